This design comes from an exercise in tuning for small area and a short achievable clock period on the open sky130 flow, not from production work. At most, simulation tests tie the RTL to the original design; equivalence was not proved. The runs stand in the order in which they began. Some may have run side by side, so a run need not build on the results above it, and the first need not be the original design. The series may have gaps, and a smaller design here may also do less where the tests do not look. The RTL of runs 1 to 3 was laid out without a check of its function. Power is estimated from default activity; no workload was simulated.

$ cat flow/design.v
package pmp_pkg;
  typedef enum logic [1:0] {
    A_OFF   = 2'b00,
    A_TOR   = 2'b01,
    A_NA4   = 2'b10,
    A_NAPOT = 2'b11
  } pmp_amode_e;
  typedef struct packed {
    logic       locked;
    logic [1:0] reserved;
    logic [1:0] addr_mode;
    logic       x;
    logic       w;
    logic       r;
  } pmpcfg_t;
  typedef enum logic [1:0] {
    CSR_READ  = 2'b00,
    CSR_WRITE = 2'b01,
    CSR_SET   = 2'b10,
    CSR_CLEAR = 2'b11
  } csr_op_e;
  localparam logic [11:0] CSR_PMPCFG0  = 12'h3A0;
  localparam logic [11:0] CSR_PMPCFG2  = 12'h3A2;
  localparam logic [11:0] CSR_PMPADDR0 = 12'h3B0;
  localparam int          MAX_ENTRIES  = 16;
endpackage
import pmp_pkg::*;
module pmp_cfg_warl (
  input  pmp_pkg::pmpcfg_t old_cfg,
  input  logic [7:0] new_byte,
  input  logic       lock,
  output pmp_pkg::pmpcfg_t stored
);
  always_comb begin
    stored = old_cfg;
    if (!lock) begin
      stored.locked    = new_byte[7];
      stored.reserved  = 2'b00;
      stored.addr_mode = new_byte[4:3];
      stored.x         = new_byte[2];
      stored.w         = new_byte[1] & new_byte[0];
      stored.r         = new_byte[0];
    end
  end
endmodule
import pmp_pkg::*;
module pmp_csr_bank #(
  parameter int PMP_LEN    = 54,
  parameter int NR_ENTRIES = 16
) (
  input  logic                      clk_i,
  input  logic                      rst_i,
  input  logic                      req_valid_i,
  input  logic [11:0]               req_addr_i,
  input  logic [1:0]                req_op_i,
  input  logic [63:0]               req_wdata_i,
  input  logic [1:0]                priv_lvl_i,
  output logic                      rsp_valid_o,
  output logic [63:0]               rsp_rdata_o,
  output logic                      rsp_error_o,
  output logic [16*PMP_LEN-1:0]     conf_addr_o,
  output logic [127:0]              conf_o,
  output logic                      cfg_changed_o
);
  localparam int NE = 16;
  logic [NE-1:0][PMP_LEN-1:0] addr_q;
  logic [NE-1:0]              l_q, x_q, w_q, r_q;
  logic [NE-1:0][1:0]         a_q;
  logic [NE-1:0][7:0] cfg_byte;
  logic [PMP_LEN-1:0] addr_rd;           
  logic [63:0]        cfg_rd, old_val;   
  logic [63:0]        addr_nv, cfg_nv;   
  for (genvar k = 0; k < NE; k++) begin : g_cfg_byte
    assign cfg_byte[k] = {l_q[k], 2'b00, a_q[k], x_q[k], w_q[k], r_q[k]};
  end
  logic        is_cfg0, is_cfg2, is_cfg, is_addr, priv_ok, legal, wr;
  logic [3:0]  idx;
  logic [NE-1:0] addr_sel;
  logic        op_w, op_s;
  assign is_cfg0 = (req_addr_i == CSR_PMPCFG0);
  assign is_cfg2 = (req_addr_i == CSR_PMPCFG2);
  assign is_cfg  = is_cfg0 | is_cfg2;
  assign is_addr = (req_addr_i[11:4] == CSR_PMPADDR0[11:4]);
  assign priv_ok = (priv_lvl_i == 2'b11);
  assign legal   = priv_ok & (is_cfg | is_addr);
  assign idx     = req_addr_i[3:0];
  assign op_w    = (req_op_i == CSR_WRITE);
  assign op_s    = (req_op_i == CSR_SET);
  assign wr      = req_valid_i & !rst_i & legal & (req_op_i != CSR_READ);
  for (genvar i = 0; i < NE; i++) begin : g_sel
    assign addr_sel[i] = (idx == 4'(i));
  end
  logic [NE-1:0] addr_lock;
  for (genvar i = 0; i < NE; i++) begin : g_alock
    if (i + 1 < NE) begin : g_tor
      assign addr_lock[i] = l_q[i] | (l_q[i+1] & (a_q[i+1] == A_TOR));
    end else begin : g_last
      assign addr_lock[i] = l_q[i];
    end
  end
  logic [63:0] col_ld, col_val;
  assign col_ld  = {64{rst_i | op_w}} | req_wdata_i;
  assign col_val = rst_i ? 64'd0 : (op_w ? req_wdata_i : {64{op_s}});
  logic [NE-1:0] addr_en, cfg_en;
  for (genvar i = 0; i < NE; i++) begin : g_rows
    assign addr_en[i] = rst_i | (wr & is_addr & addr_sel[i] & !addr_lock[i]);
    if (i < 8) begin : g_c0
      assign cfg_en[i] = rst_i | (wr & is_cfg0 & !l_q[i]);
    end else begin : g_c2
      assign cfg_en[i] = rst_i | (wr & is_cfg2 & !l_q[i]);
    end
  end
  for (genvar i = 0; i < NE; i++) begin : g_addr
    for (genvar b = 0; b < PMP_LEN; b++) begin : g_bit
      always_ff @(posedge clk_i)
        if (addr_en[i]) addr_q[i][b] <= addr_nv[b];
    end
  end
  function automatic logic nb(input logic [63:0] ld, input logic [63:0] val,
                              input int c, input logic old);
    nb = ld[c] ? val[c] : old;
  endfunction
  for (genvar k = 0; k < NE; k++) begin : g_cfg
    localparam int C = (k % 8) * 8;
    always_ff @(posedge clk_i) begin
      if (cfg_en[k]) begin
        l_q[k]    <= cfg_nv[C+7];
        a_q[k][1] <= cfg_nv[C+4];
        a_q[k][0] <= cfg_nv[C+3];
        x_q[k]    <= cfg_nv[C+2];
        w_q[k]    <= cfg_nv[C+1] & cfg_nv[C+0];
        r_q[k]    <= cfg_nv[C+0];
      end
    end
  end
  always_comb begin
    addr_rd = '0;
    for (int i = 0; i < NE; i++)
      addr_rd = addr_rd | ({PMP_LEN{addr_sel[i]}} & addr_q[i]);
  end
  assign cfg_rd  = req_addr_i[1] ? cfg_byte[15:8] : cfg_byte[7:0];
  assign old_val = priv_ok ? ((is_addr ? {{(64-PMP_LEN){1'b0}}, addr_rd} : 64'd0) |
                              (is_cfg  ? cfg_rd : 64'd0))
                           : 64'd0;
  for (genvar b = 0; b < 64; b++) begin : g_nv
    if (b < PMP_LEN) begin : g_a
      assign addr_nv[b] = col_ld[b] ? col_val[b] : addr_rd[b];
    end else begin : g_z
      assign addr_nv[b] = 1'b0;
    end
    assign cfg_nv[b] = col_ld[b] ? col_val[b] : cfg_rd[b];
  end
  logic [63:0] adiff, cdiff;
  always_comb begin
    adiff = '0;
    for (int b = 0; b < PMP_LEN; b++)
      adiff[b] = col_ld[b] & (col_val[b] ^ addr_rd[b]);
    cdiff = '0;
    for (int j = 0; j < 8; j++) begin
      if (!cfg_rd[8*j+7]) begin
        cdiff[8*j+7] = col_ld[8*j+7] & (col_val[8*j+7] ^ cfg_rd[8*j+7]);
        cdiff[8*j+4] = col_ld[8*j+4] & (col_val[8*j+4] ^ cfg_rd[8*j+4]);
        cdiff[8*j+3] = col_ld[8*j+3] & (col_val[8*j+3] ^ cfg_rd[8*j+3]);
        cdiff[8*j+2] = col_ld[8*j+2] & (col_val[8*j+2] ^ cfg_rd[8*j+2]);
        cdiff[8*j+0] = col_ld[8*j+0] & (col_val[8*j+0] ^ cfg_rd[8*j+0]);
        cdiff[8*j+1] = (nb(col_ld, col_val, 8*j+1, cfg_rd[8*j+1]) &
                        nb(col_ld, col_val, 8*j+0, cfg_rd[8*j+0])) ^ cfg_rd[8*j+1];
      end
    end
  end
  logic chg_d;
  assign chg_d = wr & (is_addr ? (!(|(addr_sel & addr_lock)) & (|adiff)) : (|cdiff));
  always_ff @(posedge clk_i) begin
    rsp_valid_o <= req_valid_i & !rst_i;
    cfg_changed_o <= chg_d;
    rsp_rdata_o <= old_val;
    rsp_error_o <= !legal;
  end
  assign conf_o        = cfg_byte;
  assign conf_addr_o   = addr_q;
endmodule
$ cat flow/flow/run.sh
#!/bin/bash
# Layout: the standard ORFS flow (standard.sh), except that the input and
# output port buffers are the smallest buffer cell instead of the resizer's
# default pick (a 10 um2 delay buffer). Timing repair resizes them as needed.
set -o pipefail
export BUFFER_PORTS_ARGS="-buffer_cell sky130_fd_sc_hd__buf_1"
bash standard.sh > standard.log 2>&1
$ cat flow/standard.sh
#!/bin/bash
# synth_recipe.tcl (not shown) runs the flow's synth.tcl, then flattens the netlist and writes it again
# the make line also repeats each setting of config.mk as NAME=value (left out here)
make -C /OpenROAD-flow-scripts/flow DESIGN_CONFIG=/design/flow/config.mk WORK_HOME=/design/flow/orfs CLKGATE_MAP_FILE= SYNTH_SCRIPT=/design/flow/synth_recipe.tcl "${@:-finish}"
$ cat flow/config.mk
export PLATFORM = sky130hd
export DESIGN_NAME = pmp_csr_bank
export DESIGN_NICKNAME = pmp_csr_bank
export VERILOG_FILES = /design/flow/design.v
export SDC_FILE = /design/flow/constraint.sdc
export NUM_CORES = 4
export LEC_CHECK = 0
export CAP_MARGIN = 20
export CORE_MARGIN = 2
export CORE_UTILIZATION = 40
export SETUP_SLACK_MARGIN = 4.5
export SLEW_MARGIN = 20
$ cat flow/constraint.sdc
create_clock -name core_clock -period 8.0 [get_ports {clk_i}]
set_input_delay 1.6000 -clock core_clock [delete_from_list [all_inputs] [get_ports {clk_i}]]
set_output_delay 1.6000 -clock core_clock [all_outputs]
set_load 0.01 [all_outputs]
==> metrics.log, run 1 <==
[metrics] number of buffer cells added on primary ports: between 1000 and 1500
[metrics] number of warnings printed during yosys synthesis: 1
[metrics] number of instances on the worst hold path: 2
[metrics] average instance area after synthesis: 14.11 sq um
[metrics] net total in the final layout: ~4600
[metrics] status: no timing/DRC/antenna violations
[metrics] library cells used by synthesis: slightly below 90
[metrics] static leakage: roughly 21 nW
[metrics] area used by sequential logic in the layout: around 0.030 sq mm
[metrics] fraction of synthesis flops using an asynchronous set or reset pin: 0
[metrics] worst-path cell chain: clkbuf_8 > or2_2 > buf_4 > a21oi_2 > a2111oi_4 > nand3_1 > o21ai_0 > nand4_1 > a2111oi_2 > nand4_1 > nor4_4 > o2bb2ai_1
[metrics] Final period util: 0.5634
[metrics] logic gate share of total power: 0.198
[metrics] Slew @ Worst Pin: between 1000 and 1500 ps
[metrics] cell with the most instances on the worst path: sky130_fd_sc_hd__nand4_1
[metrics] wire length of the first global-routing pass: ~370 mm
[metrics] worst ir drop on vdd: ~200 uV
[metrics] floorplan die area: about 0.11 sq mm
[metrics] final number of max-transition violations: 0
[metrics] largest incremental delay on the critical path: approximately 600 ps
[metrics] Rows: around 120
[metrics] Die Span Y: 335.4 um
[metrics] CP max FO: 16
[metrics] routed via count: between 40000 and 50000
[metrics] post-route total power: 14.76 mW
[metrics] startpoint of the worst register-to-register path: addr_q[440]$_DFFE_PP_
[metrics] maximum count of clock buffers along a single path: 3
[metrics] post-synthesis sequential area ratio: 0.6854
[metrics] sequential share of power: 0.450
[metrics] Clock Latency Late Sink: between 700 and 800 ps
[metrics] GRT Overall Usage: 0.5048
[metrics] met3 usage: 0.2162
[metrics] critical path start-end classification: in -> reg
[metrics] number of enable flip-flop cells after synthesis: 960
[metrics] final hold violation count: 0
[metrics] DR pass1 iterations: 8
[metrics] Internal Pwr Total: a little over 10 mW
[metrics] upper clock frequency limit: about 220 MHz
[metrics] setup repair after global routing missed its margin: true
[metrics] reported max-cap violation count: 0
[metrics] total clock buffers created by CTS: 107
[metrics] final wirelength: 296.5 mm
[metrics] detailed-route vias per instance: ~7
[metrics] most common cell after layout, fill and taps aside: sky130_fd_sc_hd__buf_1
[metrics] vias in the first global route: approximately 38000
[metrics] Die W: 335.4 um
[metrics] dominant synthesized flop cell: sky130_fd_sc_hd__edfxtp_1
[metrics] final HPWL from detailed placement: ~200 mm
[metrics] cell count of the worst reg-to-reg path: 10
[metrics] Layout Skew: roughly 67 ps
[metrics] largest net degree at the start of global routing: between 60 and 70
[metrics] total grt overflow: 0
[metrics] area taken by multi-input logic gates: between 0.015 and 0.02 sq mm
[metrics] clock tree from TritonCTS: done
[metrics] post-synthesis instance area: between 0.04 and 0.05 sq mm
[metrics] filler instances: just over 9000
[metrics] number of design rule violations left after detail routing: 0
[metrics] crit path launch type: input pin
[metrics] number of DRC markers after the initial detailed-route iteration: roughly 8400
[metrics] r2r endpoint: cfg_changed_o$_DFF_P_
[metrics] power density over cell area: roughly 250 mW/mm^2
[metrics] CTS sink cnt: just over 1000
[metrics] Critical Path Sink Type: flip-flop
[metrics] antenna violations before repair: a little over 40
[metrics] Most Used Layer, Global Route: met2
[metrics] setup slack at placement: about 1100 ps
[metrics] crit path DAT: 5140 ps
[metrics] M1 GR Usage: 0.6169
[metrics] post-cts hold buffer count: 0
[metrics] final hold slack: approximately 600 ps
[metrics] aggregate negative setup slack: 0 ps
[metrics] Net Sw Frac: 0.3175
[metrics] global placer's final weighted congestion: between 1 and 1.5
[metrics] area delta synth->final: 36.17%
[metrics] number of buffer and inverter instances along the worst setup path: 2
[metrics] met2 layer usage reported by global route: 0.7290
[metrics] required time at the worst-slack endpoint: a little under 9000 ps
[metrics] switching power total: between 4 and 5 mW
[metrics] number of cells produced by synthesis: between 3000 and 4000
[metrics] clock root buffer: sky130_fd_sc_hd__clkbuf_16
[metrics] Worst Hold Class: reg -> reg
[metrics] standard cell core area: ~0.11 sq mm
[metrics] post-layout worst setup margin: between 3000 and 4000 ps
[metrics] Yosys reg bits: just over 1000
[metrics] worst hold path startpoint: w_q[7]$_DFFE_PP_
[metrics] Hold Path End: rsp_rdata_o[57]$_SDFF_PN0_
[metrics] time the final worst path needs with I/O delays and setup: around 4500 ps
[metrics] Clock power frac: 0.352
[metrics] count of boundary I/O pins: about 1100
[metrics] worst slew slack as a fraction of its limit: 0.1792
[metrics] Routed wire per std cell: a little under 50 um
[metrics] most used cells in the layout excluding fill and tap cells: sky130_fd_sc_hd__buf_1, sky130_fd_sc_hd__edfxtp_1, sky130_fd_sc_hd__buf_4
[metrics] library cell contributing the largest single delay on the critical path: sky130_fd_sc_hd__a2111oi_4
[metrics] clock-pin slew on the worst setup and hold paths: about 70 ps
[metrics] Register-to-Register Setup Slack: around 4500 ps
[metrics] final number of setup-violating endpoints: 0
[metrics] starting density of the core: 0.4036
[metrics] fraction of layout cells with a size suffix above 1: 0.2085
[metrics] Final ANT Viol Nets: 0
[metrics] family with the most delay on the worst path: compound AO/OA/AOI/OAI gates
[metrics] H-tree depth: 3
==> metrics by stage <==
| stage | cells | util | area [sq um] |
|---|---|---|---|
| after detailed placement | 5542 | 0.4716 | 51330 |
| final | 6046 | 0.5495 | 59820 |
| after global routing | 6029 | 0.5491 | 59770 |
| after floorplan | 3147 | - | 45910 |
| after CTS | 5963 | 0.5397 | 58750 |
| after global placement | 5542 | 0.4715 | 51330 |
==> flip-flops by register name, summed over array words and instances (netlist names) <==
name / count
rsp_rdata_o: 61
addr_q: 864
r_q: 16
a_q: 32
rsp_valid_o: 1
rsp_error_o: 1
w_q: 16
l_q: 16
cfg_changed_o: 1
x_q: 16
==> how the worst max path moves through the flow <==
stage                             start                     to  slack (ps)  depth (start not counted)
after detailed placement  req_addr_i[3]  cfg_changed_o$_DFF_P_        1090                         15
after floorplan           req_addr_i[3]  cfg_changed_o$_DFF_P_        3380                         17
final                     req_addr_i[2]  cfg_changed_o$_DFF_P_        3490                         12
after global routing      req_addr_i[1]  cfg_changed_o$_DFF_P_        3590                         12
after global placement    req_addr_i[3]  cfg_changed_o$_DFF_P_        1130                         15
after CTS                 req_addr_i[3]  cfg_changed_o$_DFF_P_        3710                         13
==> synth_stat cells (41+ instances only) <==
library cell               number  share of area
sky130_fd_sc_hd__edfxtp_1     960           0.66
sky130_fd_sc_hd__mux2i_1      165          0.038
sky130_fd_sc_hd__nand2_1      160          0.014
sky130_fd_sc_hd__o21ai_0      147          0.017
sky130_fd_sc_hd__a22oi_1      131          0.022
sky130_fd_sc_hd__o22ai_1      117          0.017
sky130_fd_sc_hd__clkbuf_1     114         0.0097
sky130_fd_sc_hd__a21oi_1      103          0.012
sky130_fd_sc_hd__nor2_1        93         0.0079
sky130_fd_sc_hd__nand3_1       79         0.0090
sky130_fd_sc_hd__inv_1         74         0.0063
sky130_fd_sc_hd__a22o_1        69          0.014
sky130_fd_sc_hd__a221oi_1      64          0.013
sky130_fd_sc_hd__dfxtp_1       64          0.029
sky130_fd_sc_hd__buf_4         59          0.010
sky130_fd_sc_hd__o31ai_1       48         0.0082
sky130_fd_sc_hd__buf_2         44         0.0050
sky130_fd_sc_hd__nand3b_1      41         0.0070
==> cell families (layout without fill, tap and decap cells) <==
family                    Yosys count  in the layout  synth area share
and+or+nand+nor                   590            594           0.07218
xor gates and xnor gates           10             10          0.001994
muxes                             199            199           0.04785
buffers and inverters             347           1778           0.03871
AOI/OAI and AO/OA                 942            965            0.1538
other                               1             62        0.00008537
DFF                              1024           1024            0.6854
==> power by group through the flow <==
stage               Clock, mW  Sequential, mW  Combinational, mW
floorplan                   0            6.83              0.922
finish                   5.20            6.65               2.92
detailed placement          0            6.73               2.35
CTS                      5.15            6.62               2.69
global route             5.34            6.66               2.88
global placement            0            6.72               2.34
==> worst min-delay path, delay by kind of cell, from the launching register on <==
kind,cells,cell delay [ps]
DFF,1,350
muxes,1,110
and+or+nand+nor,1,100
==> layer usage <==
layer / up-vias / share of wire
met4: 27 / 0.084
met5: - / 0.0013
met2: 4739 / 0.42
met3: 1180 / 0.17
li1: 15460 / -
met1: 20920 / 0.33
==> layout make-up <==
type                       count  share of cell area
antenna                       27            0.001130
clock buffer                 142             0.04834
clock inverter                60             0.01161
inverter                      77            0.004957
multi-input combinational   1803              0.2525
sequential                  1024              0.5034
tap                         1414             0.02958
timing repair buffer        1499              0.1486
==> repair_timing <==
| action | 4_1_cts | 5_1_grt |
|---|---|---|
| cloned | 43 | 6 |
| pin swaps | 97 | 39 |
| resized for setup | 260 | 57 |
| setup buffers | 176 | 44 |
| setup endpoints to repair | 1934 | 473 |
==> run 2: changes to the inputs <==
--- a/flow/design.v
+++ b/flow/design.v
@@ -169,12 +169,18 @@
     end
   end
-  logic chg_d;
-  assign chg_d = wr & (is_addr ? (!(|(addr_sel & addr_lock)) & (|adiff)) : (|cdiff));
+  logic       wa, wc;
+  logic [7:0] chg_d, chg_q;
+  assign wa = wr & is_addr & !(|(addr_sel & addr_lock));
+  assign wc = wr & is_cfg;
+  for (genvar j = 0; j < 8; j++) begin : g_chg
+    assign chg_d[j] = (wa & |adiff[8*j +: 8]) | (wc & |cdiff[8*j +: 8]);
+  end
   always_ff @(posedge clk_i) begin
     rsp_valid_o <= req_valid_i & !rst_i;
-    cfg_changed_o <= chg_d;
+    chg_q       <= chg_d;
     rsp_rdata_o <= old_val;
     rsp_error_o <= !legal;
   end
+  assign cfg_changed_o = |chg_q;
   assign conf_o        = cfg_byte;
   assign conf_addr_o   = addr_q;
--- a/flow/config.mk
+++ b/flow/config.mk
@@ -8,5 +8,5 @@
 export CAP_MARGIN = 20
 export CORE_MARGIN = 2
-export CORE_UTILIZATION = 40
-export SETUP_SLACK_MARGIN = 4.5
+export CORE_UTILIZATION = 50
+export SETUP_SLACK_MARGIN = 5
 export SLEW_MARGIN = 20
==> run 2 against run 1 <==
Effect of this change:
- the flow now stops in I/O pin placement
- synthesized cell count shrank 1.5%
- synthesized area is 0.47% lower
==> metrics.log, run 2 <==
[metrics] status: aborted with a tool error
[metrics] number of warnings printed during yosys synthesis: 1 (unchanged)
[metrics] largest cells by area after synthesis: sky130_fd_sc_hd__edfxtp_1, sky130_fd_sc_hd__mux2i_1, sky130_fd_sc_hd__a22oi_1, sky130_fd_sc_hd__dfxtp_1, sky130_fd_sc_hd__o22ai_1
[metrics] share of Yosys cell area claimed by the top area cell type: 0.6593 (+0.003099)
[metrics] library cells used by synthesis: 97 (+9.0%)
[metrics] Yosys reg bits: 1031 (+0.68%)
[metrics] post-synthesis sequential area ratio: 0.6918 (+0.006442)
[metrics] Die W: 299.7 um (-11%)
[metrics] commonest cells in the netlist: sky130_fd_sc_hd__edfxtp_1, sky130_fd_sc_hd__a22oi_1, sky130_fd_sc_hd__mux2i_1, sky130_fd_sc_hd__nand2_1, sky130_fd_sc_hd__o22ai_1
[metrics] fraction of synthesis flops using an asynchronous set or reset pin: 0 (unchanged)
[metrics] post-synthesis instance area: 0.04372 sq mm (-0.47%)
[metrics] average instance area after synthesis: 14.26 sq um (+1.1%)
[metrics] dominant cell type by area after synthesis: sky130_fd_sc_hd__edfxtp_1
[metrics] Die Span Y: 299.7 um (-11%)
[metrics] number of cells produced by synthesis: 3065 (-1.5%)
[metrics] number of enable flip-flop cells after synthesis: 960 (unchanged)
[metrics] Error: [ERROR PPL-0024] Number of IO pins (1142) exceeds maximum number of available positions (1082). Increase the die perimeter from 1198.84um to 1553.12um.
[metrics] dominant synthesized flop cell: sky130_fd_sc_hd__edfxtp_1
[metrics] starting density of the core: 0.5040 (+0.1004)
[metrics] Halt Stage: I/O pin placement
[metrics] top-count cell post-synth: sky130_fd_sc_hd__edfxtp_1
[metrics] Rows: 108 (-11%)
run 2: cell count changes after synthesis, moves of 21 or more:
cell | before | now
sky130_fd_sc_hd__nor2_1 | 93 | 137
sky130_fd_sc_hd__a221oi_1 | 64 | 32
sky130_fd_sc_hd__nand2_1 | 160 | 181
sky130_fd_sc_hd__o22ai_1 | 117 | 164
sky130_fd_sc_hd__inv_1 | 74 | 53
sky130_fd_sc_hd__o21ai_0 | 147 | 112
sky130_fd_sc_hd__nand3b_1 | 41 | 15
sky130_fd_sc_hd__or3b_2 | 28 | 4
sky130_fd_sc_hd__a22oi_1 | 131 | 196
sky130_fd_sc_hd__mux2i_1 | 165 | 195
sky130_fd_sc_hd__a22o_1 | 69 | 36
sky130_fd_sc_hd__nand3_1 | 79 | 49
sky130_fd_sc_hd__a21oi_1 | 103 | 64
run 2: cells by family after synthesis:
logic type,after synthesis,share of synthesized area
flops,1031,0.6918
buf+inv,332,0.03923
mux,218,0.05203
other cells,1,0.00008577
xor+xnor,9,0.001803
simple gates,562,0.06496
compound gates,912,0.1500
==> run 3: changes to the inputs <==
--- a/flow/config.mk
+++ b/flow/config.mk
@@ -8,5 +8,5 @@
 export CAP_MARGIN = 20
 export CORE_MARGIN = 2
-export CORE_UTILIZATION = 50
+export CORE_UTILIZATION = 45
 export SETUP_SLACK_MARGIN = 5
 export SLEW_MARGIN = 20
==> run 3 against run 2 <==
Effect of this change:
- the flow again stops in I/O pin placement
- synthesized cell count did not move
- synthesized area did not move
==> metrics.log, run 3 <==
[metrics] status: aborted with a tool error
[metrics] Halt Stage: I/O pin placement
[metrics] Error: [ERROR PPL-0024] Number of IO pins (1142) exceeds maximum number of available positions (1138). Increase the die perimeter from 1262.82um to 1553.12um.
[metrics] number of cells produced by synthesis: 3065 (unchanged)
[metrics] dominant synthesized flop cell: sky130_fd_sc_hd__edfxtp_1
[metrics] Die W: 315.7 um (+5.3%)
[metrics] post-synthesis sequential area ratio: 0.6918 (unchanged)
[metrics] top-count cell post-synth: sky130_fd_sc_hd__edfxtp_1
[metrics] post-synthesis instance area: 0.04372 sq mm (unchanged)
[metrics] largest cells by area after synthesis: sky130_fd_sc_hd__edfxtp_1, sky130_fd_sc_hd__mux2i_1, sky130_fd_sc_hd__a22oi_1, sky130_fd_sc_hd__dfxtp_1, sky130_fd_sc_hd__o22ai_1
[metrics] Die Span Y: 315.7 um (+5.3%)
[metrics] library cells used by synthesis: 97 (unchanged)
[metrics] number of enable flip-flop cells after synthesis: 960 (unchanged)
[metrics] starting density of the core: 0.4534 (-0.05054)
[metrics] Rows: 114 (+5.6%)
[metrics] dominant cell type by area after synthesis: sky130_fd_sc_hd__edfxtp_1
[metrics] commonest cells in the netlist: sky130_fd_sc_hd__edfxtp_1, sky130_fd_sc_hd__a22oi_1, sky130_fd_sc_hd__mux2i_1, sky130_fd_sc_hd__nand2_1, sky130_fd_sc_hd__o22ai_1
[metrics] number of warnings printed during yosys synthesis: 1 (unchanged)
[metrics] Yosys reg bits: 1031 (unchanged)
[metrics] fraction of synthesis flops using an asynchronous set or reset pin: 0 (unchanged)
[metrics] average instance area after synthesis: 14.26 sq um (unchanged)
[metrics] share of Yosys cell area claimed by the top area cell type: 0.6593 (unchanged)
-- run 3: cell counts after synthesis --
No cell type changed its count.
-- run 3: cell families after synthesis --
family                 share of synthesized area
AO/OA/AOI/OAI                             0.1500
XOR/XNOR                                0.001803
buffers and inverters                    0.03923
flip-flops                                0.6918
multiplexers                             0.05203
other                                 0.00008577
AND/OR/NAND/NOR                          0.06496
==> run 4: changes to the inputs <==
--- a/flow/design.v
+++ b/flow/design.v
@@ -68,7 +68,4 @@
   logic [NE-1:0][1:0]         a_q;
   logic [NE-1:0][7:0] cfg_byte;
-  logic [PMP_LEN-1:0] addr_rd;           
-  logic [63:0]        cfg_rd, old_val;   
-  logic [63:0]        addr_nv, cfg_nv;   
   for (genvar k = 0; k < NE; k++) begin : g_cfg_byte
     assign cfg_byte[k] = {l_q[k], 2'b00, a_q[k], x_q[k], w_q[k], r_q[k]};
@@ -114,5 +111,5 @@
     for (genvar b = 0; b < PMP_LEN; b++) begin : g_bit
       always_ff @(posedge clk_i)
-        if (addr_en[i]) addr_q[i][b] <= addr_nv[b];
+        if (addr_en[i] && col_ld[b]) addr_q[i][b] <= col_val[b];
     end
   end
@@ -125,13 +122,16 @@
     always_ff @(posedge clk_i) begin
       if (cfg_en[k]) begin
-        l_q[k]    <= cfg_nv[C+7];
-        a_q[k][1] <= cfg_nv[C+4];
-        a_q[k][0] <= cfg_nv[C+3];
-        x_q[k]    <= cfg_nv[C+2];
-        w_q[k]    <= cfg_nv[C+1] & cfg_nv[C+0];
-        r_q[k]    <= cfg_nv[C+0];
+        l_q[k]    <= nb(col_ld, col_val, C+7, l_q[k]);
+        a_q[k][1] <= nb(col_ld, col_val, C+4, a_q[k][1]);
+        a_q[k][0] <= nb(col_ld, col_val, C+3, a_q[k][0]);
+        x_q[k]    <= nb(col_ld, col_val, C+2, x_q[k]);
+        w_q[k]    <= nb(col_ld, col_val, C+1, w_q[k]) &
+                     nb(col_ld, col_val, C+0, r_q[k]);
+        r_q[k]    <= nb(col_ld, col_val, C+0, r_q[k]);
       end
     end
   end
+  logic [PMP_LEN-1:0] addr_rd;
+  logic [63:0]        cfg_rd, old_val;
   always_comb begin
     addr_rd = '0;
@@ -143,12 +143,4 @@
                               (is_cfg  ? cfg_rd : 64'd0))
                            : 64'd0;
-  for (genvar b = 0; b < 64; b++) begin : g_nv
-    if (b < PMP_LEN) begin : g_a
-      assign addr_nv[b] = col_ld[b] ? col_val[b] : addr_rd[b];
-    end else begin : g_z
-      assign addr_nv[b] = 1'b0;
-    end
-    assign cfg_nv[b] = col_ld[b] ? col_val[b] : cfg_rd[b];
-  end
   logic [63:0] adiff, cdiff;
   always_comb begin
--- a/flow/config.mk
+++ b/flow/config.mk
@@ -7,6 +7,6 @@
 export LEC_CHECK = 0
 export CAP_MARGIN = 20
-export CORE_MARGIN = 2
-export CORE_UTILIZATION = 45
+export CORE_AREA = 3 3 327 327
+export DIE_AREA = 0 0 330 330
 export SETUP_SLACK_MARGIN = 5
 export SLEW_MARGIN = 20
==> run 4 against run 3 <==
Effect of this change:
- now clean on timing, DRC and antenna
- synthesized area rose by 6.2%
- synthesized cell count is 27% higher
==> metrics.log, run 4 <==
[metrics] number of cells produced by synthesis: 3884 (+27%)
[metrics] post-placement cell count: 6145
[metrics] dominant cell type by area after synthesis: sky130_fd_sc_hd__edfxtp_1
[metrics] post-synthesis sequential area ratio: 0.6517 (-0.04015)
[metrics] number of design rule violations left after detail routing: 0
[metrics] vias in the first global route: a little over 40000
[metrics] setup slack at placement: about 2200 ps
[metrics] commonest cells in the netlist: sky130_fd_sc_hd__nor2_1, sky130_fd_sc_hd__edfxtp_1, sky130_fd_sc_hd__clkbuf_1, sky130_fd_sc_hd__a22oi_1, sky130_fd_sc_hd__mux2i_1
[metrics] Final ANT Viol Nets: 0
[metrics] H-tree depth: 3
[metrics] global placer's final weighted congestion: ~0.95
[metrics] Die Span Y: 330 um (+4.5%)
[metrics] post-layout worst setup margin: ~4500 ps
[metrics] clock tree from TritonCTS: done
[metrics] worst ir drop on vdd: 187.1 uV
[metrics] reported max-cap violation count: 0
[metrics] starting density of the core: 0.4472 (-0.006242)
[metrics] final wirelength: 284.8 mm
[metrics] DR pass1 iterations: 9
[metrics] area delta synth->final: 39.02%
[metrics] maximum count of clock buffers along a single path: 3
[metrics] Clock power frac: 0.344
[metrics] detailed-route vias per instance: 6.614
[metrics] final design area excluding fillers: about 0.065 sq mm
[metrics] switching power total: between 4 and 5 mW
[metrics] Internal Pwr Total: 10.61 mW
[metrics] final number of setup-violating endpoints: 0
[metrics] largest cells by area after synthesis: sky130_fd_sc_hd__edfxtp_1, sky130_fd_sc_hd__nor2_1, sky130_fd_sc_hd__mux2i_1, sky130_fd_sc_hd__dfxtp_1, sky130_fd_sc_hd__a22oi_1
[metrics] crit path DAT: just over 4000 ps
[metrics] wire length of the first global-routing pass: 359.1 mm
[metrics] top flop regs: addr_q x864, rsp_rdata_o x61, a_q x32
[metrics] Final Instance Count excl. Fillers: 6762
[metrics] area used by sequential logic in the layout: slightly above 0.03 sq mm
[metrics] Final period util: 0.4385
[metrics] GRT Overall Usage: 0.4945
[metrics] net total in the final layout: between 5000 and 6000
[metrics] CTS sink cnt: 1031
[metrics] filler instances: approximately 8600
[metrics] status: no timing/DRC/antenna violations
[metrics] final core occ: 0.6217
[metrics] number of DRC markers after the initial detailed-route iteration: roughly 7000
[metrics] post-detailed-placement cell area: between 0.05 and 0.06 sq mm
[metrics] routed via count: between 40000 and 50000
[metrics] largest net degree at the start of global routing: 42
[metrics] final number of max-transition violations: 0
[metrics] fraction of synthesis flops using an asynchronous set or reset pin: 0 (unchanged)
[metrics] Layout Skew: 22.65 ps
[metrics] logic gate share of total power: 0.204
[metrics] post-synthesis instance area: 0.04642 sq mm (+6.2%)
[metrics] most used cells in the layout excluding fill and tap cells: sky130_fd_sc_hd__edfxtp_1, sky130_fd_sc_hd__buf_1, sky130_fd_sc_hd__nor2_2
[metrics] Clock Latency Late Sink: 730 ps
[metrics] static leakage: between 20 and 25 nW
[metrics] final hold violation count: 0
[metrics] time the final worst path needs with I/O delays and setup: ~3500 ps
[metrics] library cells used by synthesis: 103 (+6.2%)
[metrics] aggregate negative setup slack: 0 ps
[metrics] clock root buffer: sky130_fd_sc_hd__clkbuf_16
[metrics] top-count cell post-synth: sky130_fd_sc_hd__nor2_1
[metrics] number of enable flip-flop cells after synthesis: 960 (unchanged)
[metrics] number of buffer cells added on primary ports: 1103
[metrics] number of warnings printed during yosys synthesis: 1 (unchanged)
[metrics] flip-flop count of the largest register after layout: about 860
[metrics] crit path launch type: input pin
[metrics] post-route total power: 15.37 mW
[metrics] Slew @ Worst Pin: 1182 ps
[metrics] dominant synthesized flop cell: sky130_fd_sc_hd__edfxtp_1
[metrics] clock-pin slew on the worst setup and hold paths: 60 ps
[metrics] most common cell after layout, fill and taps aside: sky130_fd_sc_hd__edfxtp_1
[metrics] CP max FO: 21
[metrics] average instance area after synthesis: 11.95 sq um (-16%)
[metrics] final hold slack: 620.3 ps
[metrics] total grt overflow: 0
[metrics] setup repair after global routing missed its margin: true
[metrics] Worst Hold Class: reg -> reg
[metrics] count of boundary I/O pins: around 1100
[metrics] power density over cell area: between 200 and 250 mW/mm^2
[metrics] Critical Path Sink Type: flip-flop
[metrics] Yosys reg bits: 1031 (unchanged)
[metrics] sequential share of power: 0.452
[metrics] antenna violations before repair: 31
[metrics] total clock buffers created by CTS: 110
[metrics] Net Sw Frac: 0.3096
[metrics] worst slew slack as a fraction of its limit: 0.2109
[metrics] post-cts hold buffer count: 0
[metrics] standard cell core area: around 0.10 sq mm
[metrics] Die W: 330 um (+4.5%)
[metrics] area taken by multi-input logic gates: ~0.018 sq mm
[metrics] fraction of layout cells with a size suffix above 1: 0.3463
[metrics] critical path start-end classification: in -> reg
[metrics] required time at the worst-slack endpoint: about 8600 ps
[metrics] Rows: 118 (+3.5%)
[metrics] final HPWL from detailed placement: around 180 mm
[metrics] upper clock frequency limit: around 290 MHz
[metrics] share of Yosys cell area claimed by the top area cell type: 0.6211 (-0.03827)
[metrics] floorplan die area: 0.1089 sq mm
[metrics] Routed wire per std cell: about 42 um
[metrics] largest register by flop count: addr_q
## run 4: cell count changes after synthesis, moves of 23 or more
cell	change
sky130_fd_sc_hd__mux2i_1	-51
sky130_fd_sc_hd__clkbuf_1	+77
sky130_fd_sc_hd__o31ai_1	-65
sky130_fd_sc_hd__o21ai_0	-29
sky130_fd_sc_hd__xnor2_1	+52
sky130_fd_sc_hd__buf_2	+23
sky130_fd_sc_hd__nor2_1	+1013
sky130_fd_sc_hd__nand2_1	-69
sky130_fd_sc_hd__a21oi_1	-30
sky130_fd_sc_hd__buf_1	-25
sky130_fd_sc_hd__o22ai_1	-49
sky130_fd_sc_hd__mux2_2	+24
## run 4: final timing paths
kind	from	to	slack (ps)	depth (start not counted)
max	req_addr_i[3]	chg_q[1]$_DFF_P_	4490	11
min	x_q[0]$_DFFE_PP_	rsp_rdata_o[2]$_SDFF_PN0_	620	2
max reg2reg	l_q[12]$_DFFE_PP_	chg_q[5]$_DFF_P_	4950	8
min reg2reg	x_q[0]$_DFFE_PP_	rsp_rdata_o[2]$_SDFF_PN0_	620	2
## run 4: metal layers
| layer | part of all wire | track usage | vias to the layer above |
|---|---|---|---|
| met4 | 0.093 | 0.3532 | 12 |
| li1 | - | - | 16960 |
| met5 | 0.00025 | 0 | - |
| met1 | 0.32 | 0.5898 | 22300 |
| met3 | 0.15 | 0.1882 | 1147 |
| met2 | 0.43 | 0.7352 | 4303 |
## run 4: cells by family (layout without fill, tap and decap cells)
group                     after synthesis  in the layout  synth area share
other                                   1             69        0.00008079
and+or+nand+nor                      1461           1482            0.1336
muxes                                 193            193           0.04488
xor gates and xnor gates               82             82           0.01563
buffers and inverters                 431           1838           0.04688
AOI/OAI and AO/OA                     685            687            0.1072
DFF                                  1031           1031            0.6517
## run 4: repair_timing
| action | CTS | global route |
|---|---|---|
| gates cloned | 45 | 17 |
| setup buffers | 251 | 64 |
| pin swaps | 100 | 57 |
| gates resized for setup | 568 | 199 |
| endpoints found under the setup margin | 2100 | 582 |
## run 4: worst max-delay path: stages
cell	delay (ps)
sky130_fd_sc_hd__clkbuf_16	170
sky130_fd_sc_hd__buf_16	180
sky130_fd_sc_hd__nor2b_4	150
sky130_fd_sc_hd__buf_8	180
sky130_fd_sc_hd__a22o_1	220
sky130_fd_sc_hd__a222oi_1	210
sky130_fd_sc_hd__or4b_4	550
sky130_fd_sc_hd__xnor2_2	160
sky130_fd_sc_hd__o221ai_1	140
sky130_fd_sc_hd__nor4_1	300
sky130_fd_sc_hd__o22ai_1	140
## run 4: final cells by class
cell class                      instances  area share
Clock buffer                          165     0.04977
Timing Repair Buffer                 1569      0.1608
Clock inverter                         41    0.007271
Inverter                               63    0.003859
Sequential cell                      1031      0.4688
Tap cell                             1380     0.02676
Antenna cell                           34    0.001318
Multi-Input combinational cell       2479      0.2815
## run 4: power groups by stage
stage / Clock (mW) / Combinational [mW] / Sequential [mW]
final: 5.29 / 3.14 / 6.94
after detailed placement: 0 / 2.52 / 7.03
after floorplan: 0 / 1.16 / 7.11
after CTS: 5.27 / 2.93 / 6.90
after global routing: 5.49 / 3.20 / 6.95
after global placement: 0 / 2.51 / 7.02
==> run 5: changes to the inputs <==
--- a/flow/config.mk
+++ b/flow/config.mk
@@ -11,2 +11,3 @@
 export SETUP_SLACK_MARGIN = 5
 export SLEW_MARGIN = 20
+export TNS_END_PERCENT = 5
==> run 5 against run 4 <==
Effect of this change:
- sequential power hardly changed
- largest cell class unchanged
- critical endpoint unchanged
- critical path depth unchanged
- non-clock buffer count fell by 66
==> metrics.log, run 5 <==
[metrics] status: no timing/DRC/antenna violations
[metrics] Worst Hold Class: reg -> reg
[metrics] number of buffer cells added on primary ports: 1103 (unchanged)
[metrics] time the final worst path needs with I/O delays and setup: 3589 ps (+80.56 ps)
[metrics] crit path launch type: input pin
[metrics] post-placement cell count: 6178 (+0.54%)
[metrics] Die W: 330 um (unchanged)
[metrics] final number of max-transition violations: 0 (unchanged)
[metrics] H-tree depth: 3 (unchanged)
[metrics] largest net degree at the start of global routing: 44 (+4.8%)
[metrics] Die Span Y: 330 um (unchanged)
[metrics] fraction of layout cells with a size suffix above 1: 0.1911 (-0.1552)
[metrics] area taken by multi-input logic gates: 0.01627 sq mm (-10%)
[metrics] dominant cell type by area after synthesis: sky130_fd_sc_hd__edfxtp_1
[metrics] standard cell core area: 0.1038 sq mm (unchanged)
[metrics] area delta synth->final: 31.50%
[metrics] final hold slack: 600.3 ps (-20.00 ps)
[metrics] clock-pin slew on the worst setup and hold paths: 60 ps (about the same)
[metrics] aggregate negative setup slack: 0 ps (unchanged)
[metrics] upper clock frequency limit: 278.6 MHz (-2.2%)
[metrics] flip-flop count of the largest register after layout: 864 (unchanged)
[metrics] post-cts hold buffer count: 0 (unchanged)
[metrics] final hold violation count: 0 (unchanged)
[metrics] final wirelength: 279.4 mm (-1.9%)
[metrics] total grt overflow: 0 (unchanged)
[metrics] number of instances on the worst hold path: 2 (unchanged)
[metrics] final core occ: 0.5881 (-0.03363)
[metrics] startpoint of the worst register-to-register path: l_q[11]$_DFFE_PP_
[metrics] area used by sequential logic in the layout: 0.03025 sq mm (unchanged)
[metrics] number of warnings printed during yosys synthesis: 1 (unchanged)
[metrics] global placer's final weighted congestion: 0.9577 (+0.69%)
[metrics] final HPWL from detailed placement: 180.1 mm (+0.97%)
[metrics] post-synthesis instance area: 0.04642 sq mm (unchanged)
[metrics] largest register by flop count: addr_q
[metrics] Clock Latency Late Sink: 720 ps (about the same)
[metrics] Hold Path End: rsp_rdata_o[13]$_SDFF_PN0_
[metrics] worst slew slack as a fraction of its limit: 0.2971 (+0.08620)
[metrics] Slew @ Worst Pin: 1049 ps (-132.0 ps)
[metrics] post-synthesis sequential area ratio: 0.6517 (unchanged)
[metrics] antenna violations before repair: 35 (+13%)
[metrics] final number of setup-violating endpoints: 0 (unchanged)
[metrics] clock tree from TritonCTS: done
[metrics] largest cells by area after synthesis: sky130_fd_sc_hd__edfxtp_1, sky130_fd_sc_hd__nor2_1, sky130_fd_sc_hd__mux2i_1, sky130_fd_sc_hd__dfxtp_1, sky130_fd_sc_hd__a22oi_1
[metrics] maximum count of clock buffers along a single path: 3 (unchanged)
[metrics] Layout Skew: 20.03 ps (-2.626 ps)
[metrics] reported max-cap violation count: 0 (unchanged)
[metrics] detailed-route vias per instance: 6.638 (+0.36%)
[metrics] number of DRC markers after the initial detailed-route iteration: 7406 (+5.5%)
[metrics] Register-to-Register Setup Slack: 4710 ps (-240 ps)
[metrics] top-count cell post-synth: sky130_fd_sc_hd__nor2_1
[metrics] routed via count: 44380 (-0.77%)
[metrics] CP max FO: 12 (-43%)
[metrics] dominant synthesized flop cell: sky130_fd_sc_hd__edfxtp_1
[metrics] number of enable flip-flop cells after synthesis: 960 (unchanged)
[metrics] static leakage: 21.85 nW (-5.0%)
[metrics] library cells used by synthesis: 103 (unchanged)
[metrics] worst hold path startpoint: addr_q[715]$_DFFE_PP_
[metrics] Routed wire per std cell: 41.79 um (-0.78%)
[metrics] starting density of the core: 0.4472 (unchanged)
[metrics] clock root buffer: sky130_fd_sc_hd__clkbuf_16
[metrics] most common cell after layout, fill and taps aside: sky130_fd_sc_hd__buf_1
[metrics] Final ANT Viol Nets: 0 (unchanged)
[metrics] commonest cells in the netlist: sky130_fd_sc_hd__nor2_1, sky130_fd_sc_hd__edfxtp_1, sky130_fd_sc_hd__clkbuf_1, sky130_fd_sc_hd__a22oi_1, sky130_fd_sc_hd__mux2i_1
[metrics] Final period util: 0.4486 (+0.01007)
[metrics] fraction of synthesis flops using an asynchronous set or reset pin: 0 (unchanged)
[metrics] setup repair after global routing missed its margin: true
[metrics] number of design rule violations left after detail routing: 0 (unchanged)
[metrics] Yosys reg bits: 1031 (unchanged)
[metrics] CTS sink cnt: 1031 (unchanged)
[metrics] Final Instance Count excl. Fillers: 6686 (-1.1%)
[metrics] wire length of the first global-routing pass: 357.1 mm (-0.56%)
[metrics] power density over cell area: 246.3 mW/mm^2 (+3.4%)
[metrics] most used cells in the layout excluding fill and tap cells: sky130_fd_sc_hd__buf_1, sky130_fd_sc_hd__nor2_1, sky130_fd_sc_hd__edfxtp_1
[metrics] critical path start-end classification: in -> reg
[metrics] total clock buffers created by CTS: 108 (-1.8%)
[metrics] DR pass1 iterations: 6 (-3)
[metrics] net total in the final layout: 5260 (-1.4%)
[metrics] vias in the first global route: 40340 (+0.0099%)
[metrics] r2r endpoint: chg_q[5]$_DFF_P_
[metrics] filler instances: 8923 (+4.1%)
[metrics] share of Yosys cell area claimed by the top area cell type: 0.6211 (unchanged)
[metrics] required time at the worst-slack endpoint: 8570 ps (about the same)
[metrics] Rows: 118 (unchanged)
[metrics] crit path DAT: 4160 ps (+70 ps)
[metrics] number of cells produced by synthesis: 3884 (unchanged)
[metrics] worst ir drop on vdd: 189.1 uV (+1.1%)
[metrics] cell count of the worst reg-to-reg path: 7 (-1)
[metrics] GRT Overall Usage: 0.4915 (-0.002974)
[metrics] post-route total power: 15.03 mW (-2.2%)
[metrics] floorplan die area: 0.1089 sq mm (unchanged)
[metrics] top flop regs: addr_q x864, rsp_rdata_o x61, a_q x32
[metrics] average instance area after synthesis: 11.95 sq um (unchanged)
[metrics] Critical Path Sink Type: flip-flop
[metrics] count of boundary I/O pins: 1142 (unchanged)
-- run 5: cell counts after synthesis --
Identical to the previous run, type by type.
-- run 5: final cells by class --
cell class,instances,share of cell area
flip-flops and latches,1031,0.4956
diodes,37,0.001517
well taps,1380,0.02829
repair buffers,1503,0.1450
multi-input cells,2470,0.2666
clock inverters,59,0.009204
clock buffers,143,0.04965
inverters,63,0.004059
-- run 5: routing by layer --
metal | routed length [um] | part of all wire | global-route usage | vias to the layer above
met1 | 90430 | 0.32 | 0.5869 | 22030
met4 | 25640 | 0.092 | 0.3697 | 16
met5 | 231 | 0.00083 | 0 | -
met2 | 119000 | 0.43 | 0.7168 | 4427
met3 | 44090 | 0.16 | 0.1931 | 1123
li1 | - | - | - | 16780
-- run 5: worst max path at each step --
stage / startpoint / to / slack [ps] / cells past startpoint
finish: req_addr_i[1] / chg_q[1]$_DFF_P_ / 4410 / 11
global route: req_addr_i[2] / chg_q[4]$_DFF_P_ / 4420 / 13
global placement: req_addr_i[6] / addr_q[626]$_DFFE_PP_ / 2250 / 8
detailed placement: req_addr_i[6] / addr_q[635]$_DFFE_PP_ / 2340 / 9
CTS: req_addr_i[3] / chg_q[4]$_DFF_P_ / 4530 / 10
floorplan: req_addr_i[2] / chg_q[3]$_DFF_P_ / 4340 / 12
-- run 5: what timing repair did --
action,in CTS,in global routing
setup endpoints to repair,2035,1149
gates cloned,34,6
pin swaps,62,80
setup buffers,157,71
resized for setup,312,158
-- run 5: worst max-delay path, stage by stage --
cell,delay (ps)
sky130_fd_sc_hd__clkbuf_16,170
sky130_fd_sc_hd__buf_12,170
sky130_fd_sc_hd__buf_4,150
sky130_fd_sc_hd__and4bb_4,810
sky130_fd_sc_hd__a22oi_1,160
sky130_fd_sc_hd__o211ai_1,160
sky130_fd_sc_hd__nor3_2,90
sky130_fd_sc_hd__xnor2_1,240
sky130_fd_sc_hd__o221ai_1,190
sky130_fd_sc_hd__nor4_2,200
sky130_fd_sc_hd__o22ai_1,160
-- run 5: cells by family after synthesis --
group	synth area share
buffers and inverters	0.04688
AO/OA/AOI/OAI	0.1072
flip-flops	0.6517
XOR/XNOR	0.01563
multiplexers	0.04488
AND/OR/NAND/NOR	0.1336
other	0.00008079
-- run 5: metrics by stage --
stage	worst slack (ps)	area (sq um)
floorplan	4345	47030
finish	4411	61040
CTS	4525	59470
global placement	2254	52370
detailed placement	2339	52410
global route	4418	60980
-- run 5: power breakdown --
group          internal (mW)  total (mW)  switching [mW]
registers               6.52        6.94           0.413
clock network           3.00        5.22            2.22
logic                  0.866        2.87            2.01
total                   10.4        15.0            4.64
==> run 6: changes to the inputs <==
--- a/flow/config.mk
+++ b/flow/config.mk
@@ -6,4 +6,5 @@
 export NUM_CORES = 4
 export LEC_CHECK = 0
+export ABC_AREA = 1
 export CAP_MARGIN = 20
 export CORE_AREA = 3 3 327 327
==> run 6 against run 5 <==
Effect of this change:
- worst hold slack better by 33 ps
- utilization up 0.60 points
- synthesized cell count up 33%
- highest routed layer unchanged
- global-route usage down 2.1 points
- largest cell class unchanged
- critical endpoint is now cfg_changed_o
- critical path depth down 8
- sequential cell count unchanged
- via count up 7.0%
- clock-buffer cell count up 4
- synthesized area up 2.7%
- sequential share of layout area down 0.50 points
==> metrics.log, run 6 <==
[metrics] Yosys reg bits: 1031 (unchanged)
[metrics] final design area excluding fillers: 0.06166 sq mm (+1.0%)
[metrics] floorplan die area: 0.1089 sq mm (unchanged)
[metrics] Critical Path Sink Type: output port
[metrics] maximum count of clock buffers along a single path: 3 (unchanged)
[metrics] Worst Hold Class: reg -> reg
[metrics] worst slew slack as a fraction of its limit: 0.1978 (-0.09929)
[metrics] number of warnings printed during yosys synthesis: 1 (unchanged)
[metrics] most used cells in the layout excluding fill and tap cells: sky130_fd_sc_hd__nand2_1, sky130_fd_sc_hd__nor2_1, sky130_fd_sc_hd__buf_1
[metrics] reported max-cap violation count: 0 (unchanged)
[metrics] filler instances: 9307 (+4.3%)
[metrics] CP max FO: 1 (-11)
[metrics] dominant cell type by area after synthesis: sky130_fd_sc_hd__edfxtp_1
[metrics] post-detailed-placement cell area: 0.05333 sq mm (+1.8%)
[metrics] count of boundary I/O pins: 1142 (unchanged)
[metrics] clock tree from TritonCTS: done
[metrics] required time at the worst-slack endpoint: 6400 ps (-2170 ps)
[metrics] fraction of layout cells with a size suffix above 1: 0.1391 (-0.05202)
[metrics] status: no timing/DRC/antenna violations
[metrics] library cells used by synthesis: 42 (-59%)
[metrics] largest cells by area after synthesis: sky130_fd_sc_hd__edfxtp_1, sky130_fd_sc_hd__nand2_1, sky130_fd_sc_hd__nor2_1, sky130_fd_sc_hd__nand3_1, sky130_fd_sc_hd__dfxtp_1
[metrics] number of buffer cells added on primary ports: 1103 (unchanged)
[metrics] clock-pin slew on the worst setup and hold paths: 60 ps (about the same)
[metrics] number of enable flip-flop cells after synthesis: 960 (unchanged)
[metrics] largest register by flop count: addr_q
[metrics] Die W: 330 um (unchanged)
[metrics] number of cells produced by synthesis: 5148 (+33%)
[metrics] Clock Latency Late Sink: 730 ps (about the same)
[metrics] worst ir drop on vdd: 190.5 uV (+0.70%)
[metrics] average instance area after synthesis: 9.256 sq um (-23%)
[metrics] wire length of the first global-routing pass: 347.8 mm (-2.6%)
[metrics] clock root buffer: sky130_fd_sc_hd__clkbuf_16
[metrics] global placer's final weighted congestion: 0.9450 (-1.3%)
[metrics] largest net degree at the start of global routing: 73 (+66%)
[metrics] post-route total power: 14.68 mW (-2.3%)
[metrics] final hold violation count: 0 (unchanged)
[metrics] top flop regs: addr_q x864, rsp_rdata_o x61, a_q x32
[metrics] total clock buffers created by CTS: 111 (+2.8%)
[metrics] crit path DAT: 1740 ps (-2420 ps)
[metrics] time the final worst path needs with I/O delays and setup: 3337 ps (-252.2 ps)
[metrics] Rows: 118 (unchanged)
[metrics] final number of setup-violating endpoints: 0 (unchanged)
[metrics] number of design rule violations left after detail routing: 0 (unchanged)
[metrics] flip-flop count of the largest register after layout: 864 (unchanged)
[metrics] antenna violations before repair: 32 (-8.6%)
[metrics] static leakage: 24.96 nW (+14%)
[metrics] top-count cell post-synth: sky130_fd_sc_hd__nand2_1
[metrics] final number of max-transition violations: 0 (unchanged)
[metrics] commonest cells in the netlist: sky130_fd_sc_hd__nand2_1, sky130_fd_sc_hd__nor2_1, sky130_fd_sc_hd__edfxtp_1, sky130_fd_sc_hd__nand3_1, sky130_fd_sc_hd__inv_1
[metrics] total grt overflow: 0 (unchanged)
[metrics] aggregate negative setup slack: 0 ps (unchanged)
[metrics] H-tree depth: 3 (unchanged)
[metrics] critical path start-end classification: reg -> out
[metrics] Layout Skew: 27.18 ps (+7.152 ps)
[metrics] post-synthesis sequential area ratio: 0.6348 (-0.01689)
[metrics] detailed-route vias per instance: 6.016 (-9.4%)
[metrics] crit path launch type: flip-flop
[metrics] Final period util: 0.4171 (-0.03153)
[metrics] CTS sink cnt: 1031 (unchanged)
[metrics] Die Span Y: 330 um (unchanged)
[metrics] net total in the final layout: 6479 (+23%)
[metrics] routed via count: 47510 (+7.0%)
[metrics] most common cell after layout, fill and taps aside: sky130_fd_sc_hd__nand2_1
[metrics] final core occ: 0.5940 (+0.005955)
[metrics] upper clock frequency limit: 299.7 MHz (+7.6%)
[metrics] share of Yosys cell area claimed by the top area cell type: 0.6050 (-0.01610)
[metrics] post-cts hold buffer count: 0 (unchanged)
[metrics] Slew @ Worst Pin: 1203 ps (+153.8 ps)
[metrics] fraction of synthesis flops using an asynchronous set or reset pin: 0 (unchanged)
[metrics] power density over cell area: 238.1 mW/mm^2 (-3.3%)
[metrics] vias in the first global route: 42100 (+4.4%)
[metrics] setup repair after global routing missed its margin: true
[metrics] post-synthesis instance area: 0.04765 sq mm (+2.7%)
[metrics] Final ANT Viol Nets: 0 (unchanged)
[metrics] Routed wire per std cell: 34.36 um (-18%)
[metrics] standard cell core area: 0.1038 sq mm (unchanged)
[metrics] DR pass1 iterations: 7 (+1)
[metrics] final wirelength: 271.3 mm (-2.9%)
[metrics] final HPWL from detailed placement: 166.4 mm (-7.6%)
[metrics] dominant synthesized flop cell: sky130_fd_sc_hd__edfxtp_1
[metrics] area delta synth->final: 29.39%
[metrics] starting density of the core: 0.4591 (+0.01190)
[metrics] GRT Overall Usage: 0.4706 (-0.02088)
[metrics] number of DRC markers after the initial detailed-route iteration: 7760 (+4.8%)
## run 6: metrics by stage
| step | hold WS, ps | std cells | setup slack (ps) |
|---|---|---|---|
| after floorplan | 604.2 | 5182 | 4481 |
| after global placement | 594.8 | 7440 | 1466 |
| after detailed placement | 604.0 | 7441 | 1385 |
| after CTS | 620.0 | 7836 | 4694 |
| after global routing | 653.3 | 7889 | 4670 |
| final | 632.9 | 7897 | 4663 |
## run 6: critical path, cell delays in order (launching register included)
cell and delay, ps:
sky130_fd_sc_hd__dfxtp_2 340, sky130_fd_sc_hd__nor4_4 370, sky130_fd_sc_hd__nand2_1 130, sky130_fd_sc_hd__buf_6 170
## run 6: cell type report
type	count	area [sq um]	area share
antenna	25	62.56	0.001015
clock buffer	147	3045	0.04939
clock inverter	62	643.1	0.01043
inverter	261	1091	0.01770
multi-input combinational	3549	16360	0.2653
sequential	1031	30250	0.4906
tap	1380	1727	0.02800
timing repair buffer	1439	8461	0.1372
timing repair inverter	3	20.02	0.0003247
## run 6: worst paths after layout
check,startpoint,end,slack (ps),cells after the start
worst max register to register,l_q[15]$_DFFE_PP_,addr_q[773]$_DFFE_PP_,5450,7
worst min register to register,r_q[13]$_DFFE_PP_,r_q[13]$_DFFE_PP_,630,2
worst max-delay path,chg_q[0]$_DFF_P_,cfg_changed_o,4660,3
worst min-delay path,r_q[13]$_DFFE_PP_,r_q[13]$_DFFE_PP_,630,2
## run 6: layer usage
| layer | wire (um) | vias up | track usage |
|---|---|---|---|
| met5 | 101 | - | 0 |
| met2 | 116200 | 4301 | 0.6974 |
| met4 | 26910 | 16 | 0.3747 |
| li1 | - | 19370 | - |
| met1 | 87190 | 22720 | 0.5556 |
| met3 | 40940 | 1104 | 0.1670 |
## run 6: logic make-up after synthesis
| family | synth area share |
|---|---|
| AND/OR/NAND/NOR | 0.2659 |
| flip-flops | 0.6348 |
| buffers and inverters | 0.06047 |
| AO/OA/AOI/OAI | 0.03831 |
| XOR/XNOR | 0.0001838 |
| multiplexers | 0.0002101 |
| other | 0.00007870 |
## run 6: timing repair
action / CTS / global route
setup buffers: 145 / 22
cloned: 41 / 14
gates resized for setup: 436 / 115
pin swaps: 52 / 11
endpoints found under the setup margin: 2087 / 1142
## run 6: power by group
part | total [mW] | internal, mW | switching (mW)
Sequential | 6.82 | 6.47 | 0.346
Clock | 5.30 | 3.03 | 2.26
Combinational | 2.56 | 0.660 | 1.90
Total | 14.7 | 10.2 | 4.51
==> run 7: changes to the inputs <==
--- a/flow/design.v
+++ b/flow/design.v
@@ -162,9 +162,9 @@
   end
   logic       wa, wc;
-  logic [7:0] chg_d, chg_q;
+  logic [3:0] chg_d, chg_q;
   assign wa = wr & is_addr & !(|(addr_sel & addr_lock));
   assign wc = wr & is_cfg;
-  for (genvar j = 0; j < 8; j++) begin : g_chg
-    assign chg_d[j] = (wa & |adiff[8*j +: 8]) | (wc & |cdiff[8*j +: 8]);
+  for (genvar j = 0; j < 4; j++) begin : g_chg
+    assign chg_d[j] = (wa & |adiff[16*j +: 16]) | (wc & |cdiff[16*j +: 16]);
   end
   always_ff @(posedge clk_i) begin
--- a/flow/config.mk
+++ b/flow/config.mk
@@ -7,8 +7,8 @@
 export LEC_CHECK = 0
 export ABC_AREA = 1
-export CAP_MARGIN = 20
+export CAP_MARGIN = 10
 export CORE_AREA = 3 3 327 327
 export DIE_AREA = 0 0 330 330
 export SETUP_SLACK_MARGIN = 5
-export SLEW_MARGIN = 20
+export SLEW_MARGIN = 10
 export TNS_END_PERCENT = 5
==> run 7 against run 6 <==
Effect of this change:
- still clean
- fmax increased by 1.3%
- critical path depth decreased by 1
- clock power decreased by 0.9%
- design area decreased by 0.42%
- via count decreased by 1.2%
- routed wire length decreased by 3.7%
- cell count decreased by 0.82%
- synthesized cell count decreased by 0.93%
- register-to-register slack got worse by 130 ps
- sequential cell count decreased by 4
- critical path type unchanged
- critical endpoint unchanged
==> metrics.log, run 7 <==
[metrics] Clock Latency Late Sink: 720 ps (about the same)
[metrics] met3 usage: 0.1395 (-0.02749)
[metrics] top-count cell post-synth: sky130_fd_sc_hd__nand2_1
[metrics] largest net degree at the start of global routing: 64 (-12%)
[metrics] time the final worst path needs with I/O delays and setup: 3295 ps (-41.67 ps)
[metrics] number of enable flip-flop cells after synthesis: 960 (unchanged)
[metrics] post-cts hold buffer count: 0 (unchanged)
[metrics] final design area excluding fillers: 0.06140 sq mm (-0.42%)
[metrics] library cell contributing the largest single delay on the critical path: sky130_fd_sc_hd__or4_4
[metrics] Critical Path Sink Type: output port
[metrics] Die W: 330 um (unchanged)
[metrics] status: no timing/DRC/antenna violations
[metrics] global placer's final weighted congestion: 0.9712 (+2.8%)
[metrics] post-synthesis sequential area ratio: 0.6392 (+0.004361)
[metrics] final hold violation count: 0 (unchanged)
[metrics] flip-flop count of the largest register after layout: 864 (unchanged)
[metrics] largest cells by area after synthesis: sky130_fd_sc_hd__edfxtp_1, sky130_fd_sc_hd__nand2_1, sky130_fd_sc_hd__nor2_1, sky130_fd_sc_hd__dfxtp_1, sky130_fd_sc_hd__a21oi_1
[metrics] total clock buffers created by CTS: 111 (unchanged)
[metrics] Register-to-Register Setup Slack: 5320 ps (-130 ps)
[metrics] area delta synth->final: 30.08%
[metrics] number of instances on the worst hold path: 2 (unchanged)
[metrics] starting density of the core: 0.4548 (-0.004340)
[metrics] routed via count: 46940 (-1.2%)
[metrics] largest register by flop count: addr_q
[metrics] upper clock frequency limit: 303.5 MHz (+1.3%)
[metrics] Worst Hold Class: reg -> reg
[metrics] critical path start-end classification: reg -> out
[metrics] required time at the worst-slack endpoint: 6400 ps (about the same)
[metrics] antenna violations before repair: 31 (-3.1%)
[metrics] number of design rule violations left after detail routing: 0 (unchanged)
[metrics] standard cell core area: 0.1038 sq mm (unchanged)
[metrics] number of DRC markers after the initial detailed-route iteration: 7423 (-4.3%)
[metrics] GRT Overall Usage: 0.4487 (-0.02194)
[metrics] clock-pin slew on the worst setup and hold paths: 70 ps (about the same)
[metrics] fraction of layout cells with a size suffix above 1: 0.1419 (+0.002762)
[metrics] static leakage: 24.43 nW (-2.1%)
[metrics] worst ir drop on vdd: 175.7 uV (-7.8%)
[metrics] Final period util: 0.4119 (-0.005209)
[metrics] final hold slack: 628.9 ps (-3.934 ps)
[metrics] DR pass1 iterations: 6 (-1)
[metrics] number of warnings printed during yosys synthesis: 1 (unchanged)
[metrics] reported max-cap violation count: 0 (unchanged)
[metrics] H-tree depth: 3 (unchanged)
[metrics] detailed-route vias per instance: 5.993 (-0.38%)
[metrics] power density over cell area: 235.2 mW/mm^2 (-1.2%)
[metrics] clock root buffer: sky130_fd_sc_hd__clkbuf_16
[metrics] most common cell after layout, fill and taps aside: sky130_fd_sc_hd__nand2_1
[metrics] Most Used Layer, Global Route: met2
[metrics] vias in the first global route: 41530 (-1.4%)
[metrics] crit path DAT: 1690 ps (-50 ps)
[metrics] post-placement cell count: 7350 (-1.2%)
[metrics] Final Instance Count excl. Fillers: 7832 (-0.82%)
[metrics] fraction of synthesis flops using an asynchronous set or reset pin: 0 (unchanged)
[metrics] net total in the final layout: 6410 (-1.1%)
[metrics] filler instances: 9317 (+0.11%)
[metrics] Layout Skew: 32.58 ps (+5.401 ps)
[metrics] number of buffer cells added on primary ports: 1103 (unchanged)
[metrics] Rows: 118 (unchanged)
[metrics] final number of setup-violating endpoints: 0 (unchanged)
[metrics] Yosys reg bits: 1027 (-0.39%)
[metrics] Routed wire per std cell: 33.37 um (-2.9%)
[metrics] wire length of the first global-routing pass: 334.9 mm (-3.7%)
[metrics] share of Yosys cell area claimed by the top area cell type: 0.6108 (+0.005773)
[metrics] cell count of the worst reg-to-reg path: 3 (-4)
[metrics] largest incremental delay on the critical path: 520 ps (+150 ps)
[metrics] Die Span Y: 330 um (unchanged)
[metrics] total grt overflow: 0 (unchanged)
[metrics] crit path launch type: flip-flop
[metrics] library cells used by synthesis: 44 (+4.8%)
[metrics] final wirelength: 261.3 mm (-3.7%)
[metrics] CP max FO: 1 (unchanged)
[metrics] Final ANT Viol Nets: 0 (unchanged)
[metrics] clock tree from TritonCTS: done
[metrics] setup repair after global routing missed its margin: true
[metrics] aggregate negative setup slack: 0 ps (unchanged)
[metrics] worst-path cell chain: or4_4 > buf_6
[metrics] Slew @ Worst Pin: 1186 ps (-17.67 ps)
[metrics] dominant synthesized flop cell: sky130_fd_sc_hd__edfxtp_1
[metrics] commonest cells in the netlist: sky130_fd_sc_hd__nand2_1, sky130_fd_sc_hd__nor2_1, sky130_fd_sc_hd__edfxtp_1, sky130_fd_sc_hd__a21oi_1, sky130_fd_sc_hd__nand3_1
[metrics] number of cells produced by synthesis: 5100 (-0.93%)
[metrics] average instance area after synthesis: 9.255 sq um (about the same)
[metrics] floorplan die area: 0.1089 sq mm (unchanged)
[metrics] worst slew slack as a fraction of its limit: 0.2059 (+0.008088)
[metrics] count of boundary I/O pins: 1142 (unchanged)
[metrics] dominant cell type by area after synthesis: sky130_fd_sc_hd__edfxtp_1
[metrics] met2 layer usage reported by global route: 0.6721 (-0.02524)
[metrics] maximum count of clock buffers along a single path: 3 (unchanged)
[metrics] M1 GR Usage: 0.5580 (+0.002391)
[metrics] CTS sink cnt: 1027 (-0.39%)
[metrics] final HPWL from detailed placement: 165.1 mm (-0.76%)
[metrics] final number of max-transition violations: 0 (unchanged)
[metrics] top flop regs: addr_q x864, rsp_rdata_o x61, a_q x32
[metrics] most used cells in the layout excluding fill and tap cells: sky130_fd_sc_hd__nand2_1, sky130_fd_sc_hd__buf_1, sky130_fd_sc_hd__nor2_1
[metrics] post-synthesis instance area: 0.04720 sq mm (-0.95%)
[metrics] post-detailed-placement cell area: 0.05318 sq mm (-0.28%)
run 7: kinds of logic (layout without fill, tap and decap cells):
group / Yosys count / count (layout) / share of synthesized area
AOI/OAI and AO/OA: 547 / 548 / 0.06235
DFF: 1027 / 1027 / 0.6392
other: 1 / 65 / 0.00007945
buffers and inverters: 631 / 1908 / 0.05660
and+or+nand+nor: 2885 / 2895 / 0.2400
muxes: 4 / 4 / 0.0008483
xor gates and xnor gates: 5 / 5 / 0.0009277
run 7: layout make-up:
class	instances	area (sq um)	share of cell area
clock buffer	159	3173	0.05168
clock inverter	49	466.7	0.007601
timing repair inverter	11	86.33	0.001406
inverter	267	1202	0.01958
antenna	30	75.07	0.001223
sequential	1027	30170	0.4914
multi-input combinational	3487	16590	0.2702
timing repair buffer	1422	7905	0.1288
tap	1380	1727	0.02812
run 7: path summary, 6_finish.rpt:
kind                startpoint               endpoint
max           chg_q[2]$_DFF_P_          cfg_changed_o
min reg2reg  r_q[11]$_DFFE_PP_      r_q[11]$_DFFE_PP_
min          r_q[11]$_DFFE_PP_      r_q[11]$_DFFE_PP_
max reg2reg  a_q[28]$_DFFE_PP_  addr_q[720]$_DFFE_PP_
run 7: report_power, final:
| group | leakage (nW) | switching, mW | internal (mW) | total, mW |
|---|---|---|---|---|
| clock | 1.78 | 2.22 | 3.03 | 5.25 |
| combinational | 13.2 | 1.78 | 0.609 | 2.39 |
| sequential | 9.42 | 0.350 | 6.45 | 6.80 |
| total | 24.4 | 4.35 | 10.1 | 14.4 |
run 7: metal layers:
| layer | share of wire | routed length [um] |
|---|---|---|
| met1 | 0.34 | 87890 |
| met2 | 0.43 | 112300 |
| met3 | 0.15 | 38740 |
| met4 | 0.085 | 22340 |
| met5 | 0.00018 | 46 |
run 7: timing repair:
action | 4_1_cts | 5_1_grt
pin swaps | 38 | 51
resized for setup | 266 | 279
setup buffers | 113 | 81
cloned | 26 | 23
endpoints found under the setup margin | 2106 | 1160
hold endpoints to repair | 0 | 0
run 7: stage by stage:
stage	worst slack, ps	utilization	total power [mW]
after floorplan	4641	-	7.831
after global placement	1014	0.5124	8.937
after detailed placement	903.2	0.5124	8.965
after CTS	4640	0.5712	14.21
after global routing	4643	0.5911	14.75
final	4705	0.5915	14.44
run 7: worst max-delay path, delay by kind of cell (launching register included):
kind | cells | cell delay [ps]
DFF | 1 | 300
buffers and inverters | 1 | 170
and+or+nand+nor | 1 | 520
==> run 8: changes to the inputs <==
--- a/flow/config.mk
+++ b/flow/config.mk
@@ -7,8 +7,8 @@
 export LEC_CHECK = 0
 export ABC_AREA = 1
-export CAP_MARGIN = 10
+export CAP_MARGIN = 20
 export CORE_AREA = 3 3 327 327
 export DIE_AREA = 0 0 330 330
 export SETUP_SLACK_MARGIN = 5
-export SLEW_MARGIN = 10
-export TNS_END_PERCENT = 5
+export SLEW_MARGIN = 20
+export TNS_END_PERCENT = 30
==> run 8 against run 7 <==
Effect of this change:
- clock skew down 4.7 ps
- clock-buffer cell count shrank 15
- critical path depth is the same
- worst hold slack lost 38 ps
- utilization up 4.9 points
- power grew 3.3%
- largest cell class unchanged
==> metrics.log, run 8 <==
[metrics] status: no timing/DRC/antenna violations
[metrics] Clock power frac: 0.359 (-0.004)
[metrics] post-placement cell count: 7363 (+0.18%)
[metrics] Internal Pwr Total: 10.33 mW (+2.4%)
[metrics] Die Span Y: 330 um (unchanged)
[metrics] upper clock frequency limit: 301.2 MHz (-0.74%)
[metrics] clock tree from TritonCTS: done
[metrics] setup repair after global routing missed its margin: true
[metrics] Die W: 330 um (unchanged)
[metrics] wire length of the first global-routing pass: 354.6 mm (+5.9%)
[metrics] most common cell after layout, fill and taps aside: sky130_fd_sc_hd__nand2_1
[metrics] Rows: 118 (unchanged)
[metrics] Clock Latency Late Sink: 730 ps (about the same)
[metrics] number of DRC markers after the initial detailed-route iteration: 7604 (+2.4%)
[metrics] vias in the first global route: 43030 (+3.6%)
[metrics] sequential share of power: 0.455 (-0.016)
[metrics] Layout Skew: 27.85 ps (-4.730 ps)
[metrics] switching power total: 4.587 mW (+5.4%)
[metrics] crit path launch type: flip-flop
[metrics] area used by sequential logic in the layout: 0.03017 sq mm (unchanged)
[metrics] Net Sw Frac: 0.3075 (+0.006036)
[metrics] DR pass1 iterations: 7 (+1)
[metrics] final HPWL from detailed placement: 170.2 mm (+3.1%)
[metrics] floorplan die area: 0.1089 sq mm (unchanged)
[metrics] Final Instance Count excl. Fillers: 7997 (+2.1%)
[metrics] average instance area after synthesis: 9.255 sq um (unchanged)
[metrics] Slew @ Worst Pin: 1295 ps (+109.0 ps)
[metrics] standard cell core area: 0.1038 sq mm (unchanged)
[metrics] dominant cell type by area after synthesis: sky130_fd_sc_hd__edfxtp_1
[metrics] critical path startpoint: chg_q[2]$_DFF_P_
[metrics] top flop regs: addr_q x864, rsp_rdata_o x61, a_q x32
[metrics] Final ANT Viol Nets: 0 (unchanged)
[metrics] number of buffer cells added on primary ports: 1103 (unchanged)
[metrics] post-synthesis sequential area ratio: 0.6392 (unchanged)
[metrics] routed via count: 48570 (+3.5%)
[metrics] Critical Path Sink Type: output port
[metrics] share of Yosys cell area claimed by the top area cell type: 0.6108 (unchanged)
[metrics] top-count cell post-synth: sky130_fd_sc_hd__nand2_1
[metrics] area taken by multi-input logic gates: 0.01853 sq mm (+12%)
[metrics] worst slew slack as a fraction of its limit: 0.1369 (-0.06898)
[metrics] filler instances: 8735 (-6.2%)
[metrics] static leakage: 26.29 nW (+7.6%)
[metrics] GRT Overall Usage: 0.4793 (+0.03056)
[metrics] Yosys reg bits: 1027 (unchanged)
[metrics] maximum count of clock buffers along a single path: 3 (unchanged)
[metrics] area delta synth->final: 40.81%
[metrics] aggregate negative setup slack: 0 ps (unchanged)
[metrics] number of design rule violations left after detail routing: 0 (unchanged)
[metrics] largest cells by area after synthesis: sky130_fd_sc_hd__edfxtp_1, sky130_fd_sc_hd__nand2_1, sky130_fd_sc_hd__nor2_1, sky130_fd_sc_hd__dfxtp_1, sky130_fd_sc_hd__a21oi_1
[metrics] flip-flop count of the largest register after layout: 864 (unchanged)
[metrics] final number of setup-violating endpoints: 0 (unchanged)
[metrics] most used cells in the layout excluding fill and tap cells: sky130_fd_sc_hd__nand2_1, sky130_fd_sc_hd__buf_1, sky130_fd_sc_hd__edfxtp_1
[metrics] commonest cells in the netlist: sky130_fd_sc_hd__nand2_1, sky130_fd_sc_hd__nor2_1, sky130_fd_sc_hd__edfxtp_1, sky130_fd_sc_hd__a21oi_1, sky130_fd_sc_hd__nand3_1
[metrics] final hold violation count: 0 (unchanged)
[metrics] post-cts hold buffer count: 0 (unchanged)
[metrics] critical path start-end classification: reg -> out
[metrics] number of warnings printed during yosys synthesis: 1 (unchanged)
[metrics] count of boundary I/O pins: 1142 (unchanged)
[metrics] clock-pin slew on the worst setup and hold paths: 70 ps (about the same)
[metrics] antenna violations before repair: 29 (-6.5%)
[metrics] Routed wire per std cell: 35.46 um (+6.3%)
[metrics] starting density of the core: 0.4548 (unchanged)
[metrics] power density over cell area: 224.5 mW/mm^2 (-4.6%)
[metrics] worst hold path startpoint: x_q[15]$_DFFE_PP_
[metrics] global placer's final weighted congestion: 0.9579 (-1.4%)
[metrics] detailed-route vias per instance: 6.073 (+1.3%)
[metrics] post-synthesis instance area: 0.04720 sq mm (unchanged)
[metrics] largest net degree at the start of global routing: 68 (+6.3%)
[metrics] largest register by flop count: addr_q
[metrics] logic gate share of total power: 0.186 (+0.020)
[metrics] number of cells produced by synthesis: 5100 (unchanged)
[metrics] required time at the worst-slack endpoint: 6400 ps (about the same)
[metrics] worst ir drop on vdd: 205.3 uV (+17%)
[metrics] reported max-cap violation count: 0 (unchanged)
[metrics] final number of max-transition violations: 0 (unchanged)
[metrics] crit path DAT: 1720 ps (+30 ps)
[metrics] fraction of layout cells with a size suffix above 1: 0.2152 (+0.07337)
[metrics] fraction of synthesis flops using an asynchronous set or reset pin: 0 (unchanged)
[metrics] startpoint of the worst register-to-register path: l_q[6]$_DFFE_PP_
[metrics] number of enable flip-flop cells after synthesis: 960 (unchanged)
[metrics] Worst Hold Class: reg -> reg
[metrics] clock root buffer: sky130_fd_sc_hd__clkbuf_16
[metrics] H-tree depth: 3 (unchanged)
[metrics] Final period util: 0.4150 (+0.003086)
[metrics] total grt overflow: 0 (unchanged)
[metrics] dominant synthesized flop cell: sky130_fd_sc_hd__edfxtp_1
[metrics] time the final worst path needs with I/O delays and setup: 3320 ps (+24.69 ps)
[metrics] CTS sink cnt: 1027 (unchanged)
[metrics] library cells used by synthesis: 44 (unchanged)
[metrics] CP max FO: 1 (unchanged)
[metrics] net total in the final layout: 6583 (+2.7%)
[metrics] final wirelength: 283.6 mm (+8.5%)
[metrics] total clock buffers created by CTS: 111 (unchanged)
-- run 8: final timing paths --
path                           endpoint  slack, ps  depth (start not counted)
max                       cfg_changed_o       4680                          2
min          rsp_rdata_o[58]$_SDFF_PN0_        590                          2
max reg2reg            chg_q[1]$_DFF_P_       5420                          7
min reg2reg  rsp_rdata_o[58]$_SDFF_PN0_        590                          2
-- run 8: repair_timing --
action / 4_1_cts / 5_1_grt
endpoints found under the setup margin: 2096 / 1075
resized for setup: 480 / 596
gates cloned: 56 / 38
pin swaps: 98 / 104
setup buffers: 220 / 90
-- run 8: area by class of cell --
type,count,share of cell area
Tap cell,1380,0.02598
Timing Repair Buffer,1593,0.1661
Clock buffer,144,0.04657
Timing Repair inverter,10,0.0009977
Sequential cell,1027,0.4539
Clock inverter,62,0.009469
Antenna cell,24,0.0009036
Multi-Input combinational cell,3490,0.2788
Inverter,267,0.01724
-- run 8: cells by family (layout without fill, tap and decap cells) --
kind of cell              after synthesis  after routing  synth area share
AOI/OAI and AO/OA                     547            547           0.06235
xor gates and xnor gates                5              5         0.0009277
buffers and inverters                 631           2076           0.05660
DFF                                  1027           1027            0.6392
muxes                                   4              4         0.0008483
other                                   1             59        0.00007945
and+or+nand+nor                      2885           2899            0.2400
-- run 8: power groups by stage --
stage	Sequential [mW]	Clock (mW)	Combinational [mW]
after floorplan	7.01	0	0.859
after global placement	6.87	0	2.11
after detailed placement	6.88	0	2.12
after CTS	6.77	5.34	2.41
after global routing	6.81	5.55	2.85
final	6.79	5.36	2.77
-- run 8: worst max-delay path, stage by stage (launching register included) --
cell and delay (ps):
sky130_fd_sc_hd__dfxtp_1 310, sky130_fd_sc_hd__or4_4 530, sky130_fd_sc_hd__buf_6 170
-- run 8: layer usage --
metal	GRT usage	up-vias	routed length, um
met5	0	-	39
met1	0.5781	23280	91670
met4	0.3571	6	28080
met3	0.1718	1158	45670
li1	-	19710	-
met2	0.7061	4421	118100
-- run 8: metrics by stage --
| stage | hold WS [ps] | area [sq um] | total power, mW | util | setup slack (ps) |
|---|---|---|---|---|---|
| 2_1_floorplan | 604.3 | 48930 | 7.872 | - | 4641 |
| 3_3_place_gp | 555.5 | 53750 | 8.974 | 0.5179 | 1726 |
| 3_5_place_dp | 573.9 | 53790 | 9.006 | 0.5183 | 1624 |
| 4_1_cts | 586.6 | 62600 | 14.52 | 0.6031 | 4655 |
| 5_1_grt | 644.0 | 66440 | 15.21 | 0.6401 | 4662 |
| 6_report | 590.7 | 66460 | 14.92 | 0.6404 | 4680 |
==> run 9: changes to the inputs <==
--- a/flow/config.mk
+++ b/flow/config.mk
@@ -12,3 +12,3 @@
 export SETUP_SLACK_MARGIN = 5
 export SLEW_MARGIN = 20
-export TNS_END_PERCENT = 30
+export TNS_END_PERCENT = 5
==> run 9 against run 8 <==
Effect of this change:
- synthesized cell count stayed put
- design area is 8.9% lower
- via count is 4.3% lower
- power is 3.8% lower
- combinational power is 16% lower
- setup slack worse by 30 ps
- utilization is 5.7 points lower
- fmax is 0.90% lower
==> metrics.log, run 9 <==
[metrics] clock root buffer: sky130_fd_sc_hd__clkbuf_16
[metrics] post-synthesis instance area: 0.04720 sq mm (unchanged)
[metrics] fraction of synthesis flops using an asynchronous set or reset pin: 0 (unchanged)
[metrics] number of instances on the worst hold path: 2 (unchanged)
[metrics] Rows: 118 (unchanged)
[metrics] most common cell after layout, fill and taps aside: sky130_fd_sc_hd__nand2_1
[metrics] Slew @ Worst Pin: 896.8 ps (-397.9 ps)
[metrics] clock tree from TritonCTS: done
[metrics] area delta synth->final: 28.31%
[metrics] share of Yosys cell area claimed by the top area cell type: 0.6108 (unchanged)
[metrics] cell count of the worst reg-to-reg path: 11 (+4)
[metrics] fraction of layout cells with a size suffix above 1: 0.1230 (-0.09223)
[metrics] total clock buffers created by CTS: 111 (unchanged)
[metrics] commonest cells in the netlist: sky130_fd_sc_hd__nand2_1, sky130_fd_sc_hd__nor2_1, sky130_fd_sc_hd__edfxtp_1, sky130_fd_sc_hd__a21oi_1, sky130_fd_sc_hd__nand3_1
[metrics] Die Span Y: 330 um (unchanged)
[metrics] worst hold path startpoint: x_q[7]$_DFFE_PP_
[metrics] vias in the first global route: 41390 (-3.8%)
[metrics] dominant cell type by area after synthesis: sky130_fd_sc_hd__edfxtp_1
[metrics] number of buffer and inverter instances along the worst setup path: 1 (unchanged)
[metrics] required time at the worst-slack endpoint: 6400 ps (about the same)
[metrics] family with the most delay on the worst path: flip-flops
[metrics] flip-flop count of the largest register after layout: 864 (unchanged)
[metrics] number of enable flip-flop cells after synthesis: 960 (unchanged)
[metrics] Worst Hold Class: reg -> reg
[metrics] Critical Path Sink Type: output port
[metrics] antenna violations before repair: 26 (-10%)
[metrics] global placer's final weighted congestion: 0.9712 (+1.4%)
[metrics] final hold violation count: 0 (unchanged)
[metrics] Routed wire per std cell: 33.11 um (-6.6%)
[metrics] Final ANT Viol Nets: 0 (unchanged)
[metrics] most used cells in the layout excluding fill and tap cells: sky130_fd_sc_hd__nand2_1, sky130_fd_sc_hd__buf_1, sky130_fd_sc_hd__nor2_1
[metrics] net total in the final layout: 6359 (-3.4%)
[metrics] status: no timing/DRC/antenna violations
[metrics] maximum count of clock buffers along a single path: 3 (unchanged)
[metrics] crit path DAT: 1750 ps (+30 ps)
[metrics] Register-to-Register Setup Slack: 5370 ps (-50 ps)
[metrics] starting density of the core: 0.4548 (unchanged)
[metrics] largest net degree at the start of global routing: 64 (-5.9%)
[metrics] DR pass1 iterations: 6 (-1)
[metrics] Final period util: 0.4187 (+0.003781)
[metrics] standard cell core area: 0.1038 sq mm (unchanged)
[metrics] startpoint of the worst register-to-register path: l_q[11]$_DFFE_PP_
[metrics] post-placement cell count: 7351 (-0.16%)
[metrics] routed via count: 46460 (-4.3%)
[metrics] upper clock frequency limit: 298.5 MHz (-0.90%)
[metrics] worst ir drop on vdd: 193.3 uV (-5.9%)
[metrics] count of boundary I/O pins: 1142 (unchanged)
[metrics] number of buffer cells added on primary ports: 1103 (unchanged)
[metrics] static leakage: 24.09 nW (-8.3%)
[metrics] CTS sink cnt: 1027 (unchanged)
[metrics] time the final worst path needs with I/O delays and setup: 3350 ps (+30.25 ps)
[metrics] wire length of the first global-routing pass: 334.5 mm (-5.7%)
[metrics] total grt overflow: 0 (unchanged)
[metrics] crit path launch type: flip-flop
[metrics] dominant synthesized flop cell: sky130_fd_sc_hd__edfxtp_1
[metrics] r2r endpoint: chg_q[0]$_DFF_P_
[metrics] largest register by flop count: addr_q
[metrics] final number of max-transition violations: 0 (unchanged)
[metrics] largest cells by area after synthesis: sky130_fd_sc_hd__edfxtp_1, sky130_fd_sc_hd__nand2_1, sky130_fd_sc_hd__nor2_1, sky130_fd_sc_hd__dfxtp_1, sky130_fd_sc_hd__a21oi_1
[metrics] CP max FO: 5 (+4)
[metrics] library cell contributing the largest single delay on the critical path: sky130_fd_sc_hd__edfxtp_1
[metrics] final HPWL from detailed placement: 165.4 mm (-2.8%)
[metrics] final wirelength: 257.5 mm (-9.2%)
[metrics] average instance area after synthesis: 9.255 sq um (unchanged)
[metrics] Layout Skew: 31.05 ps (+3.200 ps)
[metrics] number of warnings printed during yosys synthesis: 1 (unchanged)
[metrics] final number of setup-violating endpoints: 0 (unchanged)
[metrics] number of DRC markers after the initial detailed-route iteration: 7259 (-4.5%)
[metrics] number of design rule violations left after detail routing: 0 (unchanged)
[metrics] top flop regs: addr_q x864, rsp_rdata_o x61, a_q x32
[metrics] worst slew slack as a fraction of its limit: 0.3958 (+0.2589)
[metrics] critical path start-end classification: reg -> out
[metrics] aggregate negative setup slack: 0 ps (unchanged)
[metrics] GRT Overall Usage: 0.4484 (-0.03085)
[metrics] H-tree depth: 3 (unchanged)
[metrics] detailed-route vias per instance: 5.972 (-1.7%)
[metrics] power density over cell area: 236.9 mW/mm^2 (+5.5%)
[metrics] post-synthesis sequential area ratio: 0.6392 (unchanged)
[metrics] number of cells produced by synthesis: 5100 (unchanged)
[metrics] post-cts hold buffer count: 0 (unchanged)
[metrics] library cells used by synthesis: 44 (unchanged)
[metrics] final design area excluding fillers: 0.06056 sq mm (-8.9%)
[metrics] post-detailed-placement cell area: 0.05321 sq mm (-1.1%)
[metrics] Clock Latency Late Sink: 720 ps (about the same)
[metrics] clock-pin slew on the worst setup and hold paths: 60 ps (about the same)
[metrics] Die W: 330 um (unchanged)
[metrics] largest incremental delay on the critical path: 610 ps (+80 ps)
[metrics] top-count cell post-synth: sky130_fd_sc_hd__nand2_1
[metrics] Final Instance Count excl. Fillers: 7779 (-2.7%)
[metrics] reported max-cap violation count: 0 (unchanged)
[metrics] worst-path cell chain: buf_1
[metrics] floorplan die area: 0.1089 sq mm (unchanged)
[metrics] setup repair after global routing missed its margin: true
[metrics] Yosys reg bits: 1027 (unchanged)
[metrics] Hold Path End: rsp_rdata_o[58]$_SDFF_PN0_
-- run 9: cell counts after synthesis --
Identical to the previous run, type by type.
-- run 9: final cells by class --
class / count / area, sq um
Clock inverter: 50 / 494.2
Clock buffer: 161 / 3141
Tap cell: 1380 / 1727
Inverter: 267 / 1189
Antenna cell: 25 / 62.56
Sequential cell: 1027 / 30170
Timing Repair Buffer: 1374 / 7402
Timing Repair inverter: 10 / 75.07
Multi-Input combinational cell: 3485 / 16310
Fill cell: 9480 / 43230
-- run 9: logic make-up (layout without fill, tap and decap cells) --
kind of cell           count (synthesis)  count (layout)  share of synthesized area
other                                  1              60                 0.00007945
buffers and inverters                631            1862                    0.05660
flip-flops                          1027            1027                     0.6392
AO/OA/AOI/OAI                        547             547                    0.06235
XOR/XNOR                               5               5                  0.0009277
AND/OR/NAND/NOR                     2885            2894                     0.2400
multiplexers                           4               4                  0.0008483
-- run 9: per-layer routing --
layer  part of all wire  vias to the layer above  global-route usage
met2               0.44                     3863              0.6741
li1                   -                    19190                   -
met3               0.14                      869              0.1407
met4              0.079                        0              0.3061
met5                  0                        -                   0
met1               0.34                    22540              0.5540
-- run 9: what timing repair did --
item / CTS / global route
resized for setup: 257 / 153
setup endpoints to repair: 2116 / 1150
setup buffers: 112 / 43
pin swaps: 31 / 22
cloned: 25 / 12
-- run 9: per-stage QoR --
stage	hold WS (ps)	power (mW)	util	setup slack, ps
3_5_place_dp	620.1	8.967	0.5127	902.2
4_1_cts	619.5	14.19	0.5715	4633
2_1_floorplan	604.3	7.831	-	4641
3_3_place_gp	616.6	8.937	0.5124	1014
5_1_grt	659.8	14.68	0.5833	4648
6_report	620.4	14.35	0.5835	4650
-- run 9: report_power, final --
part	switching, mW	total (mW)	internal (mW)
combinational	1.74	2.32	0.576
sequential	0.350	6.80	6.45
clock	2.20	5.23	3.03
-- run 9: worst max path at each step --
| stage | startpoint | to | cells after the start |
|---|---|---|---|
| final | l_q[4]$_DFFE_PP_ | conf_o[39] | 1 |
| after global placement | req_addr_i[1] | x_q[1]$_DFFE_PP_ | 12 |
| after floorplan | rst_i | chg_q[2]$_DFF_P_ | 14 |
| after detailed placement | req_addr_i[1] | x_q[1]$_DFFE_PP_ | 12 |
| after CTS | chg_q[2]$_DFF_P_ | cfg_changed_o | 2 |
| after global routing | rst_i | chg_q[1]$_DFF_P_ | 17 |
==> run 10: changes to the inputs <==
--- a/flow/config.mk
+++ b/flow/config.mk
@@ -9,6 +9,8 @@
 export CAP_MARGIN = 20
 export CORE_AREA = 3 3 327 327
+export CTS_CLUSTER_DIAMETER = 120
+export CTS_CLUSTER_SIZE = 26
 export DIE_AREA = 0 0 330 330
 export SETUP_SLACK_MARGIN = 5
 export SLEW_MARGIN = 20
-export TNS_END_PERCENT = 5
+export TNS_END_PERCENT = 2
==> run 10 against run 9 <==
Effect of this change:
- routed wire length is 0.52% higher
- clock power is 44% lower
- non-clock buffer count is 7 higher
- clock-buffer cell count is 84 lower
- critical endpoint is now a_q[3]$_DFFE_PP_
- largest power group unchanged
==> metrics.log, run 10 <==
[metrics] number of design rule violations left after detail routing: 0 (unchanged)
[metrics] dominant cell type by area after synthesis: sky130_fd_sc_hd__edfxtp_1
[metrics] floorplan die area: 0.1089 sq mm (unchanged)
[metrics] Clock Latency Late Sink: 690 ps (-30 ps)
[metrics] routed via count: 45990 (-1.0%)
[metrics] setup repair after global routing missed its margin: true
[metrics] dominant synthesized flop cell: sky130_fd_sc_hd__edfxtp_1
[metrics] Routed wire per std cell: 33.82 um (+2.1%)
[metrics] time the final worst path needs with I/O delays and setup: 3400 ps (+50.39 ps)
[metrics] average instance area after synthesis: 9.255 sq um (unchanged)
[metrics] post-synthesis instance area: 0.04720 sq mm (unchanged)
[metrics] DR pass1 iterations: 6 (unchanged)
[metrics] crit path launch type: input pin
[metrics] Die W: 330 um (unchanged)
[metrics] critical path start-end classification: in -> reg
[metrics] Slew @ Worst Pin: 1097 ps (+199.9 ps)
[metrics] detailed-route vias per instance: 6.008 (+0.60%)
[metrics] maximum count of clock buffers along a single path: 3 (unchanged)
[metrics] cell count of the worst reg-to-reg path: 7 (-4)
[metrics] number of warnings printed during yosys synthesis: 1 (unchanged)
[metrics] CP max FO: 4 (-1)
[metrics] power density over cell area: 206.8 mW/mm^2 (-13%)
[metrics] standard cell core area: 0.1038 sq mm (unchanged)
[metrics] status: no timing/DRC/antenna violations
[metrics] largest incremental delay on the critical path: 590 ps (-20 ps)
[metrics] post-placement cell count: 7349 (-0.027%)
[metrics] synthesized-area fraction occupied by ao, oa, aoi and oai cells: 0.06235 (unchanged)
[metrics] clock root buffer: sky130_fd_sc_hd__clkbuf_16
[metrics] Final ANT Viol Nets: 0 (unchanged)
[metrics] total clock buffers created by CTS: 46 (-59%)
[metrics] final design area excluding fillers: 0.05819 sq mm (-3.9%)
[metrics] starting density of the core: 0.4548 (unchanged)
[metrics] net total in the final layout: 6300 (-0.93%)
[metrics] upper clock frequency limit: 294.1 MHz (-1.5%)
[metrics] required time at the worst-slack endpoint: 8400 ps (+2000 ps)
[metrics] clock tree from TritonCTS: done
[metrics] final number of max-transition violations: 0 (unchanged)
[metrics] worst-path cell chain: clkbuf_16 > buf_16 > inv_16 > nand2_8 > nor2_4 > inv_2 > a21oi_4 > nand2_8 > nand2_8 > nand3_1 > o21ai_1 > inv_1 > nor2_1
[metrics] Rows: 118 (unchanged)
[metrics] library cells used by synthesis: 44 (unchanged)
[metrics] fraction of synthesis flops using an asynchronous set or reset pin: 0 (unchanged)
[metrics] commonest cells in the netlist: sky130_fd_sc_hd__nand2_1, sky130_fd_sc_hd__nor2_1, sky130_fd_sc_hd__edfxtp_1, sky130_fd_sc_hd__a21oi_1, sky130_fd_sc_hd__nand3_1
[metrics] Worst Hold Class: reg -> reg
[metrics] post-detailed-placement cell area: 0.05299 sq mm (-0.41%)
[metrics] post-cts hold buffer count: 0 (unchanged)
[metrics] antenna violations before repair: 32 (+23%)
[metrics] largest cells by area after synthesis: sky130_fd_sc_hd__edfxtp_1, sky130_fd_sc_hd__nand2_1, sky130_fd_sc_hd__nor2_1, sky130_fd_sc_hd__dfxtp_1, sky130_fd_sc_hd__a21oi_1
[metrics] Final Instance Count excl. Fillers: 7655 (-1.6%)
[metrics] logic gate share of total power: 0.192 (+0.030)
[metrics] Critical Path Sink Type: flip-flop
[metrics] library cell contributing the largest single delay on the critical path: sky130_fd_sc_hd__o21ai_1
[metrics] Final period util: 0.4250 (+0.006299)
[metrics] Net Sw Frac: 0.3208 (+0.02194)
[metrics] reported max-cap violation count: 0 (unchanged)
[metrics] worst ir drop on vdd: 210.8 uV (+9.1%)
[metrics] largest register by flop count: addr_q
[metrics] largest net degree at the start of global routing: 65 (+1.6%)
[metrics] final HPWL from detailed placement: 166.3 mm (+0.52%)
[metrics] clock-pin slew on the worst setup and hold paths: 110 ps (+50 ps)
[metrics] simple-gate portion of the synthesized area: 0.2400 (unchanged)
[metrics] final hold violation count: 0 (unchanged)
[metrics] flip-flop count of the largest register after layout: 864 (unchanged)
[metrics] number of cells produced by synthesis: 5100 (unchanged)
[metrics] number of instances on the worst hold path: 2 (unchanged)
[metrics] area delta synth->final: 23.28%
[metrics] xor and xnor area share after synthesis: 0.0009278 (unchanged)
[metrics] total grt overflow: 0 (unchanged)
[metrics] static leakage: 22.98 nW (-4.6%)
[metrics] global placer's final weighted congestion: 0.9604 (-1.1%)
[metrics] number of enable flip-flop cells after synthesis: 960 (unchanged)
[metrics] aggregate negative setup slack: 0 ps (unchanged)
[metrics] Yosys reg bits: 1027 (unchanged)
[metrics] vias in the first global route: 40350 (-2.5%)
[metrics] Internal Pwr Total: 8.171 mW (-19%)
[metrics] number of DRC markers after the initial detailed-route iteration: 7130 (-1.8%)
[metrics] Clock power frac: 0.245 (-0.119)
[metrics] worst slew slack as a fraction of its limit: 0.2655 (-0.1303)
[metrics] combinational family with the most area after synthesis: simple AND/OR/NAND/NOR gates
[metrics] post-synthesis share of cell area spent on full adders, half adders and majority gates: 0 (unchanged)
[metrics] Layout Skew: 29.68 ps (-1.376 ps)
[metrics] count of boundary I/O pins: 1142 (unchanged)
[metrics] post-route total power: 12.03 mW (-16%)
[metrics] top flop regs: addr_q x864, rsp_rdata_o x61, a_q x32
[metrics] post-synthesis sequential area ratio: 0.6392 (unchanged)
[metrics] H-tree depth: 2 (-1)
[metrics] switching power total: 3.860 mW (-10%)
[metrics] final number of setup-violating endpoints: 0 (unchanged)
[metrics] Die Span Y: 330 um (unchanged)
[metrics] crit path DAT: 3800 ps (+2050 ps)
[metrics] top-count cell post-synth: sky130_fd_sc_hd__nand2_1
[metrics] proportion of synthesized area in mux cells: 0.0008483 (unchanged)
[metrics] CTS sink cnt: 1027 (unchanged)
[metrics] number of buffer cells added on primary ports: 1103 (unchanged)
[metrics] most used cells in the layout excluding fill and tap cells: sky130_fd_sc_hd__nand2_1, sky130_fd_sc_hd__buf_1, sky130_fd_sc_hd__nor2_1
[metrics] GRT Overall Usage: 0.4522 (+0.003825)
[metrics] wire length of the first global-routing pass: 335.2 mm (+0.20%)
[metrics] share of Yosys cell area claimed by the top area cell type: 0.6108 (unchanged)
[metrics] most common cell after layout, fill and taps aside: sky130_fd_sc_hd__nand2_1
[metrics] fraction of layout cells with a size suffix above 1: 0.1015 (-0.02154)
[metrics] sequential share of power: 0.563 (+0.089)
[metrics] cell with the most instances on the worst path: sky130_fd_sc_hd__nand2_8
[metrics] final wirelength: 258.9 mm (+0.52%)
run 10: cell types whose count changed in the layout (fill, tap and decap cells not counted), moves of 15 or more:
cell,previous run,this run
sky130_fd_sc_hd__clkbuf_16,120,57
sky130_fd_sc_hd__a21oi_4,41,26
sky130_fd_sc_hd__clkinv_2,23,2
sky130_fd_sc_hd__a21oi_1,155,188
sky130_fd_sc_hd__clkinv_1,22,6
sky130_fd_sc_hd__a21oi_2,69,51
run 10: metrics by stage:
| stage | util | hold WS [ps] | setup slack [ps] |
|---|---|---|---|
| global placement | 0.5105 | 581.9 | 1596 |
| CTS | 0.5490 | 617.7 | 4660 |
| finish | 0.5606 | 620.1 | 4600 |
| global route | 0.5604 | 661.5 | 4607 |
| floorplan | - | 604.3 | 4641 |
| detailed placement | 0.5106 | 588.7 | 1553 |
run 10: layout make-up:
class,instances,area [sq um]
antenna,26,65.06
timing repair inverter,6,55.05
clock buffer,77,1331
clock inverter,3,43.79
multi-input combinational,3488,16040
fill,9645,45600
sequential,1027,30170
timing repair buffer,1381,7599
inverter,267,1161
tap,1380,1727
run 10: layer usage:
metal	vias up	share of wire	GRT usage	routed length (um)
li1	19010	-	-	-
met1	22180	0.33	0.5622	86610
met2	3919	0.44	0.6944	113400
met3	871	0.15	0.1313	37620
met4	8	0.082	0.2870	21230
met5	-	0.00022	0	58
run 10: worst max-delay path: cells and delay by family:
family          cells  cell delay [ps]
compound gates      2              790
simple gates        6              630
buf+inv             5              730
run 10: final timing paths:
check	endpoint	slack (ps)	from
worst max-delay path	a_q[3]$_DFFE_PP_	4600	req_addr_i[1]
worst min-delay path	rsp_rdata_o[59]$_SDFF_PN0_	620	a_q[14]$_DFFE_PP_
worst max register to register	addr_q[159]$_DFFE_PP_	5090	l_q[3]$_DFFE_PP_
worst min register to register	rsp_rdata_o[59]$_SDFF_PN0_	620	a_q[14]$_DFFE_PP_
run 10: what timing repair did:
| item | in CTS | in global routing |
|---|---|---|
| endpoints found under the setup margin | 2098 | 1111 |
| hold endpoints to repair | 0 | 0 |
| resized for setup | 256 | 136 |
| cloned | 32 | 8 |
| setup buffers | 108 | 52 |
| pin swaps | 43 | 28 |
run 10: cells by family after synthesis:
kind of cell              after synthesis
DFF                                  1027
xor gates and xnor gates                5
AOI/OAI and AO/OA                     547
and+or+nand+nor                      2885
muxes                                   4
buffers and inverters                 631
other                                   1
run 10: power groups by stage:
stage | clock (mW) | sequential, mW | combinational (mW)
floorplan | 0 | 7.01 | 0.813
global placement | 0 | 6.87 | 2.05
detailed placement | 0 | 6.88 | 2.07
CTS | 2.94 | 6.75 | 2.19
global route | 3.10 | 6.80 | 2.41
finish | 2.95 | 6.78 | 2.31
==> run 11: changes to the inputs <==
--- a/flow/config.mk
+++ b/flow/config.mk
@@ -14,3 +14,3 @@
 export SETUP_SLACK_MARGIN = 5
 export SLEW_MARGIN = 20
-export TNS_END_PERCENT = 2
+export TNS_END_PERCENT = 5
==> run 11 against run 10 <==
Effect of this change:
- critical path depth increased by 2
- synthesized area unchanged
- register-to-register slack improved by 270 ps
- sequential power about the same
- setup slack improved by 95 ps
- highest routed layer unchanged
- cell count increased by 0.25%
- clock-buffer cell count increased by 2
- clock skew increased by 2.0 ps
- critical path type unchanged
- fmax increased by 2.9%
- still clean
- combinational power increased by 2%
- synthesized cell count unchanged
==> metrics.log, run 11 <==
[metrics] detailed-route vias per instance: 6.025 (+0.28%)
[metrics] simple-gate portion of the synthesized area: 0.2400 (unchanged)
[metrics] commonest cells in the netlist: sky130_fd_sc_hd__nand2_1, sky130_fd_sc_hd__nor2_1, sky130_fd_sc_hd__edfxtp_1, sky130_fd_sc_hd__a21oi_1, sky130_fd_sc_hd__nand3_1
[metrics] vias in the first global route: 40800 (+1.1%)
[metrics] combinational family with the most area after synthesis: simple AND/OR/NAND/NOR gates
[metrics] crit path DAT: 3700 ps (-100 ps)
[metrics] required time at the worst-slack endpoint: 8400 ps (about the same)
[metrics] area used by sequential logic in the layout: 0.03017 sq mm (about the same)
[metrics] clock-pin slew on the worst setup and hold paths: 110 ps (about the same)
[metrics] total clock buffers created by CTS: 46 (unchanged)
[metrics] area taken by multi-input logic gates: 0.01641 sq mm (+2.3%)
[metrics] cell count of the worst reg-to-reg path: 5 (-2)
[metrics] static leakage: 23.07 nW (+0.41%)
[metrics] number of warnings printed during yosys synthesis: 1 (unchanged)
[metrics] Routed wire per std cell: 33.67 um (-0.43%)
[metrics] Clock Latency Late Sink: 700 ps (about the same)
[metrics] worst-path cell chain: buf_1 > nor2_2 > nand3_4 > inv_2 > nand2_8 > a21oi_4 > nand2_8 > nand2_8 > inv_6 > nor4_4 > buf_4 > buf_6 > nand2_8 > buf_16 > a21oi_1
[metrics] critical path start-end classification: in -> reg
[metrics] wire length of the first global-routing pass: 332.1 mm (-0.91%)
[metrics] startpoint of the worst register-to-register path: a_q[6]$_DFFE_PP_
[metrics] post-layout worst setup margin: 4694 ps (+94.65 ps)
[metrics] worst ir drop on vdd: 213.4 uV (+1.2%)
[metrics] Die W: 330 um (unchanged)
[metrics] final core occ: 0.5648 (+0.004207)
[metrics] post-placement cell count: 7351 (+0.027%)
[metrics] library cell contributing the largest single delay on the critical path: sky130_fd_sc_hd__buf_16
[metrics] DR pass1 iterations: 6 (unchanged)
[metrics] worst hold path startpoint: x_q[7]$_DFFE_PP_
[metrics] post-synthesis instance area: 0.04720 sq mm (unchanged)
[metrics] number of enable flip-flop cells after synthesis: 960 (unchanged)
[metrics] top flop regs: addr_q x864, rsp_rdata_o x61, a_q x32
[metrics] GRT Overall Usage: 0.4461 (-0.006080)
[metrics] flip-flop count of the largest register after layout: 864 (unchanged)
[metrics] filler instances: 9696 (+0.53%)
[metrics] power density over cell area: 206.5 mW/mm^2 (-0.14%)
[metrics] post-detailed-placement cell area: 0.05321 sq mm (+0.41%)
[metrics] Final Instance Count excl. Fillers: 7674 (+0.25%)
[metrics] maximum count of clock buffers along a single path: 3 (unchanged)
[metrics] Yosys reg bits: 1027 (unchanged)
[metrics] number of DRC markers after the initial detailed-route iteration: 7351 (+3.1%)
[metrics] final number of setup-violating endpoints: 0 (unchanged)
[metrics] number of instances on the worst hold path: 2 (unchanged)
[metrics] setup repair after global routing missed its margin: true
[metrics] number of buffer cells added on primary ports: 1103 (unchanged)
[metrics] total grt overflow: 0 (unchanged)
[metrics] final design area excluding fillers: 0.05863 sq mm (+0.75%)
[metrics] Critical Path Sink Type: flip-flop
[metrics] library cells used by synthesis: 44 (unchanged)
[metrics] Worst Hold Class: reg -> reg
[metrics] final HPWL from detailed placement: 165.4 mm (-0.52%)
[metrics] final wirelength: 258.4 mm (-0.18%)
[metrics] Final ANT Viol Nets: 0 (unchanged)
[metrics] CP max FO: 8 (+4)
[metrics] CTS sink cnt: 1027 (unchanged)
[metrics] Rows: 118 (unchanged)
[metrics] fraction of synthesis flops using an asynchronous set or reset pin: 0 (unchanged)
[metrics] number of cells produced by synthesis: 5100 (unchanged)
[metrics] standard cell core area: 0.1038 sq mm (unchanged)
[metrics] reported max-cap violation count: 0 (unchanged)
[metrics] Die Span Y: 330 um (unchanged)
[metrics] setup slack at placement: 902.2 ps (-651.2 ps)
[metrics] number of buffer and inverter instances along the worst setup path: 6 (+1)
[metrics] upper clock frequency limit: 302.5 MHz (+2.9%)
[metrics] most common cell after layout, fill and taps aside: sky130_fd_sc_hd__nand2_1
[metrics] clock root buffer: sky130_fd_sc_hd__clkbuf_16
[metrics] crit path launch type: input pin
[metrics] post-synthesis sequential area ratio: 0.6392 (unchanged)
[metrics] floorplan die area: 0.1089 sq mm (unchanged)
[metrics] global placer's final weighted congestion: 0.9712 (+1.1%)
[metrics] cell with the most instances on the worst path: sky130_fd_sc_hd__nand2_8
[metrics] net total in the final layout: 6315 (+0.24%)
[metrics] r2r endpoint: addr_q[108]$_DFFE_PP_
[metrics] most used cells in the layout excluding fill and tap cells: sky130_fd_sc_hd__nand2_1, sky130_fd_sc_hd__buf_1, sky130_fd_sc_hd__nor2_1
[metrics] largest incremental delay on the critical path: 280 ps (-310 ps)
[metrics] time the final worst path needs with I/O delays and setup: 3306 ps (-94.65 ps)
[metrics] Final period util: 0.4132 (-0.01183)
[metrics] H-tree depth: 2 (unchanged)
[metrics] largest cells by area after synthesis: sky130_fd_sc_hd__edfxtp_1, sky130_fd_sc_hd__nand2_1, sky130_fd_sc_hd__nor2_1, sky130_fd_sc_hd__dfxtp_1, sky130_fd_sc_hd__a21oi_1
[metrics] dominant cell type by area after synthesis: sky130_fd_sc_hd__edfxtp_1
[metrics] Layout Skew: 31.64 ps (+1.964 ps)
[metrics] Hold Path End: rsp_rdata_o[58]$_SDFF_PN0_
[metrics] status: no timing/DRC/antenna violations
[metrics] starting density of the core: 0.4548 (unchanged)
[metrics] largest register by flop count: addr_q
[metrics] synthesized-area fraction occupied by ao, oa, aoi and oai cells: 0.06235 (unchanged)
[metrics] final hold violation count: 0 (unchanged)
[metrics] top-count cell post-synth: sky130_fd_sc_hd__nand2_1
[metrics] fraction of layout cells with a size suffix above 1: 0.1158 (+0.01435)
[metrics] routed via count: 46230 (+0.53%)
[metrics] family with the most delay on the worst path: simple AND/OR/NAND/NOR gates
[metrics] proportion of synthesized area in mux cells: 0.0008483 (unchanged)
[metrics] final hold slack: 633.1 ps (+13.03 ps)
[metrics] number of design rule violations left after detail routing: 0 (unchanged)
[metrics] clock tree from TritonCTS: done
[metrics] worst slew slack as a fraction of its limit: 0.3965 (+0.1310)
[metrics] area delta synth->final: 24.21%
[metrics] xor and xnor area share after synthesis: 0.0009278 (unchanged)
[metrics] antenna violations before repair: 28 (-13%)
[metrics] post-synthesis share of cell area spent on full adders, half adders and majority gates: 0 (unchanged)
[metrics] largest net degree at the start of global routing: 64 (-1.5%)
[metrics] aggregate negative setup slack: 0 ps (unchanged)
[metrics] dominant synthesized flop cell: sky130_fd_sc_hd__edfxtp_1
[metrics] share of Yosys cell area claimed by the top area cell type: 0.6108 (unchanged)
[metrics] post-route total power: 12.10 mW (+0.61%)
[metrics] average instance area after synthesis: 9.255 sq um (unchanged)
[metrics] final number of max-transition violations: 0 (unchanged)
[metrics] Register-to-Register Setup Slack: 5360 ps (+270 ps)
[metrics] Slew @ Worst Pin: 904.2 ps (-192.4 ps)
[metrics] count of boundary I/O pins: 1142 (unchanged)
## run 11: cell count changes in the layout (fill, tap and decap cells not counted), sizes merged
| cell | change |
|---|---|
| buf | +10 |
| clkbuf | +6 |
| clkinv | +6 |
| clkinvlp | +4 |
| bufbuf | -3 |
| inv | -3 |
| nand2 | +2 |
| nor2 | -2 |
| bufinv | +1 |
| diode | -1 |
| nand3 | -1 |
## run 11: kinds of logic after synthesis
group | after synthesis
other | 1
buffers and inverters | 631
and+or+nand+nor | 2885
DFF | 1027
muxes | 4
AOI/OAI and AO/OA | 547
xor gates and xnor gates | 5
## run 11: worst max-delay path by stage
stage,startpoint,end,depth (start not counted)
after global routing,chg_q[1]$_DFF_P_,cfg_changed_o,2
after floorplan,rst_i,chg_q[2]$_DFF_P_,14
after CTS,chg_q[1]$_DFF_P_,cfg_changed_o,2
final,req_addr_i[11],addr_q[108]$_DFFE_PP_,15
after detailed placement,req_addr_i[1],x_q[1]$_DFFE_PP_,12
after global placement,req_addr_i[1],x_q[1]$_DFFE_PP_,12
## run 11: routing by layer
metal / track usage / wire length [um] / vias to the layer above
met4: 0.3065 / 21900 / 4
met1: 0.5479 / 87220 / 22430
met2: 0.6703 / 112100 / 3909
met5: 0 / 24 / -
li1: - / - / 19020
met3: 0.1444 / 37210 / 868
## run 11: final cells by class
| class | instances | area share |
|---|---|---|
| clock inverters | 6 | 0.0008964 |
| well taps | 1380 | 0.02945 |
| inverters | 267 | 0.02042 |
| repair inverters | 11 | 0.001473 |
| multi-input cells | 3487 | 0.2799 |
| clock buffers | 79 | 0.02284 |
| diodes | 25 | 0.001067 |
| repair buffers | 1392 | 0.1293 |
| flip-flops and latches | 1027 | 0.5146 |
## run 11: tightest hold or removal path, cell delays in order (launching register included)
cell and delay (ps):
sky130_fd_sc_hd__edfxtp_1 380, sky130_fd_sc_hd__mux2i_1 120, sky130_fd_sc_hd__nor2_1 110
## run 11: timing repair
| action | in CTS | in global routing |
|---|---|---|
| endpoints found under the setup margin | 2065 | 1137 |
| gates resized for setup | 259 | 201 |
| pin swaps | 33 | 28 |
| setup buffers | 117 | 51 |
| gates cloned | 27 | 18 |
| hold buffers | 0 | 0 |
## run 11: power breakdown
group | switching (mW) | total (mW) | internal [mW] | leakage, nW
registers | 0.349 | 6.79 | 6.44 | 9.42
clock network | 1.80 | 2.97 | 1.17 | 0.665
logic | 1.76 | 2.35 | 0.591 | 13.0
total | 3.91 | 12.1 | 8.20 | 23.1
==> run 12: changes to the inputs <==
--- a/flow/config.mk
+++ b/flow/config.mk
@@ -12,4 +12,5 @@
 export CTS_CLUSTER_SIZE = 26
 export DIE_AREA = 0 0 330 330
+export GPL_ROUTABILITY_DRIVEN = 0
 export SETUP_SLACK_MARGIN = 5
 export SLEW_MARGIN = 20
==> run 12 against run 11 <==
Effect of this change:
- still clean on timing, DRC and antenna
- combinational power grew 2%
- global-route usage grew 1.3 points
- routed wire length grew 1.6%
- non-clock buffer count grew 9
- die area is the same
- critical path depth shrank 13
- clock skew grew 5.4 ps
- sequential cell count is the same
- cell count grew 0.10%
- power shrank 0.29%
- worst hold slack lost 32 ps
- design area grew 0.45%
- largest cell class unchanged
==> metrics.log, run 12 <==
[metrics] maximum count of clock buffers along a single path: 3 (unchanged)
[metrics] Most Used Layer, Global Route: met2
[metrics] M1 GR Usage: 0.5706 (+0.02278)
[metrics] number of DRC markers after the initial detailed-route iteration: 8013 (+9.0%)
[metrics] share of Yosys cell area claimed by the top area cell type: 0.6108 (unchanged)
[metrics] Final period util: 0.4143 (+0.001104)
[metrics] crit path launch type: flip-flop
[metrics] final hold violation count: 0 (unchanged)
[metrics] detailed-route vias per instance: 6.012 (-0.21%)
[metrics] Worst Hold Class: reg -> reg
[metrics] clock-pin slew on the worst setup and hold paths: 110 ps (about the same)
[metrics] worst slew slack as a fraction of its limit: 0.2063 (-0.1902)
[metrics] standard cell core area: 0.1038 sq mm (unchanged)
[metrics] static leakage: 23.20 nW (+0.56%)
[metrics] post-cts hold buffer count: 0 (unchanged)
[metrics] post-synthesis instance area: 0.04720 sq mm (unchanged)
[metrics] number of buffer cells added on primary ports: 1103 (unchanged)
[metrics] Clock Latency Late Sink: 710 ps (about the same)
[metrics] number of warnings printed during yosys synthesis: 1 (unchanged)
[metrics] top-count cell post-synth: sky130_fd_sc_hd__nand2_1
[metrics] final number of max-transition violations: 0 (unchanged)
[metrics] met3 usage: 0.1576 (+0.01320)
[metrics] most used cells in the layout excluding fill and tap cells: sky130_fd_sc_hd__nand2_1, sky130_fd_sc_hd__buf_1, sky130_fd_sc_hd__nor2_1
[metrics] total clock buffers created by CTS: 45 (-2.2%)
[metrics] net total in the final layout: 6317 (+0.032%)
[metrics] post-synthesis sequential area ratio: 0.6392 (unchanged)
[metrics] CTS sink cnt: 1027 (unchanged)
[metrics] dominant synthesized flop cell: sky130_fd_sc_hd__edfxtp_1
[metrics] upper clock frequency limit: 301.7 MHz (-0.27%)
[metrics] total grt overflow: 0 (unchanged)
[metrics] reported max-cap violation count: 0 (unchanged)
[metrics] setup repair after global routing missed its margin: true
[metrics] final wirelength: 262.5 mm (+1.6%)
[metrics] Final ANT Viol Nets: 0 (unchanged)
[metrics] GRT Overall Usage: 0.4596 (+0.01343)
[metrics] critical path start-end classification: reg -> out
[metrics] average instance area after synthesis: 9.255 sq um (unchanged)
[metrics] fraction of synthesis flops using an asynchronous set or reset pin: 0 (unchanged)
[metrics] most common cell after layout, fill and taps aside: sky130_fd_sc_hd__nand2_1
[metrics] met2 layer usage reported by global route: 0.6807 (+0.01037)
[metrics] power density over cell area: 204.9 mW/mm^2 (-0.74%)
[metrics] final design area excluding fillers: 0.05889 sq mm (+0.45%)
[metrics] time the final worst path needs with I/O delays and setup: 3314 ps (+8.830 ps)
[metrics] floorplan die area: 0.1089 sq mm (unchanged)
[metrics] Critical Path Sink Type: output port
[metrics] required time at the worst-slack endpoint: 6400 ps (-2000 ps)
[metrics] Yosys reg bits: 1027 (unchanged)
[metrics] aggregate negative setup slack: 0 ps (unchanged)
[metrics] flip-flop count of the largest register after layout: 864 (unchanged)
[metrics] number of enable flip-flop cells after synthesis: 960 (unchanged)
[metrics] number of design rule violations left after detail routing: 0 (unchanged)
[metrics] top flop regs: addr_q x864, rsp_rdata_o x61, a_q x32
[metrics] clock root buffer: sky130_fd_sc_hd__clkbuf_16
[metrics] starting density of the core: 0.4548 (unchanged)
[metrics] crit path DAT: 1710 ps (-1990 ps)
[metrics] post-detailed-placement cell area: 0.05326 sq mm (about the same)
[metrics] routed via count: 46180 (-0.11%)
[metrics] commonest cells in the netlist: sky130_fd_sc_hd__nand2_1, sky130_fd_sc_hd__nor2_1, sky130_fd_sc_hd__edfxtp_1, sky130_fd_sc_hd__a21oi_1, sky130_fd_sc_hd__nand3_1
[metrics] library cells used by synthesis: 44 (unchanged)
[metrics] Rows: 118 (unchanged)
[metrics] worst ir drop on vdd: 198.4 uV (-7.0%)
[metrics] CP max FO: 1 (-7)
[metrics] Slew @ Worst Pin: 1185 ps (+280.7 ps)
[metrics] final number of setup-violating endpoints: 0 (unchanged)
[metrics] Die W: 330 um (unchanged)
[metrics] dominant cell type by area after synthesis: sky130_fd_sc_hd__edfxtp_1
[metrics] wire length of the first global-routing pass: 340.4 mm (+2.5%)
[metrics] H-tree depth: 2 (unchanged)
[metrics] fraction of layout cells with a size suffix above 1: 0.1183 (+0.002514)
[metrics] antenna violations before repair: 39 (+39%)
[metrics] final core occ: 0.5674 (+0.002544)
[metrics] Layout Skew: 37.04 ps (+5.406 ps)
[metrics] vias in the first global route: 40890 (+0.22%)
[metrics] count of boundary I/O pins: 1142 (unchanged)
[metrics] largest cells by area after synthesis: sky130_fd_sc_hd__edfxtp_1, sky130_fd_sc_hd__nand2_1, sky130_fd_sc_hd__nor2_1, sky130_fd_sc_hd__dfxtp_1, sky130_fd_sc_hd__a21oi_1
[metrics] largest net degree at the start of global routing: 59 (-7.8%)
[metrics] DR pass1 iterations: 9 (+3)
[metrics] Routed wire per std cell: 34.17 um (+1.5%)
[metrics] area delta synth->final: 24.77%
[metrics] status: no timing/DRC/antenna violations
[metrics] clock tree from TritonCTS: done
[metrics] largest register by flop count: addr_q
[metrics] number of cells produced by synthesis: 5100 (unchanged)
[metrics] final HPWL from detailed placement: 165.9 mm (+0.28%)
[metrics] Die Span Y: 330 um (unchanged)
-- run 12: cell counts after synthesis --
No cell type changed its count.
-- run 12: layout make-up --
| type | count | area, sq um |
|---|---|---|
| Antenna cell | 31 | 77.57 |
| Clock buffer | 80 | 1300 |
| Sequential cell | 1027 | 30170 |
| Fill cell | 9523 | 44900 |
| Timing Repair Buffer | 1401 | 8019 |
| Tap cell | 1380 | 1727 |
| Timing Repair inverter | 9 | 77.57 |
| Clock inverter | 4 | 28.78 |
| Multi-Input combinational cell | 3483 | 16330 |
| Inverter | 267 | 1164 |
-- run 12: repair_timing --
item / CTS / global route
gates cloned: 38 / 9
gates resized for setup: 356 / 111
setup buffers: 141 / 20
endpoints found under the setup margin: 2042 / 1075
pin swaps: 60 / 9
-- run 12: path summary, 6_finish.rpt --
kind | cells past startpoint | slack [ps] | from | to
setup / recovery | 2 | 4690 | chg_q[1]$_DFF_P_ | cfg_changed_o
hold / removal | 2 | 600 | x_q[7]$_DFFE_PP_ | rsp_rdata_o[58]$_SDFF_PN0_
setup reg to reg | 3 | 5320 | a_q[28]$_DFFE_PP_ | addr_q[729]$_DFFE_PP_
hold reg to reg | 2 | 600 | x_q[7]$_DFFE_PP_ | rsp_rdata_o[58]$_SDFF_PN0_
-- run 12: per-layer routing --
layer,vias to the layer above,share of wire
met1,22250,0.34
li1,19030,-
met3,874,0.15
met4,4,0.082
met5,-,0.000084
met2,4030,0.43
-- run 12: kinds of logic (layout without fill, tap and decap cells) --
kind of cell / Yosys count / count (layout) / synth area share
xor+xnor: 5 / 5 / 0.0009277
mux: 4 / 4 / 0.0008483
simple gates: 2885 / 2892 / 0.2400
other cells: 1 / 66 / 0.00007945
flops: 1027 / 1027 / 0.6392
buf+inv: 631 / 1761 / 0.05660
compound gates: 547 / 547 / 0.06235
-- run 12: worst max-delay path, cell delays in order, from the launching register on --
cell                      delay, ps
sky130_fd_sc_hd__dfxtp_1        320
sky130_fd_sc_hd__or4_4          520
sky130_fd_sc_hd__buf_6          160
-- run 12: per-stage QoR --
step / hold slack, ps / total power [mW] / instances / setup slack [ps]
6_report: 601.2 / 12.07 / 7682 / 4686
5_1_grt: 671.8 / 12.34 / 7666 / 4658
4_1_cts: 612.6 / 11.92 / 7622 / 4660
3_5_place_dp: 608.4 / 8.972 / 7359 / 1340
3_3_place_gp: 601.5 / 8.941 / 7357 / 1373
2_1_floorplan: 604.3 / 7.831 / 5134 / 4641
-- run 12: power by group --
part | switching, mW | internal, mW | total [mW]
logic | 1.78 | 0.607 | 2.39
registers | 0.347 | 6.44 | 6.78
clock network | 1.77 | 1.13 | 2.90
==> run 13: changes to the inputs <==
--- a/flow/config.mk
+++ b/flow/config.mk
@@ -12,6 +12,5 @@
 export CTS_CLUSTER_SIZE = 26
 export DIE_AREA = 0 0 330 330
-export GPL_ROUTABILITY_DRIVEN = 0
-export SETUP_SLACK_MARGIN = 5
+export SETUP_SLACK_MARGIN = 4.8
 export SLEW_MARGIN = 20
 export TNS_END_PERCENT = 5
==> run 13 against run 12 <==
Effect of this change:
- still clean
- design area decreased by 3.3%
- sequential share of layout area grew 1.8 points
- via count down 1.6%
- clock-buffer cell count down 1
- setup slack got worse by 54 ps
- highest routed layer unchanged
==> metrics.log, run 13 <==
[metrics] largest register by flop count: addr_q
[metrics] detailed-route vias per instance: 5.966 (-0.76%)
[metrics] aggregate negative setup slack: 0 ps (unchanged)
[metrics] crit path launch type: input pin
[metrics] Critical Path Sink Type: flip-flop
[metrics] top flop regs: addr_q x864, rsp_rdata_o x61, a_q x32
[metrics] setup slack at placement: 1163 ps (-177.4 ps)
[metrics] Final ANT Viol Nets: 0 (unchanged)
[metrics] most common cell after layout, fill and taps aside: sky130_fd_sc_hd__nand2_1
[metrics] Die Span Y: 330 um (unchanged)
[metrics] share of Yosys cell area claimed by the top area cell type: 0.6108 (unchanged)
[metrics] worst slew slack as a fraction of its limit: 0.2190 (+0.01264)
[metrics] number of enable flip-flop cells after synthesis: 960 (unchanged)
[metrics] Stages on worst setup path: 10 (+8)
[metrics] cell count of the worst reg-to-reg path: 7 (+4)
[metrics] post-layout worst setup margin: 4631 ps (-54.15 ps)
[metrics] vias in the first global route: 40710 (-0.44%)
[metrics] Rows: 118 (unchanged)
[metrics] CTS sink cnt: 1027 (unchanged)
[metrics] number of cells produced by synthesis: 5100 (unchanged)
[metrics] number of buffer and inverter instances along the worst setup path: 4 (+3)
[metrics] floorplan die area: 0.1089 sq mm (unchanged)
[metrics] standard cell core area: 0.1038 sq mm (unchanged)
[metrics] number of design rule violations left after detail routing: 0 (unchanged)
[metrics] clock root buffer: sky130_fd_sc_hd__clkbuf_16
[metrics] time the final worst path needs with I/O delays and setup: 3369 ps (+54.15 ps)
[metrics] number of buffer cells added on primary ports: 1103 (unchanged)
[metrics] upper clock frequency limit: 296.9 MHz (-1.6%)
[metrics] CP max FO: 12 (+11)
[metrics] antenna violations before repair: 28 (-28%)
[metrics] area delta synth->final: 20.64%
[metrics] post-synthesis sequential area ratio: 0.6392 (unchanged)
[metrics] dominant synthesized flop cell: sky130_fd_sc_hd__edfxtp_1
[metrics] reported max-cap violation count: 0 (unchanged)
[metrics] library cell contributing the largest single delay on the critical path: sky130_fd_sc_hd__nand3_4
[metrics] count of boundary I/O pins: 1142 (unchanged)
[metrics] final number of setup-violating endpoints: 0 (unchanged)
[metrics] final HPWL from detailed placement: 163.7 mm (-1.3%)
[metrics] Yosys reg bits: 1027 (unchanged)
[metrics] crit path DAT: 3750 ps (+2040 ps)
[metrics] post-synthesis instance area: 0.04720 sq mm (unchanged)
[metrics] clock tree from TritonCTS: done
[metrics] Die W: 330 um (unchanged)
[metrics] largest net degree at the start of global routing: 67 (+14%)
[metrics] critical path start-end classification: in -> reg
[metrics] Clock Latency Late Sink: 680 ps (-30 ps)
[metrics] wire length of the first global-routing pass: 330.2 mm (-3.0%)
[metrics] DR pass1 iterations: 8 (-1)
[metrics] Layout Skew: 18.84 ps (-18.20 ps)
[metrics] clock-pin slew on the worst setup and hold paths: 110 ps (about the same)
[metrics] starting density of the core: 0.4548 (unchanged)
[metrics] commonest cells in the netlist: sky130_fd_sc_hd__nand2_1, sky130_fd_sc_hd__nor2_1, sky130_fd_sc_hd__edfxtp_1, sky130_fd_sc_hd__a21oi_1, sky130_fd_sc_hd__nand3_1
[metrics] global placer's final weighted congestion: around 0.97
[metrics] H-tree depth: 2 (unchanged)
[metrics] most used cells in the layout excluding fill and tap cells: sky130_fd_sc_hd__nand2_1, sky130_fd_sc_hd__buf_1, sky130_fd_sc_hd__nor2_1
[metrics] power density over cell area: 208.7 mW/mm^2 (+1.8%)
[metrics] top-count cell post-synth: sky130_fd_sc_hd__nand2_1
[metrics] dominant cell type by area after synthesis: sky130_fd_sc_hd__edfxtp_1
[metrics] Routed wire per std cell: 33.14 um (-3.0%)
[metrics] number of instances on the worst hold path: 2 (unchanged)
[metrics] fraction of layout cells with a size suffix above 1: 0.08950 (-0.02882)
[metrics] final number of max-transition violations: 0 (unchanged)
[metrics] worst-path cell chain: buf_1 > nor2_2 > nand3_2 > nor4_4 > buf_6 > nand4_1 > bufinv_16 > buf_12 > nand3_4 > a21oi_1
[metrics] static leakage: 22.49 nW (-3.1%)
[metrics] flip-flop count of the largest register after layout: 864 (unchanged)
[metrics] Final period util: 0.4211 (+0.006769)
[metrics] number of DRC markers after the initial detailed-route iteration: 6761 (-16%)
[metrics] setup repair after global routing missed its margin: true
[metrics] largest cells by area after synthesis: sky130_fd_sc_hd__edfxtp_1, sky130_fd_sc_hd__nand2_1, sky130_fd_sc_hd__nor2_1, sky130_fd_sc_hd__dfxtp_1, sky130_fd_sc_hd__a21oi_1
[metrics] Final Instance Count excl. Fillers: 7619 (-0.82%)
[metrics] number of warnings printed during yosys synthesis: 1 (unchanged)
[metrics] Slew @ Worst Pin: 1166 ps (-18.88 ps)
[metrics] total grt overflow: 0 (unchanged)
[metrics] post-placement cell count: 7353 (-0.082%)
[metrics] final wirelength: 252.5 mm (-3.8%)
[metrics] post-route total power: 11.88 mW (-1.5%)
[metrics] average instance area after synthesis: 9.255 sq um (unchanged)
[metrics] post-cts hold buffer count: 0 (unchanged)
[metrics] required time at the worst-slack endpoint: 8380 ps (+1980 ps)
[metrics] final hold violation count: 0 (unchanged)
[metrics] maximum count of clock buffers along a single path: 3 (unchanged)
[metrics] library cells used by synthesis: 44 (unchanged)
[metrics] GRT Overall Usage: 0.4419 (-0.01763)
[metrics] fraction of synthesis flops using an asynchronous set or reset pin: 0 (unchanged)
[metrics] total clock buffers created by CTS: 45 (unchanged)
[metrics] largest incremental delay on the critical path: 380 ps (-140 ps)
[metrics] Worst Hold Class: reg -> reg
[metrics] worst ir drop on vdd: 251.8 uV (+27%)
[metrics] status: no timing/DRC/antenna violations
[metrics] routed via count: 45460 (-1.6%)
[metrics] net total in the final layout: 6262 (-0.87%)
[metrics] family with the most delay on the worst path: simple AND/OR/NAND/NOR gates
run 13: tightest hold or removal path, stage by stage (launching register included):
cell                       delay [ps]
sky130_fd_sc_hd__edfxtp_1         360
sky130_fd_sc_hd__mux2i_1          100
sky130_fd_sc_hd__nor2_1           110
run 13: worst paths after layout:
check / startpoint / to / slack [ps]
max: req_addr_i[11] / addr_q[730]$_DFFE_PP_ / 4630
min: x_q[7]$_DFFE_PP_ / rsp_rdata_o[58]$_SDFF_PN0_ / 610
max reg2reg: l_q[5]$_DFFE_PP_ / chg_q[2]$_DFF_P_ / 4970
min reg2reg: x_q[7]$_DFFE_PP_ / rsp_rdata_o[58]$_SDFF_PN0_ / 610
run 13: area by class of cell:
cell class              instances  area, sq um
fillers                      9806        46850
flip-flops and latches       1027        30170
multi-input cells            3492        15850
repair buffers               1337         6673
well taps                    1380         1727
clock buffers                  79         1264
inverters                     267         1126
diodes                         27        67.56
repair inverters                9        55.05
clock inverters                 1        11.26
run 13: through the flow:
stage / area [sq um] / util / hold WS (ps)
after detailed placement: 53030 / 0.5109 / 586.6
after CTS: 56170 / 0.5412 / 608.2
after global placement: 52970 / 0.5104 / 578.5
after global routing: 56930 / 0.5485 / 664.9
after floorplan: 47690 / - / 604.3
final: 56940 / 0.5486 / 606.3
run 13: cells by family (layout without fill, tap and decap cells):
group | count (synthesis) | in the layout | synth area share
AO/OA/AOI/OAI | 547 | 547 | 0.06235
AND/OR/NAND/NOR | 2885 | 2901 | 0.2400
buffers and inverters | 631 | 1693 | 0.05660
flip-flops | 1027 | 1027 | 0.6392
multiplexers | 4 | 4 | 0.0008483
other | 1 | 62 | 0.00007945
XOR/XNOR | 5 | 5 | 0.0009277
run 13: report_power, final:
part | switching (mW) | total [mW] | internal, mW
sequential | 0.353 | 6.79 | 6.44
clock | 1.75 | 2.84 | 1.09
combinational | 1.71 | 2.25 | 0.544
total | 3.81 | 11.9 | 8.07
run 13: metal layers:
metal  GRT usage  vias to the layer above  part of all wire
li1            -                    18910                 -
met1      0.5523                    22220              0.34
met2      0.6741                     3552              0.44
met3      0.1230                      778              0.13
met4      0.2912                        4             0.082
met5           0                        -           0.00011
run 13: repair_timing:
action | 4_1_cts | 5_1_grt
endpoints found under the setup margin | 1994 | 569
setup buffers | 93 | 29
gates cloned | 28 | 9
pin swaps | 33 | 14
resized for setup | 205 | 84

-- separate check: timing with driven ports --
How much do the figures lean on ideal ports? The routed layouts below were timed once more, with nothing changed but the port constraints.
Step 1, drivers: a clkbuf_16 drives clk_i and a buf_2 each remaining input, both assumed.
Step 2 also shifts input and output timing later by t, the mid clock arrival at the registers, as if the neighbouring blocks saw the same clock.
Three values: ideal ports, drivers, drivers and shift; two values: the first two.
run | shift t [ns] | setup WS [ns] | worst setup path at the end
run 1 | 0.819 | 3.493 / 3.258 / 2.439 | input to register
run 4 | 0.795 | 4.492 / 4.334 / 3.539 | input to register
run 5 | 0.793 | 4.411 / 4.139 / 3.346 | input to register
run 6 | 0.800 | 4.663 / 4.474 / 3.674 | input to register
run 7 | 0.784 | 4.705 / 4.395 / 3.610 | input to register
run 8 | 0.792 | 4.680 / 4.600 / 3.899 | input to register
run 9 | 0.784 | 4.650 / 4.425 / 3.641 | input to register
run 10 | 0.750 | 4.600 / 4.536 / 3.786 | input to register
run 11 | 0.768 | 4.694 / 4.393 / 3.625 | input to register
run 12 | 0.764 | 4.686 / 4.554 / 3.790 | input to register
run 13 | 0.746 | 4.631 / 4.440 / 3.694 | input to register
After both steps setup and hold are still met in every run listed. The setup slack of run 7, which loses most, moves by -0.310 ns with the drivers and by -1.095 ns with both steps.
